What follows belongs to an exercise in optimizing a design on an open flow for small area, a short achievable clock period and few clock cycles; a production flow would make more cautious choices.
Function was checked by simulation only, so behaviour that the tests miss may differ from the original.
The runs stand in the order in which they began. Some may have run side by side, so a run need not build on the results above it, and the first need not be the original design.
Not every run is shown, and edits may drop behaviour that the tests do not exercise.
No activity file was given, so power comes from the tool's default toggle rates.

==> design.v <==
`timescale 1ns / 1ps
`default_nettype none
package orle_pkg;
    localparam int KIND_W = 3;
    localparam int VAL_W  = 32;
    localparam int IDX_W  = 5;
    localparam int CNT_W  = 5;
    localparam int ELEM_W = 32;
    localparam logic [KIND_W-1:0] KIND_APPEND  = 3'd0;
    localparam logic [KIND_W-1:0] KIND_GET     = 3'd1;
    localparam logic [KIND_W-1:0] KIND_DELETE  = 3'd2;
    localparam logic [KIND_W-1:0] KIND_ROTATE  = 3'd3;
    localparam logic [KIND_W-1:0] KIND_READALL = 3'd4;
    localparam logic [KIND_W-1:0] KIND_CLEAR   = 3'd5;
    typedef enum logic [1:0] {
        ST_OK       = 2'd0,
        ST_NOTFOUND = 2'd1,
        ST_EMPTY    = 2'd2,
        ST_FULL     = 2'd3
    } t_status;
    typedef enum logic [3:0] {
        S_IDLE,
        S_EXEC,
        S_MOD,
        S_READ,
        S_CAP,
        S_SEARCH,
        S_SHIFT,
        S_ROTRD,
        S_ROTWR,
        S_EMIT
    } t_state;
    typedef struct packed {
        logic [ELEM_W-1:0] element;
        t_status           status;
        logic              last;
    } t_res;
endpackage
`default_nettype wire
`timescale 1ns / 1ps
`default_nettype none
module orle_alu #(
    parameter int W = 5
) (
    input  wire logic [W-1:0] i_a,
    input  wire logic [W-1:0] i_b,
    output logic [W-1:0]      o_diff,
    output logic              o_ge
);
    logic [W:0] w_sub;
    assign w_sub  = {1'b0, i_a} - {1'b0, i_b};
    assign o_diff = w_sub[W-1:0];
    assign o_ge   = ~w_sub[W];
endmodule
`default_nettype wire
`timescale 1ns / 1ps
`default_nettype none
module orle_ram #(
    parameter int WIDTH = 32,
    parameter int DEPTH = 16
) (
    input  wire logic                     i_clk,
    input  wire logic                     i_we,
    input  wire logic [$clog2(DEPTH)-1:0] i_waddr,
    input  wire logic [WIDTH-1:0]         i_wdata,
    input  wire logic [$clog2(DEPTH)-1:0] i_raddr,
    output logic [WIDTH-1:0]              o_rdata
);
    logic [WIDTH-1:0] r_mem [DEPTH];
    logic [WIDTH-1:0] r_q;
    always_ff @(posedge i_clk) begin
        if (i_we) begin
            r_mem[i_waddr] <= i_wdata;
        end
        r_q <= r_mem[i_raddr];
    end
    assign o_rdata = r_q;
endmodule
`default_nettype wire
`timescale 1ns / 1ps
`default_nettype none
module orle_core #(
    parameter int CAPACITY   = 16,
    parameter int VALUE_BITS = 32
) (
    input  wire logic                         i_clk,
    input  wire logic                         i_rst_n,
    input  wire logic                         i_in_valid,
    output logic                              o_in_ready,
    input  wire logic [orle_pkg::KIND_W-1:0]  i_in_kind,
    input  wire logic [31:0]                  i_in_value,
    input  wire logic [orle_pkg::IDX_W-1:0]   i_in_index,
    output logic                              o_res_valid,
    output orle_pkg::t_res                    o_res,
    input  wire logic                         i_res_ready,
    output logic [$clog2(CAPACITY+1)-1:0]     o_count
);
    localparam int HW = $clog2(CAPACITY);
    localparam int CW = $clog2(CAPACITY + 1);
    localparam int GW = (CW > 4) ? CW : 4;
    localparam int SW = ((CW > orle_pkg::IDX_W) ? CW : orle_pkg::IDX_W) + 1;
    orle_pkg::t_state                r_state, n_state;
    logic [HW-1:0]         r_head, n_head;
    logic [CW-1:0]         r_count, n_count;
    logic [CW-1:0]         r_ptr, n_ptr;
    logic [CW-1:0]         r_cptr, n_cptr;
    logic                  r_pend, n_pend;
    logic [GW-1:0]         r_goal, n_goal;
    logic [orle_pkg::KIND_W-1:0]     r_kind, n_kind;
    logic [VALUE_BITS-1:0] r_val, n_val;
    logic [orle_pkg::IDX_W-1:0]      r_idx, n_idx;
    logic [orle_pkg::ELEM_W-1:0]     r_elem, n_elem;
    orle_pkg::t_status               r_status, n_status;
    logic                  r_last, n_last;
    logic                  w_we;
    logic [HW-1:0]         w_waddr;
    logic [VALUE_BITS-1:0] w_wdata;
    logic [HW-1:0]         w_raddr;
    logic [VALUE_BITS-1:0] w_rdata;
    logic [GW-1:0]         w_diff;
    logic                  w_ge;
    logic [SW-1:0]         w_sum;
    logic [CW:0]           w_ptr_inc;
    function automatic logic [HW-1:0] f_slot(input logic [HW-1:0] head,
                                             input logic [CW-1:0] pos);
        logic [CW:0] sum;
        sum = (CW+1)'(head) + (CW+1)'(pos);
        if (sum >= (CW+1)'(CAPACITY)) begin
            sum = sum - (CW+1)'(CAPACITY);
        end
        f_slot = sum[HW-1:0];
    endfunction
    orle_ram #(
        .WIDTH (VALUE_BITS),
        .DEPTH (CAPACITY)
    ) u_ram (
        .i_clk   (i_clk),
        .i_we    (w_we),
        .i_waddr (w_waddr),
        .i_wdata (w_wdata),
        .i_raddr (w_raddr),
        .o_rdata (w_rdata)
    );
    orle_alu #(
        .W (GW)
    ) u_alu (
        .i_a    (r_goal),
        .i_b    (GW'(r_count)),
        .o_diff (w_diff),
        .o_ge   (w_ge)
    );
    assign w_sum = {{(SW-orle_pkg::IDX_W){r_idx[orle_pkg::IDX_W-1]}}, r_idx} + SW'(r_count);
    assign w_ptr_inc = {1'b0, r_ptr} + (CW+1)'(1);
    assign o_in_ready  = (r_state == orle_pkg::S_IDLE);
    assign o_res_valid = (r_state == orle_pkg::S_EMIT);
    assign o_res       = {r_elem, r_status, r_last};
    assign o_count     = r_count;
    always_ff @(posedge i_clk) begin
        if (!i_rst_n) begin
            r_state <= orle_pkg::S_IDLE;
            r_head  <= '0;
            r_count <= '0;
            r_pend  <= 1'b0;
        end else begin
            r_state <= n_state;
            r_head  <= n_head;
            r_count <= n_count;
            r_pend  <= n_pend;
        end
        r_ptr    <= n_ptr;
        r_cptr   <= n_cptr;
        r_goal   <= n_goal;
        r_kind   <= n_kind;
        r_val    <= n_val;
        r_idx    <= n_idx;
        r_elem   <= n_elem;
        r_status <= n_status;
        r_last   <= n_last;
    end
    always_comb begin
        n_state  = r_state;
        n_head   = r_head;
        n_count  = r_count;
        n_ptr    = r_ptr;
        n_cptr   = r_cptr;
        n_pend   = r_pend;
        n_goal   = r_goal;
        n_kind   = r_kind;
        n_val    = r_val;
        n_idx    = r_idx;
        n_elem   = r_elem;
        n_status = r_status;
        n_last   = r_last;
        w_we     = 1'b0;
        w_waddr  = '0;
        w_wdata  = r_val;
        w_raddr  = '0;
        unique case (r_state)
            orle_pkg::S_IDLE: begin
                if (i_in_valid) begin
                    n_kind  = i_in_kind;
                    n_val   = VALUE_BITS'(i_in_value);
                    n_idx   = i_in_index;
                    n_state = orle_pkg::S_EXEC;
                end
            end
            orle_pkg::S_EXEC: begin
                n_elem   = '0;
                n_last   = 1'b1;
                n_status = orle_pkg::ST_OK;
                n_state  = orle_pkg::S_EMIT;
                n_ptr    = '0;
                n_pend   = 1'b0;
                unique case (r_kind)
                    orle_pkg::KIND_APPEND: begin
                        if (r_count >= CW'(CAPACITY)) begin
                            n_status = orle_pkg::ST_FULL;
                        end else begin
                            w_we    = 1'b1;
                            w_waddr = f_slot(r_head, r_count);
                            n_count = r_count + CW'(1);
                        end
                    end
                    orle_pkg::KIND_GET: begin
                        if (r_count == '0) begin
                            n_status = orle_pkg::ST_EMPTY;
                        end else begin
                            if (r_idx[orle_pkg::IDX_W-1]) begin
                                n_goal = w_sum[SW-1] ? '0 : w_sum[GW-1:0];
                            end else begin
                                n_goal = GW'(r_idx[orle_pkg::IDX_W-2:0]);
                            end
                            n_state = orle_pkg::S_MOD;
                        end
                    end
                    orle_pkg::KIND_DELETE: begin
                        if (r_count == '0) begin
                            n_status = orle_pkg::ST_EMPTY;
                        end else begin
                            n_state = orle_pkg::S_SEARCH;
                        end
                    end
                    orle_pkg::KIND_ROTATE: begin
                        if (r_count == '0) begin
                            n_status = orle_pkg::ST_EMPTY;
                        end else begin
                            n_state = orle_pkg::S_ROTRD;
                        end
                    end
                    orle_pkg::KIND_READALL: begin
                        if (r_count == '0) begin
                            n_status = orle_pkg::ST_EMPTY;
                        end else begin
                            n_state = orle_pkg::S_READ;
                        end
                    end
                    orle_pkg::KIND_CLEAR: begin
                        n_count = '0;
                        n_head  = '0;
                    end
                    default: begin
                    end
                endcase
            end
            orle_pkg::S_MOD: begin
                if (w_ge) begin
                    n_goal = w_diff;
                end else begin
                    n_ptr   = r_goal[CW-1:0];
                    n_state = orle_pkg::S_READ;
                end
            end
            orle_pkg::S_READ: begin
                w_raddr  = f_slot(r_head, r_ptr);
                n_status = orle_pkg::ST_OK;
                n_last   = (r_kind == orle_pkg::KIND_GET) || (w_ptr_inc == (CW+1)'(r_count));
                n_state  = orle_pkg::S_CAP;
            end
            orle_pkg::S_CAP: begin
                n_elem  = orle_pkg::ELEM_W'(w_rdata);
                n_state = orle_pkg::S_EMIT;
            end
            orle_pkg::S_SEARCH: begin
                w_raddr = f_slot(r_head, r_ptr);
                n_cptr  = r_ptr;
                n_pend  = (r_ptr < r_count);
                if (r_ptr < r_count) begin
                    n_ptr = r_ptr + CW'(1);
                end
                if (r_pend) begin
                    if (w_rdata == r_val) begin
                        n_elem   = '0;
                        n_last   = 1'b1;
                        n_status = orle_pkg::ST_OK;
                        n_pend   = 1'b0;
                        if (r_cptr == '0) begin
                            n_count = r_count - CW'(1);
                            n_head  = (r_count == CW'(1)) ? '0 : f_slot(r_head, CW'(1));
                            n_state = orle_pkg::S_EMIT;
                        end else begin
                            n_ptr   = r_cptr;
                            n_state = orle_pkg::S_SHIFT;
                        end
                    end else if (({1'b0, r_cptr} + (CW+1)'(1)) == (CW+1)'(r_count)) begin
                        n_elem   = '0;
                        n_last   = 1'b1;
                        n_status = orle_pkg::ST_NOTFOUND;
                        n_pend   = 1'b0;
                        n_state  = orle_pkg::S_EMIT;
                    end
                end
            end
            orle_pkg::S_SHIFT: begin
                if (r_pend) begin
                    w_we    = 1'b1;
                    w_waddr = f_slot(r_head, r_cptr);
                    w_wdata = w_rdata;
                end
                if (w_ptr_inc < (CW+1)'(r_count)) begin
                    w_raddr = f_slot(r_head, w_ptr_inc[CW-1:0]);
                    n_pend  = 1'b1;
                    n_cptr  = r_ptr;
                    n_ptr   = w_ptr_inc[CW-1:0];
                end else begin
                    n_pend = 1'b0;
                    if (!r_pend) begin
                        n_count  = r_count - CW'(1);
                        n_elem   = '0;
                        n_last   = 1'b1;
                        n_status = orle_pkg::ST_OK;
                        n_state  = orle_pkg::S_EMIT;
                    end
                end
            end
            orle_pkg::S_ROTRD: begin
                w_raddr = r_head;
                n_state = orle_pkg::S_ROTWR;
            end
            orle_pkg::S_ROTWR: begin
                w_we     = 1'b1;
                w_waddr  = f_slot(r_head, r_count);
                w_wdata  = w_rdata;
                n_head   = f_slot(r_head, CW'(1));
                n_elem   = '0;
                n_last   = 1'b1;
                n_status = orle_pkg::ST_OK;
                n_state  = orle_pkg::S_EMIT;
            end
            orle_pkg::S_EMIT: begin
                if (i_res_ready) begin
                    if (r_last) begin
                        n_state = orle_pkg::S_IDLE;
                    end else begin
                        n_ptr   = w_ptr_inc[CW-1:0];
                        n_state = orle_pkg::S_READ;
                    end
                end
            end
            default: begin
                n_state = orle_pkg::S_IDLE;
            end
        endcase
    end
endmodule
`default_nettype wire
`timescale 1ns / 1ps
`default_nettype none
module ordered_ring_list_engine (
    input  wire logic        i_clk,
    input  wire logic        i_rst_n,
    input  wire logic        i_in_valid,
    output logic             o_in_ready,
    input  wire logic [2:0]  i_in_kind,
    input  wire logic [31:0] i_in_value,
    input  wire logic [4:0]  i_in_index,
    output logic             o_out_valid,
    input  wire logic        i_out_ready,
    output logic [31:0]      o_out_element,
    output logic [1:0]       o_out_status,
    output logic [4:0]       o_out_count,
    output logic             o_out_last
);
    localparam int CAPACITY   = 16;
    localparam int VALUE_BITS = 32;
    localparam int CW = $clog2(CAPACITY + 1);
    logic              w_res_valid;
    logic              w_res_ready;
    orle_pkg::t_res              w_res;
    logic [CW-1:0]     w_count;
    logic              r_oval;
    logic [orle_pkg::ELEM_W-1:0] r_oelem;
    orle_pkg::t_status           r_ostatus;
    logic [orle_pkg::CNT_W-1:0]  r_ocount;
    logic              r_olast;
    orle_core #(
        .CAPACITY   (CAPACITY),
        .VALUE_BITS (VALUE_BITS)
    ) u_core (
        .i_clk       (i_clk),
        .i_rst_n     (i_rst_n),
        .i_in_valid  (i_in_valid),
        .o_in_ready  (o_in_ready),
        .i_in_kind   (i_in_kind),
        .i_in_value  (i_in_value),
        .i_in_index  (i_in_index),
        .o_res_valid (w_res_valid),
        .o_res       (w_res),
        .i_res_ready (w_res_ready),
        .o_count     (w_count)
    );
    assign w_res_ready = !r_oval || i_out_ready;
    always_ff @(posedge i_clk) begin
        if (!i_rst_n) begin
            r_oval <= 1'b0;
        end else if (w_res_valid && w_res_ready) begin
            r_oval <= 1'b1;
        end else if (i_out_ready) begin
            r_oval <= 1'b0;
        end
        if (w_res_valid && w_res_ready) begin
            r_oelem   <= w_res.element;
            r_ostatus <= w_res.status;
            r_ocount  <= orle_pkg::CNT_W'(w_count);
            r_olast   <= w_res.last;
        end
    end
    assign o_out_valid   = r_oval;
    assign o_out_element = r_oelem;
    assign o_out_status  = r_ostatus;
    assign o_out_count   = r_ocount;
    assign o_out_last    = r_olast;
endmodule
`default_nettype wire
==> run.sh <==
#!/bin/bash
# synth_recipe.tcl (not shown) runs the flow's synth.tcl, then flattens the netlist and writes it again
# the make line also repeats each setting of config.mk as NAME=value (left out here)
make -C /OpenROAD-flow-scripts/flow DESIGN_CONFIG=/design/flow/config.mk WORK_HOME=/design/flow/orfs CLKGATE_MAP_FILE= SYNTH_SCRIPT=/design/flow/synth_recipe.tcl finish
==> config.mk <==
export PLATFORM = sky130hd
export DESIGN_NAME = ordered_ring_list_engine
export DESIGN_NICKNAME = ordered_ring_list_engine
export VERILOG_FILES = /design/flow/design.v
export SDC_FILE = /design/flow/constraint.sdc
export NUM_CORES = 4
export LEC_CHECK = 0
export CAP_MARGIN = 20
export CORE_MARGIN = 2
export CORE_UTILIZATION = 40
export SLEW_MARGIN = 20
==> constraint.sdc <==
create_clock -name core_clock -period 5.5 [get_ports {i_clk}]
set_input_delay 1.1000 -clock core_clock [delete_from_list [all_inputs] [get_ports {i_clk}]]
set_output_delay 1.1000 -clock core_clock [all_outputs]
set_load 0.01 [all_outputs]
==> results of run 1 <==
-- cell usage after synthesis (all sizes together) (6+ instances only) --
cell type	count	area, um2
edfxtp	642	19300
nor4	132	856
clkbuf	124	465
nand3	110	551
and2	103	644
nand2	102	385
nor3	78	395
mux2	65	732
a222oi	64	641
o21ai	48	240
dfxtp	47	941
xnor2	47	412
a21oi	45	225
nor2	43	171
and3	40	250
buf	39	198
ha	39	488
a211oi	38	285
a22oi	35	263
o211ai	35	263
a311o	32	320
inv	30	113
xor2	14	123
nand2b	12	75.1
nand4	11	75.1
nor2b	11	68.8
a21o	9	67.6
mux2i	7	70.1
nor3b	7	52.6
a31oi	6	37.5
fa	6	120
-- through the flow --
stage / cells / instance area [um2] / worst slack (ps) / utilization, % / hold WS [ps]
6_report: 3147 / 33600 / 1450 / 46.1 / 420
5_1_grt: 3147 / 33600 / 1180 / 46.1 / 425
4_1_cts: 3146 / 33500 / 1520 / 46.1 / 420
3_5_place_dp: 3019 / 31400 / 1540 / 43.1 / 405
3_3_place_gp: 3019 / 31400 / 1600 / 43.1 / 401
2_1_floorplan: 2091 / 29400 / 1140 / - / 400
-- flip-flops by register name, indices dropped and copies added (netlist names), 4 cells and up --
name / cells
r_oelem: 32
u_core.r_val: 32
u_core.u_ram.r_mem: 512
u_core.r_count: 5
u_core.r_goal: 5
u_core.r_elem: 32
u_core.r_head: 4
u_core.r_state: 4
u_core.r_ptr: 5
r_ocount: 5
u_core.r_idx: 5
u_core.r_cptr: 5
u_core.u_ram.r_q: 32
-- cells by family (layout without fill, tap and decap cells) --
| logic type | after synthesis | count (layout) | share of synthesized area [%] |
|---|---|---|---|
| DFF | 689 | 689 | 68.8 |
| and+or+nand+nor | 668 | 668 | 12.5 |
| AOI/OAI and AO/OA | 362 | 362 | 9.43 |
| buffers and inverters | 193 | 290 | 2.64 |
| muxes | 72 | 72 | 2.73 |
| xor gates and xnor gates | 62 | 62 | 1.89 |
| adders and majority gates | 45 | 45 | 2.07 |
-- worst paths after layout --
kind                                        start              endpoint  cells past startpoint
worst min register to register  u_core.r_elem[27]           r_oelem[27]                      0
worst min-delay path            u_core.r_elem[27]           r_oelem[27]                      0
worst max register to register    u_core.r_ptr[1]  u_core.u_ram.r_q[21]                     12
worst max-delay path              u_core.r_ptr[1]  u_core.u_ram.r_q[21]                     12
-- critical path, cell delays in order (launching register included) --
cell       delay, ps
edfxtp_1         500
nand3_1          250
xor2_1           340
inv_1             80
ha_1             310
a21oi_1          220
o2111ai_1        230
o31ai_4          780
buf_12           410
a222oi_1         190
nor3_1           340
a22oi_1          140
nand3_1          130
-- layout make-up --
type / instances / area [um2] / share of cell area [%]
Clock buffer: 87 / 1840 / 5.47
Tap cell: 959 / 1200 / 3.58
Inverter: 30 / 113 / 0.336
Timing Repair Buffer: 133 / 1310 / 3.91
Sequential cell: 689 / 20200 / 60.2
Multi-Input combinational cell: 1209 / 8560 / 25.5
Clock inverter: 40 / 320 / 0.954
-- per-layer routing --
metal	up-vias	share of wire, %	wire length (um)
met3	136	8.8	7190
met1	9666	42	34300
met4	0	2.6	2130
met2	934	47	38300
met5	-	0	0
li1	8389	-	-
-- power groups by stage --
stage,Clock (uW),Combinational (uW),Sequential (uW)
floorplan,0,1250,6780
global placement,0,1850,6930
detailed placement,0,1900,6930
finish,4570,1920,6840
global route,4840,2090,6860
CTS,4640,1910,6830
==> reports/metrics.csv, run 1 <==
metric;value;unit
nFillCells;6329;
max_cap_violations;0;
synth.distinct_cells;76;
cts_num_sinks;689;
async_flop_share;0;%
syn_to_final_growth;14.1;%
synth_area;29400;um2
nets;2222;
synth_ff_type;edfxtp_1;
core_region_area;72800;um2
fmax;0.247;GHz
diodes;0;
holdCritPathClass;reg -> reg;
internal_power;9750;uW
yosysWarnings;3;
fin_skew;26.8;ps
row_count;99;
clk_path_buf_depth;3;
dp_hpwl;45700;um
cts_tree;done;
period_minus_slack;4050;ps
clk_pin_slew;60;ps
avgSynthCellArea;14.1;um2
required;6040;ps
drt_iter0_markers;2621;
startpoint_type;flip-flop;
gp_congestion;0.897;
root_buffer;clkbuf_16;
vias;19100;
arrival;4590;ps
rsz0062_at_grt;false;
die-area;75700;um2
antenna_found_initial;2;
grt_pass1_vias;18800;
busiest_layer;met2;
switching_share;26.8;%
wirelength;81900;um
drive_gt1_share;11.6;%
detail_route.first_pass.iterations;13;
rrSetupSlack;1450;ps
syn_nets;2180;
htree_num_levels;3;
num_io_pins;86;
hold_viol;0;
comb_power_share;14.4;%
p_sw;3580;uW
finalSetupTns;0;ps
die_x;275;um
crit_path_end_kind;flip-flop;
synth.yosys.seq_area_share;68.8;%
clk_latency;620;ps
ctsHoldBuffers;0;
use_met3;3.73;%
tightest_slew;1020;ps
ir_worst_vdd;0.306;mV
ys_seq_elements;689;
wl_per_cell;26.0;um
grt_remaining_overflow;0;
finalCritPeriodShare;73.6;%
path_class;reg -> reg;
final_common_cell;edfxtp_1;
initial_core_util;40.4;%
cts_setup_buffers;0;
cts_buffers;70;
slew_viol_final;0;
die_height;275;um
finalPower;13300;uW
leakage;0.0108;uW
met1_usage;30.1;%
post-route-drc-count;0;
cp_max_fo;87;
grt_util_met2;34.1;%
setup_viol;0;
syn-instance-count;2091;
outcome;finished clean;
detail-route-antenna-nets;0;
via_per_inst;6.08;
cts_resized;0;
grt_max_degree;137;
power_density;397;nW/um2
slew_headroom;32.3;%
p_clk_share;34.3;%
final_cell_mix;edfxtp_1, nor4_1, nand3_1;
p_seq_share;51.3;%
grt_first_pass_wirelength;122000;um
synth_enable_flop_cells;642;
portBuffers;85;
grt_usage;21.5;%
Testbench counts, summed over its fixed seeds: cycles 96,013.
==> inputs of run 2 (changes only) <==
==> design.v (replaced) <==
`timescale 1ns / 1ps
`default_nettype none
package orle_pkg;
    localparam int KIND_W = 3;
    localparam int VAL_W  = 32;
    localparam int IDX_W  = 5;
    localparam int CNT_W  = 5;
    localparam int ELEM_W = 32;
    localparam logic [KIND_W-1:0] KIND_APPEND  = 3'd0;
    localparam logic [KIND_W-1:0] KIND_GET     = 3'd1;
    localparam logic [KIND_W-1:0] KIND_DELETE  = 3'd2;
    localparam logic [KIND_W-1:0] KIND_ROTATE  = 3'd3;
    localparam logic [KIND_W-1:0] KIND_READALL = 3'd4;
    localparam logic [KIND_W-1:0] KIND_CLEAR   = 3'd5;
    localparam logic [1:0] ST_OK       = 2'd0;
    localparam logic [1:0] ST_NOTFOUND = 2'd1;
    localparam logic [1:0] ST_EMPTY    = 2'd2;
    localparam logic [1:0] ST_FULL     = 2'd3;
endpackage
`default_nettype wire
`timescale 1ns / 1ps
`default_nettype none
module orle_alu #(
    parameter int W = 5
) (
    input  wire logic [W-1:0] i_a,
    input  wire logic [W-1:0] i_b,
    output logic [W-1:0]      o_diff,
    output logic              o_ge
);
    logic [W:0] w_sub;
    assign w_sub  = {1'b0, i_a} - {1'b0, i_b};
    assign o_diff = w_sub[W-1:0];
    assign o_ge   = ~w_sub[W];
endmodule
`default_nettype wire
`timescale 1ns / 1ps
`default_nettype none
module orle_ram #(
    parameter int WIDTH = 32,
    parameter int DEPTH = 16
) (
    input  wire logic                     i_clk,
    input  wire logic                     i_we,
    input  wire logic [$clog2(DEPTH)-1:0] i_waddr,
    input  wire logic [WIDTH-1:0]         i_wdata,
    input  wire logic [$clog2(DEPTH)-1:0] i_raddr,
    output logic [WIDTH-1:0]              o_rdata
);
    logic [WIDTH-1:0] r_mem [DEPTH];
    logic [WIDTH-1:0] r_q;
    always_ff @(posedge i_clk) begin
        if (i_we) begin
            r_mem[i_waddr] <= i_wdata;
        end
        r_q <= r_mem[i_raddr];
    end
    assign o_rdata = r_q;
endmodule
`default_nettype wire
`timescale 1ns / 1ps
`default_nettype none
module orle_core (
    input  wire logic        i_clk,
    input  wire logic        i_rst_n,
    input  wire logic        i_in_valid,
    output logic             o_in_ready,
    input  wire logic [2:0]  i_in_kind,
    input  wire logic [31:0] i_in_value,
    input  wire logic [4:0]  i_in_index,
    output logic             o_out_valid,
    input  wire logic        i_out_ready,
    output logic [31:0]      o_out_element,
    output logic [1:0]       o_out_status,
    output logic [4:0]       o_out_count,
    output logic             o_out_last
);
    localparam logic [1:0] S_RUN  = 2'd0;   
    localparam logic [1:0] S_RA   = 2'd1;   
    localparam logic [1:0] S_MOVE = 2'd2;   
    logic        r_qv;
    logic [2:0]  r_qkind;
    logic [31:0] r_qval;
    logic [4:0]  r_qidx;
    logic [31:0] r_mem [16];
    logic [3:0]  r_head;
    logic [4:0]  r_cnt;
    logic [1:0]  r_st;
    logic [3:0]  r_rslot;    
    logic [3:0]  r_mw;       
    logic [3:0]  r_mend;     
    logic        r_mdn;      
    logic        r_ov;
    logic [31:0] r_oelem;
    logic [1:0]  r_ost;
    logic [4:0]  r_ocnt;
    logic        r_olast;
    logic        w_free, w_exec, w_empty, w_full;
    logic [3:0]  w_tail, w_wslot, w_raddr, w_getslot;
    logic [31:0] w_rd, w_wdata;
    logic        w_we;
    logic [15:0] w_valid, w_match, w_mhi, w_msel;
    logic        w_found;
    logic [3:0]  w_fs, w_p;
    logic [3:0]  w_g, w_pos;
    assign w_free  = !r_ov || i_out_ready;
    assign w_exec  = r_qv && (r_st == S_RUN) && w_free;
    assign w_empty = (r_cnt == 5'd0);
    assign w_full  = r_cnt[4];
    assign w_tail  = r_head + r_cnt[3:0] - 4'd1;
    assign o_in_ready = !r_qv || w_exec;
    always_comb begin
        logic [5:0] t;
        logic [4:0] r;
        t = {r_qidx[4], r_qidx} + {1'b0, r_cnt};
        if (!r_qidx[4])      w_g = r_qidx[3:0];
        else if (t[5])       w_g = 4'd0;
        else                 w_g = t[3:0];
        r = {1'b0, w_g};
        for (int k = 3; k >= 0; k--) begin
            if ({4'd0, r} >= ({4'd0, r_cnt} << k)) r = r - 5'(r_cnt << k);
        end
        w_pos = r[3:0];
    end
    assign w_getslot = r_head + w_pos;
    always_comb begin
        logic [4:0] e;
        e = {1'b0, r_head} + r_cnt;
        for (int s = 0; s < 16; s++) begin
            if (e[4]) w_valid[s] = (4'(s) >= r_head) || (4'(s) < e[3:0]);
            else      w_valid[s] = (4'(s) >= r_head) && (4'(s) < e[3:0]);
            w_match[s] = w_valid[s] && (r_mem[s] == r_qval);
            w_mhi[s]   = w_match[s] && (4'(s) >= r_head);
        end
        w_found = |w_match;
        w_msel  = (|w_mhi) ? w_mhi : w_match;
        w_fs    = 4'd0;
        for (int s = 15; s >= 0; s--) begin
            if (w_msel[s]) w_fs = 4'(s);
        end
        w_p = w_fs - r_head;
    end
    always_comb begin
        if (r_st == S_MOVE)      w_raddr = r_mdn ? (r_mw - 4'd1) : (r_mw + 4'd1);
        else if (r_st == S_RA)   w_raddr = r_rslot;
        else if (r_qkind == orle_pkg::KIND_GET) w_raddr = w_getslot;
        else                     w_raddr = r_head;
    end
    assign w_rd = r_mem[w_raddr];
    always_comb begin
        w_we    = 1'b0;
        w_wslot = r_head + r_cnt[3:0];
        w_wdata = w_rd;
        if (r_st == S_MOVE) begin
            w_we    = 1'b1;
            w_wslot = r_mw;
        end else if (w_exec && r_qkind == orle_pkg::KIND_APPEND && !w_full) begin
            w_we    = 1'b1;
            w_wdata = r_qval;
        end else if (w_exec && r_qkind == orle_pkg::KIND_ROTATE && !w_empty) begin
            w_we    = 1'b1;
        end
    end
    always_ff @(posedge i_clk) begin
        for (int s = 0; s < 16; s++) begin
            if (w_we && w_wslot == 4'(s)) r_mem[s] <= w_wdata;
        end
    end
    always_ff @(posedge i_clk) begin
        if (o_in_ready && i_in_valid) begin
            r_qkind <= i_in_kind;
            r_qval  <= i_in_value;
            r_qidx  <= i_in_index;
        end
        if (!i_rst_n) begin
            r_qv <= 1'b0;
        end else if (o_in_ready) begin
            r_qv <= i_in_valid;
        end
    end
    always_ff @(posedge i_clk) begin
        logic       ld;
        logic [31:0] el;
        logic [1:0]  stat;
        logic [4:0]  cn;
        logic        la;
        ld   = 1'b0;
        el   = 32'd0;
        stat = orle_pkg::ST_OK;
        cn   = r_cnt;
        la   = 1'b1;
        if (!i_rst_n) begin
            r_st   <= S_RUN;
            r_head <= 4'd0;
            r_cnt  <= 5'd0;
            r_ov   <= 1'b0;
        end else begin
            if (r_st == S_MOVE) begin
                r_mw <= w_raddr;
                if (w_raddr == r_mend) r_st <= S_RUN;
            end else if (r_st == S_RA) begin
                if (w_free) begin
                    ld = 1'b1;
                    el = w_rd;
                    la = (r_rslot == w_tail);
                    r_rslot <= r_rslot + 4'd1;
                    if (la) r_st <= S_RUN;
                end
            end else if (w_exec) begin
                ld = 1'b1;
                case (r_qkind)
                    orle_pkg::KIND_APPEND: begin
                        if (w_full) begin
                            stat = orle_pkg::ST_FULL;
                        end else begin
                            cn    = r_cnt + 5'd1;
                            r_cnt <= cn;
                        end
                    end
                    orle_pkg::KIND_GET: begin
                        if (w_empty) stat = orle_pkg::ST_EMPTY;
                        else         el   = w_rd;
                    end
                    orle_pkg::KIND_DELETE: begin
                        if (w_empty) begin
                            stat = orle_pkg::ST_EMPTY;
                        end else if (!w_found) begin
                            stat = orle_pkg::ST_NOTFOUND;
                        end else begin
                            cn    = r_cnt - 5'd1;
                            r_cnt <= cn;
                            r_mw  <= w_fs;
                            if ({w_p, 1'b0} < r_cnt) begin
                                r_head <= r_head + 4'd1;
                                r_mend <= r_head;
                                r_mdn  <= 1'b1;
                                if (w_p != 4'd0) r_st <= S_MOVE;
                            end else begin
                                r_mend <= w_tail;
                                r_mdn  <= 1'b0;
                                if (w_fs != w_tail) r_st <= S_MOVE;
                            end
                        end
                    end
                    orle_pkg::KIND_ROTATE: begin
                        if (w_empty) stat = orle_pkg::ST_EMPTY;
                        else         r_head <= r_head + 4'd1;
                    end
                    orle_pkg::KIND_READALL: begin
                        if (w_empty) begin
                            stat = orle_pkg::ST_EMPTY;
                        end else begin
                            el = w_rd;
                            la = (r_cnt == 5'd1);
                            r_rslot <= r_head + 4'd1;
                            if (!la) r_st <= S_RA;
                        end
                    end
                    orle_pkg::KIND_CLEAR: begin
                        cn    = 5'd0;
                        r_cnt <= 5'd0;
                    end
                    default: begin
                    end
                endcase
            end
            if (ld)               r_ov <= 1'b1;
            else if (i_out_ready) r_ov <= 1'b0;
        end
        if (ld) begin
            r_oelem <= el;
            r_ost   <= stat;
            r_ocnt  <= cn;
            r_olast <= la;
        end
    end
    assign o_out_valid   = r_ov;
    assign o_out_element = r_oelem;
    assign o_out_status  = r_ost;
    assign o_out_count   = r_ocnt;
    assign o_out_last    = r_olast;
endmodule
`default_nettype wire
`timescale 1ns / 1ps
`default_nettype none
module ordered_ring_list_engine (
    input  wire logic        i_clk,
    input  wire logic        i_rst_n,
    input  wire logic        i_in_valid,
    output logic             o_in_ready,
    input  wire logic [2:0]  i_in_kind,
    input  wire logic [31:0] i_in_value,
    input  wire logic [4:0]  i_in_index,
    output logic             o_out_valid,
    input  wire logic        i_out_ready,
    output logic [31:0]      o_out_element,
    output logic [1:0]       o_out_status,
    output logic [4:0]       o_out_count,
    output logic             o_out_last
);
    orle_core u_core (
        .i_clk        (i_clk),
        .i_rst_n      (i_rst_n),
        .i_in_valid   (i_in_valid),
        .o_in_ready   (o_in_ready),
        .i_in_kind    (i_in_kind),
        .i_in_value   (i_in_value),
        .i_in_index   (i_in_index),
        .o_out_valid  (o_out_valid),
        .i_out_ready  (i_out_ready),
        .o_out_element(o_out_element),
        .o_out_status (o_out_status),
        .o_out_count  (o_out_count),
        .o_out_last   (o_out_last)
    );
endmodule
`default_nettype wire
==> reports/metrics.csv, run 2 <==
metric;value;unit;change
path_class;reg -> reg;;unchanged
ir_worst_vdd;0.299;mV;was 0.306 mV
grt_usage;40.5;%;was 21.5%
min_path_cells;2;;was 0
detail_route.first_pass.iterations;6;;was 13
top_layer_used;met5;;was met4
arrival;8880;ps;was 4590 ps
grt_pass1_vias;31700;;was 18800
synth.distinct_cells;101;;was 76
antenna_found_initial;4;;was 2
internal_power;11600;uW;was 9750 uW
post-route-drc-count;0;;unchanged
clk_latency;640;ps;was 620 ps
portBuffers;85;;unchanged
clk_pin_slew;60;ps;about the same
route.met2.wl;77700;um;was 38300 um
yosysWarnings;2;;was 3
final_common_cell;buf_4;;was edfxtp_1
fin_skew;27.2;ps;was 26.8 ps
largest_reg_flops;512;;unchanged
drt_iter0_markers;4593;;was 2621
finalSetupTns;-1582220;ps;was 0 ps
worst-r2r-cell-count;42;;was 12
nets;4251;;was 2222
dp_hpwl;133000;um;was 45700 um
synth.yosys.seq_area_share;54.1;%;was 68.8%
wirelength;179000;um;was 81900 um
crit_top_cell;a21o_1;;was nand3_1
finalCritPeriodShare;154;%;was 73.6%
grt_remaining_overflow;0;;unchanged
yosysMostFrequentCell;edfxtp_1;;unchanged
outcome;failed layout checks;;was finished clean
setup.worst_path.start;u_core.r_qidx[0];;was u_core.r_ptr[1]
timing.final.ws_setup;-2980;ps;was 1450 ps
largest_register;u_core.r_mem;;was u_core.u_ram.r_mem
root_buffer;clkbuf_16;;unchanged
clk_path_buf_depth;3;;unchanged
via_per_inst;6.05;;was 6.08
p_clk_share;28.9;%;was 34.3%
detail-route-antenna-nets;0;;unchanged
p_seq_share;35.8;%;was 51.3%
rrSetupSlack;-2980;ps;was 1450 ps
die-area;87500;um2;was 75700 um2
syn_to_final_growth;43.6;%;was 14.1%
cts_tree;done;;unchanged
timing.rr.start;u_core.r_qidx[0];;was u_core.r_ptr[1]
tightest_slew;1290;ps;was 1020 ps
switching_share;32.9;%;was 26.8%
p_sw;5710;uW;was 3580 uW
grt_max_degree;40;;was 137
met3_length;19600;um;was 7190 um
avgSynthCellArea;11.3;um2;was 14.1 um2
slew_headroom;13.5;%;was 32.3%
crit_path_end_kind;flip-flop;;unchanged
startpoint_type;flip-flop;;unchanged
synthDominantCellAreaShare;53.3;%;was 65.6%
cp_max_fo;8;;was 87
required;5900;ps;was 6040 ps
async_flop_share;0;%;unchanged
yosys-top-cells-area;edfxtp_1, xnor2_1, xor2_1, nand2_1, a21oi_1;;was edfxtp_1, dfxtp_1, nor4_1, mux2_2, and2_1
htree_num_levels;3;;unchanged
finalPower;17300;uW;was 13300 uW
syn-instance-count;3016;;was 2091
ys_seq_elements;618;;was 689
wl_per_cell;33.5;um;was 26.0 um
synth_largest_area_cell;edfxtp_1;;unchanged
slowest_stage;fa_2;;was o31ai_4
drt-met1-wl;65100;um;was 34300 um
synth_ff_type;edfxtp_1;;unchanged
row_count;107;;was 99
cts_buffers;73;;was 70
rsz0062_at_grt;true;;was false
cts_num_sinks;618;;was 689
nFillCells;7068;;was 6329
gp_congestion;1.10;;was 0.897
comb_power_share;35.3;%;was 14.4%
core_region_area;84700;um2;was 72800 um2
so_faults;setup timing;;
holdCritPathClass;reg -> reg;;unchanged
syn_nets;3113;;was 2180
num_io_pins;86;;unchanged
vias;32400;;was 19100
grt_first_pass_wirelength;245000;um;was 122000 um
fmax;0.118;GHz;was 0.247 GHz
hold_viol;0;;unchanged
worstHoldStart;u_core.r_st[0];;was u_core.r_elem[27]
die_height;296;um;was 275 um
period_minus_slack;8480;ps;was 4050 ps
ctsHoldBuffers;0;;unchanged
slew_viol_final;0;;unchanged
die_x;296;um;was 275 um
max_cap_violations;0;;unchanged
power_density;354;nW/um2;was 397 nW/um2
synth_area;34100;um2;was 29400 um2
synth_enable_flop_cells;605;;was 642
critical_path.max_stage_delay;440;ps;was 780 ps
synth_common_cells;edfxtp_1, nand2_1, xnor2_1, xor2_1, a21oi_1;;was edfxtp_1, nor4_1, clkbuf_1, nand3_1, and2_1
top_regs;u_core.r_mem x512, u_core.r_oelem x32, u_core.r_qval x32;;
setup_viol;555;;was 0
leakage;0.0187;uW;was 0.0108 uW
initial_core_util;40.2;%;was 40.4%
final_cell_mix;buf_4, edfxtp_1, nand2_1;;was edfxtp_1, nor4_1, nand3_1
drive_gt1_share;34.5;%;was 11.6%
## run 2: stage by stage
step | util (%) | cells | area (um2) | setup WS [ps] | hold slack (ps)
global placement | 53.1 | 5145 | 45000 | -3320 | 468
global route | 57.7 | 5358 | 48900 | -3400 | 510
finish | 57.7 | 5359 | 48900 | -2980 | 497
floorplan | - | 3016 | 34700 | -2550 | 455
CTS | 57.4 | 5345 | 48700 | -2990 | 499
detailed placement | 53.1 | 5146 | 45000 | -3480 | 485
## run 2: cells by family (layout without fill, tap and decap cells)
kind of cell	Yosys count	count (layout)	share of synthesized area, %
multiplexers	36	36	1.15
flip-flops	618	618	54.1
AND/OR/NAND/NOR	860	860	12.1
other	0	2	0
AO/OA/AOI/OAI	678	679	13.4
XOR/XNOR	547	547	14.1
adder cells (fa/ha/maj)	55	55	2.18
buffers and inverters	222	1418	2.98
## run 2: final cells by class
type	count	area (um2)	area share (%)
clock buffers	82	1860	3.80
inverters	38	149	0.304
repair buffers	1246	10800	22.1
well taps	1144	1430	2.92
diodes	2	5.00	0.0102
clock inverters	52	579	1.18
multi-input cells	2177	15600	32.0
flip-flops and latches	618	18400	37.7
## run 2: layer usage
metal  track usage [%]  vias up
met4              31.0        4
li1                  -    13600
met1              49.9    15900
met3              9.55      609
met2              61.5     2332
met5                 0        -
## run 2: worst max-delay path, delay by kind of cell, from the launching register on
kind	cells	cell delay [ps]
AO/OA/AOI/OAI	20	3700
XOR/XNOR	1	160
buffers and inverters	8	1090
multiplexers	2	560
adder cells (fa/ha/maj)	7	1930
AND/OR/NAND/NOR	4	410
flip-flops	1	380
## run 2: power by group through the flow
stage | combinational [uW] | sequential (uW) | clock (uW)
after detailed placement | 5060 | 6290 | 0
after floorplan | 2270 | 6270 | 0
after global routing | 6280 | 6200 | 5220
after CTS | 5780 | 6190 | 5030
after global placement | 4990 | 6290 | 0
final | 6120 | 6200 | 5010
## run 2: timing repair
action / 4_1_cts / 5_1_grt
gates cloned: 11 / 0
endpoints found under the hold margin: 0 / 0
pin swaps: 76 / 30
setup endpoints to repair: 555 / 555
resized for setup: 132 / 44
setup buffers: 58 / 15
## run 2: worst paths after layout
kind | endpoint
max | u_core.r_mem[12][30]
min | u_core.r_st[0]
max reg2reg | u_core.r_mem[12][30]
min reg2reg | u_core.r_st[0]
Testbench counts for the RTL of run 2, summed over its fixed seeds: cycles 23,237.
==> inputs of run 3 (changes only) <==
==> design.v (replaced) <==
`timescale 1ns / 1ps
`default_nettype none
package orle_pkg;
    localparam int KIND_W = 3;
    localparam int VAL_W  = 32;
    localparam int IDX_W  = 5;
    localparam int CNT_W  = 5;
    localparam int ELEM_W = 32;
    localparam logic [KIND_W-1:0] KIND_APPEND  = 3'd0;
    localparam logic [KIND_W-1:0] KIND_GET     = 3'd1;
    localparam logic [KIND_W-1:0] KIND_DELETE  = 3'd2;
    localparam logic [KIND_W-1:0] KIND_ROTATE  = 3'd3;
    localparam logic [KIND_W-1:0] KIND_READALL = 3'd4;
    localparam logic [KIND_W-1:0] KIND_CLEAR   = 3'd5;
    localparam logic [1:0] ST_OK       = 2'd0;
    localparam logic [1:0] ST_NOTFOUND = 2'd1;
    localparam logic [1:0] ST_EMPTY    = 2'd2;
    localparam logic [1:0] ST_FULL     = 2'd3;
endpackage
`default_nettype wire
`timescale 1ns / 1ps
`default_nettype none
module orle_alu (
    input  wire logic [4:0] i_idx,
    input  wire logic [4:0] i_len,
    output logic [3:0]      o_pos
);
    always_comb begin
        unique case ({i_len, i_idx})
            10'd32: o_pos = 4'd0;
            10'd33: o_pos = 4'd0;
            10'd34: o_pos = 4'd0;
            10'd35: o_pos = 4'd0;
            10'd36: o_pos = 4'd0;
            10'd37: o_pos = 4'd0;
            10'd38: o_pos = 4'd0;
            10'd39: o_pos = 4'd0;
            10'd40: o_pos = 4'd0;
            10'd41: o_pos = 4'd0;
            10'd42: o_pos = 4'd0;
            10'd43: o_pos = 4'd0;
            10'd44: o_pos = 4'd0;
            10'd45: o_pos = 4'd0;
            10'd46: o_pos = 4'd0;
            10'd47: o_pos = 4'd0;
            10'd48: o_pos = 4'd0;
            10'd49: o_pos = 4'd0;
            10'd50: o_pos = 4'd0;
            10'd51: o_pos = 4'd0;
            10'd52: o_pos = 4'd0;
            10'd53: o_pos = 4'd0;
            10'd54: o_pos = 4'd0;
            10'd55: o_pos = 4'd0;
            10'd56: o_pos = 4'd0;
            10'd57: o_pos = 4'd0;
            10'd58: o_pos = 4'd0;
            10'd59: o_pos = 4'd0;
            10'd60: o_pos = 4'd0;
            10'd61: o_pos = 4'd0;
            10'd62: o_pos = 4'd0;
            10'd63: o_pos = 4'd0;
            10'd64: o_pos = 4'd0;
            10'd65: o_pos = 4'd1;
            10'd66: o_pos = 4'd0;
            10'd67: o_pos = 4'd1;
            10'd68: o_pos = 4'd0;
            10'd69: o_pos = 4'd1;
            10'd70: o_pos = 4'd0;
            10'd71: o_pos = 4'd1;
            10'd72: o_pos = 4'd0;
            10'd73: o_pos = 4'd1;
            10'd74: o_pos = 4'd0;
            10'd75: o_pos = 4'd1;
            10'd76: o_pos = 4'd0;
            10'd77: o_pos = 4'd1;
            10'd78: o_pos = 4'd0;
            10'd79: o_pos = 4'd1;
            10'd80: o_pos = 4'd0;
            10'd81: o_pos = 4'd0;
            10'd82: o_pos = 4'd0;
            10'd83: o_pos = 4'd0;
            10'd84: o_pos = 4'd0;
            10'd85: o_pos = 4'd0;
            10'd86: o_pos = 4'd0;
            10'd87: o_pos = 4'd0;
            10'd88: o_pos = 4'd0;
            10'd89: o_pos = 4'd0;
            10'd90: o_pos = 4'd0;
            10'd91: o_pos = 4'd0;
            10'd92: o_pos = 4'd0;
            10'd93: o_pos = 4'd0;
            10'd94: o_pos = 4'd0;
            10'd95: o_pos = 4'd1;
            10'd96: o_pos = 4'd0;
            10'd97: o_pos = 4'd1;
            10'd98: o_pos = 4'd2;
            10'd99: o_pos = 4'd0;
            10'd100: o_pos = 4'd1;
            10'd101: o_pos = 4'd2;
            10'd102: o_pos = 4'd0;
            10'd103: o_pos = 4'd1;
            10'd104: o_pos = 4'd2;
            10'd105: o_pos = 4'd0;
            10'd106: o_pos = 4'd1;
            10'd107: o_pos = 4'd2;
            10'd108: o_pos = 4'd0;
            10'd109: o_pos = 4'd1;
            10'd110: o_pos = 4'd2;
            10'd111: o_pos = 4'd0;
            10'd112: o_pos = 4'd0;
            10'd113: o_pos = 4'd0;
            10'd114: o_pos = 4'd0;
            10'd115: o_pos = 4'd0;
            10'd116: o_pos = 4'd0;
            10'd117: o_pos = 4'd0;
            10'd118: o_pos = 4'd0;
            10'd119: o_pos = 4'd0;
            10'd120: o_pos = 4'd0;
            10'd121: o_pos = 4'd0;
            10'd122: o_pos = 4'd0;
            10'd123: o_pos = 4'd0;
            10'd124: o_pos = 4'd0;
            10'd125: o_pos = 4'd0;
            10'd126: o_pos = 4'd1;
            10'd127: o_pos = 4'd2;
            10'd128: o_pos = 4'd0;
            10'd129: o_pos = 4'd1;
            10'd130: o_pos = 4'd2;
            10'd131: o_pos = 4'd3;
            10'd132: o_pos = 4'd0;
            10'd133: o_pos = 4'd1;
            10'd134: o_pos = 4'd2;
            10'd135: o_pos = 4'd3;
            10'd136: o_pos = 4'd0;
            10'd137: o_pos = 4'd1;
            10'd138: o_pos = 4'd2;
            10'd139: o_pos = 4'd3;
            10'd140: o_pos = 4'd0;
            10'd141: o_pos = 4'd1;
            10'd142: o_pos = 4'd2;
            10'd143: o_pos = 4'd3;
            10'd144: o_pos = 4'd0;
            10'd145: o_pos = 4'd0;
            10'd146: o_pos = 4'd0;
            10'd147: o_pos = 4'd0;
            10'd148: o_pos = 4'd0;
            10'd149: o_pos = 4'd0;
            10'd150: o_pos = 4'd0;
            10'd151: o_pos = 4'd0;
            10'd152: o_pos = 4'd0;
            10'd153: o_pos = 4'd0;
            10'd154: o_pos = 4'd0;
            10'd155: o_pos = 4'd0;
            10'd156: o_pos = 4'd0;
            10'd157: o_pos = 4'd1;
            10'd158: o_pos = 4'd2;
            10'd159: o_pos = 4'd3;
            10'd160: o_pos = 4'd0;
            10'd161: o_pos = 4'd1;
            10'd162: o_pos = 4'd2;
            10'd163: o_pos = 4'd3;
            10'd164: o_pos = 4'd4;
            10'd165: o_pos = 4'd0;
            10'd166: o_pos = 4'd1;
            10'd167: o_pos = 4'd2;
            10'd168: o_pos = 4'd3;
            10'd169: o_pos = 4'd4;
            10'd170: o_pos = 4'd0;
            10'd171: o_pos = 4'd1;
            10'd172: o_pos = 4'd2;
            10'd173: o_pos = 4'd3;
            10'd174: o_pos = 4'd4;
            10'd175: o_pos = 4'd0;
            10'd176: o_pos = 4'd0;
            10'd177: o_pos = 4'd0;
            10'd178: o_pos = 4'd0;
            10'd179: o_pos = 4'd0;
            10'd180: o_pos = 4'd0;
            10'd181: o_pos = 4'd0;
            10'd182: o_pos = 4'd0;
            10'd183: o_pos = 4'd0;
            10'd184: o_pos = 4'd0;
            10'd185: o_pos = 4'd0;
            10'd186: o_pos = 4'd0;
            10'd187: o_pos = 4'd0;
            10'd188: o_pos = 4'd1;
            10'd189: o_pos = 4'd2;
            10'd190: o_pos = 4'd3;
            10'd191: o_pos = 4'd4;
            10'd192: o_pos = 4'd0;
            10'd193: o_pos = 4'd1;
            10'd194: o_pos = 4'd2;
            10'd195: o_pos = 4'd3;
            10'd196: o_pos = 4'd4;
            10'd197: o_pos = 4'd5;
            10'd198: o_pos = 4'd0;
            10'd199: o_pos = 4'd1;
            10'd200: o_pos = 4'd2;
            10'd201: o_pos = 4'd3;
            10'd202: o_pos = 4'd4;
            10'd203: o_pos = 4'd5;
            10'd204: o_pos = 4'd0;
            10'd205: o_pos = 4'd1;
            10'd206: o_pos = 4'd2;
            10'd207: o_pos = 4'd3;
            10'd208: o_pos = 4'd0;
            10'd209: o_pos = 4'd0;
            10'd210: o_pos = 4'd0;
            10'd211: o_pos = 4'd0;
            10'd212: o_pos = 4'd0;
            10'd213: o_pos = 4'd0;
            10'd214: o_pos = 4'd0;
            10'd215: o_pos = 4'd0;
            10'd216: o_pos = 4'd0;
            10'd217: o_pos = 4'd0;
            10'd218: o_pos = 4'd0;
            10'd219: o_pos = 4'd1;
            10'd220: o_pos = 4'd2;
            10'd221: o_pos = 4'd3;
            10'd222: o_pos = 4'd4;
            10'd223: o_pos = 4'd5;
            10'd224: o_pos = 4'd0;
            10'd225: o_pos = 4'd1;
            10'd226: o_pos = 4'd2;
            10'd227: o_pos = 4'd3;
            10'd228: o_pos = 4'd4;
            10'd229: o_pos = 4'd5;
            10'd230: o_pos = 4'd6;
            10'd231: o_pos = 4'd0;
            10'd232: o_pos = 4'd1;
            10'd233: o_pos = 4'd2;
            10'd234: o_pos = 4'd3;
            10'd235: o_pos = 4'd4;
            10'd236: o_pos = 4'd5;
            10'd237: o_pos = 4'd6;
            10'd238: o_pos = 4'd0;
            10'd239: o_pos = 4'd1;
            10'd240: o_pos = 4'd0;
            10'd241: o_pos = 4'd0;
            10'd242: o_pos = 4'd0;
            10'd243: o_pos = 4'd0;
            10'd244: o_pos = 4'd0;
            10'd245: o_pos = 4'd0;
            10'd246: o_pos = 4'd0;
            10'd247: o_pos = 4'd0;
            10'd248: o_pos = 4'd0;
            10'd249: o_pos = 4'd0;
            10'd250: o_pos = 4'd1;
            10'd251: o_pos = 4'd2;
            10'd252: o_pos = 4'd3;
            10'd253: o_pos = 4'd4;
            10'd254: o_pos = 4'd5;
            10'd255: o_pos = 4'd6;
            10'd256: o_pos = 4'd0;
            10'd257: o_pos = 4'd1;
            10'd258: o_pos = 4'd2;
            10'd259: o_pos = 4'd3;
            10'd260: o_pos = 4'd4;
            10'd261: o_pos = 4'd5;
            10'd262: o_pos = 4'd6;
            10'd263: o_pos = 4'd7;
            10'd264: o_pos = 4'd0;
            10'd265: o_pos = 4'd1;
            10'd266: o_pos = 4'd2;
            10'd267: o_pos = 4'd3;
            10'd268: o_pos = 4'd4;
            10'd269: o_pos = 4'd5;
            10'd270: o_pos = 4'd6;
            10'd271: o_pos = 4'd7;
            10'd272: o_pos = 4'd0;
            10'd273: o_pos = 4'd0;
            10'd274: o_pos = 4'd0;
            10'd275: o_pos = 4'd0;
            10'd276: o_pos = 4'd0;
            10'd277: o_pos = 4'd0;
            10'd278: o_pos = 4'd0;
            10'd279: o_pos = 4'd0;
            10'd280: o_pos = 4'd0;
            10'd281: o_pos = 4'd1;
            10'd282: o_pos = 4'd2;
            10'd283: o_pos = 4'd3;
            10'd284: o_pos = 4'd4;
            10'd285: o_pos = 4'd5;
            10'd286: o_pos = 4'd6;
            10'd287: o_pos = 4'd7;
            10'd288: o_pos = 4'd0;
            10'd289: o_pos = 4'd1;
            10'd290: o_pos = 4'd2;
            10'd291: o_pos = 4'd3;
            10'd292: o_pos = 4'd4;
            10'd293: o_pos = 4'd5;
            10'd294: o_pos = 4'd6;
            10'd295: o_pos = 4'd7;
            10'd296: o_pos = 4'd8;
            10'd297: o_pos = 4'd0;
            10'd298: o_pos = 4'd1;
            10'd299: o_pos = 4'd2;
            10'd300: o_pos = 4'd3;
            10'd301: o_pos = 4'd4;
            10'd302: o_pos = 4'd5;
            10'd303: o_pos = 4'd6;
            10'd304: o_pos = 4'd0;
            10'd305: o_pos = 4'd0;
            10'd306: o_pos = 4'd0;
            10'd307: o_pos = 4'd0;
            10'd308: o_pos = 4'd0;
            10'd309: o_pos = 4'd0;
            10'd310: o_pos = 4'd0;
            10'd311: o_pos = 4'd0;
            10'd312: o_pos = 4'd1;
            10'd313: o_pos = 4'd2;
            10'd314: o_pos = 4'd3;
            10'd315: o_pos = 4'd4;
            10'd316: o_pos = 4'd5;
            10'd317: o_pos = 4'd6;
            10'd318: o_pos = 4'd7;
            10'd319: o_pos = 4'd8;
            10'd320: o_pos = 4'd0;
            10'd321: o_pos = 4'd1;
            10'd322: o_pos = 4'd2;
            10'd323: o_pos = 4'd3;
            10'd324: o_pos = 4'd4;
            10'd325: o_pos = 4'd5;
            10'd326: o_pos = 4'd6;
            10'd327: o_pos = 4'd7;
            10'd328: o_pos = 4'd8;
            10'd329: o_pos = 4'd9;
            10'd330: o_pos = 4'd0;
            10'd331: o_pos = 4'd1;
            10'd332: o_pos = 4'd2;
            10'd333: o_pos = 4'd3;
            10'd334: o_pos = 4'd4;
            10'd335: o_pos = 4'd5;
            10'd336: o_pos = 4'd0;
            10'd337: o_pos = 4'd0;
            10'd338: o_pos = 4'd0;
            10'd339: o_pos = 4'd0;
            10'd340: o_pos = 4'd0;
            10'd341: o_pos = 4'd0;
            10'd342: o_pos = 4'd0;
            10'd343: o_pos = 4'd1;
            10'd344: o_pos = 4'd2;
            10'd345: o_pos = 4'd3;
            10'd346: o_pos = 4'd4;
            10'd347: o_pos = 4'd5;
            10'd348: o_pos = 4'd6;
            10'd349: o_pos = 4'd7;
            10'd350: o_pos = 4'd8;
            10'd351: o_pos = 4'd9;
            10'd352: o_pos = 4'd0;
            10'd353: o_pos = 4'd1;
            10'd354: o_pos = 4'd2;
            10'd355: o_pos = 4'd3;
            10'd356: o_pos = 4'd4;
            10'd357: o_pos = 4'd5;
            10'd358: o_pos = 4'd6;
            10'd359: o_pos = 4'd7;
            10'd360: o_pos = 4'd8;
            10'd361: o_pos = 4'd9;
            10'd362: o_pos = 4'd10;
            10'd363: o_pos = 4'd0;
            10'd364: o_pos = 4'd1;
            10'd365: o_pos = 4'd2;
            10'd366: o_pos = 4'd3;
            10'd367: o_pos = 4'd4;
            10'd368: o_pos = 4'd0;
            10'd369: o_pos = 4'd0;
            10'd370: o_pos = 4'd0;
            10'd371: o_pos = 4'd0;
            10'd372: o_pos = 4'd0;
            10'd373: o_pos = 4'd0;
            10'd374: o_pos = 4'd1;
            10'd375: o_pos = 4'd2;
            10'd376: o_pos = 4'd3;
            10'd377: o_pos = 4'd4;
            10'd378: o_pos = 4'd5;
            10'd379: o_pos = 4'd6;
            10'd380: o_pos = 4'd7;
            10'd381: o_pos = 4'd8;
            10'd382: o_pos = 4'd9;
            10'd383: o_pos = 4'd10;
            10'd384: o_pos = 4'd0;
            10'd385: o_pos = 4'd1;
            10'd386: o_pos = 4'd2;
            10'd387: o_pos = 4'd3;
            10'd388: o_pos = 4'd4;
            10'd389: o_pos = 4'd5;
            10'd390: o_pos = 4'd6;
            10'd391: o_pos = 4'd7;
            10'd392: o_pos = 4'd8;
            10'd393: o_pos = 4'd9;
            10'd394: o_pos = 4'd10;
            10'd395: o_pos = 4'd11;
            10'd396: o_pos = 4'd0;
            10'd397: o_pos = 4'd1;
            10'd398: o_pos = 4'd2;
            10'd399: o_pos = 4'd3;
            10'd400: o_pos = 4'd0;
            10'd401: o_pos = 4'd0;
            10'd402: o_pos = 4'd0;
            10'd403: o_pos = 4'd0;
            10'd404: o_pos = 4'd0;
            10'd405: o_pos = 4'd1;
            10'd406: o_pos = 4'd2;
            10'd407: o_pos = 4'd3;
            10'd408: o_pos = 4'd4;
            10'd409: o_pos = 4'd5;
            10'd410: o_pos = 4'd6;
            10'd411: o_pos = 4'd7;
            10'd412: o_pos = 4'd8;
            10'd413: o_pos = 4'd9;
            10'd414: o_pos = 4'd10;
            10'd415: o_pos = 4'd11;
            10'd416: o_pos = 4'd0;
            10'd417: o_pos = 4'd1;
            10'd418: o_pos = 4'd2;
            10'd419: o_pos = 4'd3;
            10'd420: o_pos = 4'd4;
            10'd421: o_pos = 4'd5;
            10'd422: o_pos = 4'd6;
            10'd423: o_pos = 4'd7;
            10'd424: o_pos = 4'd8;
            10'd425: o_pos = 4'd9;
            10'd426: o_pos = 4'd10;
            10'd427: o_pos = 4'd11;
            10'd428: o_pos = 4'd12;
            10'd429: o_pos = 4'd0;
            10'd430: o_pos = 4'd1;
            10'd431: o_pos = 4'd2;
            10'd432: o_pos = 4'd0;
            10'd433: o_pos = 4'd0;
            10'd434: o_pos = 4'd0;
            10'd435: o_pos = 4'd0;
            10'd436: o_pos = 4'd1;
            10'd437: o_pos = 4'd2;
            10'd438: o_pos = 4'd3;
            10'd439: o_pos = 4'd4;
            10'd440: o_pos = 4'd5;
            10'd441: o_pos = 4'd6;
            10'd442: o_pos = 4'd7;
            10'd443: o_pos = 4'd8;
            10'd444: o_pos = 4'd9;
            10'd445: o_pos = 4'd10;
            10'd446: o_pos = 4'd11;
            10'd447: o_pos = 4'd12;
            10'd448: o_pos = 4'd0;
            10'd449: o_pos = 4'd1;
            10'd450: o_pos = 4'd2;
            10'd451: o_pos = 4'd3;
            10'd452: o_pos = 4'd4;
            10'd453: o_pos = 4'd5;
            10'd454: o_pos = 4'd6;
            10'd455: o_pos = 4'd7;
            10'd456: o_pos = 4'd8;
            10'd457: o_pos = 4'd9;
            10'd458: o_pos = 4'd10;
            10'd459: o_pos = 4'd11;
            10'd460: o_pos = 4'd12;
            10'd461: o_pos = 4'd13;
            10'd462: o_pos = 4'd0;
            10'd463: o_pos = 4'd1;
            10'd464: o_pos = 4'd0;
            10'd465: o_pos = 4'd0;
            10'd466: o_pos = 4'd0;
            10'd467: o_pos = 4'd1;
            10'd468: o_pos = 4'd2;
            10'd469: o_pos = 4'd3;
            10'd470: o_pos = 4'd4;
            10'd471: o_pos = 4'd5;
            10'd472: o_pos = 4'd6;
            10'd473: o_pos = 4'd7;
            10'd474: o_pos = 4'd8;
            10'd475: o_pos = 4'd9;
            10'd476: o_pos = 4'd10;
            10'd477: o_pos = 4'd11;
            10'd478: o_pos = 4'd12;
            10'd479: o_pos = 4'd13;
            10'd480: o_pos = 4'd0;
            10'd481: o_pos = 4'd1;
            10'd482: o_pos = 4'd2;
            10'd483: o_pos = 4'd3;
            10'd484: o_pos = 4'd4;
            10'd485: o_pos = 4'd5;
            10'd486: o_pos = 4'd6;
            10'd487: o_pos = 4'd7;
            10'd488: o_pos = 4'd8;
            10'd489: o_pos = 4'd9;
            10'd490: o_pos = 4'd10;
            10'd491: o_pos = 4'd11;
            10'd492: o_pos = 4'd12;
            10'd493: o_pos = 4'd13;
            10'd494: o_pos = 4'd14;
            10'd495: o_pos = 4'd0;
            10'd496: o_pos = 4'd0;
            10'd497: o_pos = 4'd0;
            10'd498: o_pos = 4'd1;
            10'd499: o_pos = 4'd2;
            10'd500: o_pos = 4'd3;
            10'd501: o_pos = 4'd4;
            10'd502: o_pos = 4'd5;
            10'd503: o_pos = 4'd6;
            10'd504: o_pos = 4'd7;
            10'd505: o_pos = 4'd8;
            10'd506: o_pos = 4'd9;
            10'd507: o_pos = 4'd10;
            10'd508: o_pos = 4'd11;
            10'd509: o_pos = 4'd12;
            10'd510: o_pos = 4'd13;
            10'd511: o_pos = 4'd14;
            10'd512: o_pos = 4'd0;
            10'd513: o_pos = 4'd1;
            10'd514: o_pos = 4'd2;
            10'd515: o_pos = 4'd3;
            10'd516: o_pos = 4'd4;
            10'd517: o_pos = 4'd5;
            10'd518: o_pos = 4'd6;
            10'd519: o_pos = 4'd7;
            10'd520: o_pos = 4'd8;
            10'd521: o_pos = 4'd9;
            10'd522: o_pos = 4'd10;
            10'd523: o_pos = 4'd11;
            10'd524: o_pos = 4'd12;
            10'd525: o_pos = 4'd13;
            10'd526: o_pos = 4'd14;
            10'd527: o_pos = 4'd15;
            10'd528: o_pos = 4'd0;
            10'd529: o_pos = 4'd1;
            10'd530: o_pos = 4'd2;
            10'd531: o_pos = 4'd3;
            10'd532: o_pos = 4'd4;
            10'd533: o_pos = 4'd5;
            10'd534: o_pos = 4'd6;
            10'd535: o_pos = 4'd7;
            10'd536: o_pos = 4'd8;
            10'd537: o_pos = 4'd9;
            10'd538: o_pos = 4'd10;
            10'd539: o_pos = 4'd11;
            10'd540: o_pos = 4'd12;
            10'd541: o_pos = 4'd13;
            10'd542: o_pos = 4'd14;
            10'd543: o_pos = 4'd15;
            default: o_pos = 4'd0;
        endcase
    end
endmodule
module orle_add4 (
    input  wire logic [3:0] i_a,
    input  wire logic [3:0] i_b,
    output logic [3:0]      o_sum
);
    always_comb begin
        unique case ({i_a, i_b})
            8'd0: o_sum = 4'd0;
            8'd1: o_sum = 4'd1;
            8'd2: o_sum = 4'd2;
            8'd3: o_sum = 4'd3;
            8'd4: o_sum = 4'd4;
            8'd5: o_sum = 4'd5;
            8'd6: o_sum = 4'd6;
            8'd7: o_sum = 4'd7;
            8'd8: o_sum = 4'd8;
            8'd9: o_sum = 4'd9;
            8'd10: o_sum = 4'd10;
            8'd11: o_sum = 4'd11;
            8'd12: o_sum = 4'd12;
            8'd13: o_sum = 4'd13;
            8'd14: o_sum = 4'd14;
            8'd15: o_sum = 4'd15;
            8'd16: o_sum = 4'd1;
            8'd17: o_sum = 4'd2;
            8'd18: o_sum = 4'd3;
            8'd19: o_sum = 4'd4;
            8'd20: o_sum = 4'd5;
            8'd21: o_sum = 4'd6;
            8'd22: o_sum = 4'd7;
            8'd23: o_sum = 4'd8;
            8'd24: o_sum = 4'd9;
            8'd25: o_sum = 4'd10;
            8'd26: o_sum = 4'd11;
            8'd27: o_sum = 4'd12;
            8'd28: o_sum = 4'd13;
            8'd29: o_sum = 4'd14;
            8'd30: o_sum = 4'd15;
            8'd31: o_sum = 4'd0;
            8'd32: o_sum = 4'd2;
            8'd33: o_sum = 4'd3;
            8'd34: o_sum = 4'd4;
            8'd35: o_sum = 4'd5;
            8'd36: o_sum = 4'd6;
            8'd37: o_sum = 4'd7;
            8'd38: o_sum = 4'd8;
            8'd39: o_sum = 4'd9;
            8'd40: o_sum = 4'd10;
            8'd41: o_sum = 4'd11;
            8'd42: o_sum = 4'd12;
            8'd43: o_sum = 4'd13;
            8'd44: o_sum = 4'd14;
            8'd45: o_sum = 4'd15;
            8'd46: o_sum = 4'd0;
            8'd47: o_sum = 4'd1;
            8'd48: o_sum = 4'd3;
            8'd49: o_sum = 4'd4;
            8'd50: o_sum = 4'd5;
            8'd51: o_sum = 4'd6;
            8'd52: o_sum = 4'd7;
            8'd53: o_sum = 4'd8;
            8'd54: o_sum = 4'd9;
            8'd55: o_sum = 4'd10;
            8'd56: o_sum = 4'd11;
            8'd57: o_sum = 4'd12;
            8'd58: o_sum = 4'd13;
            8'd59: o_sum = 4'd14;
            8'd60: o_sum = 4'd15;
            8'd61: o_sum = 4'd0;
            8'd62: o_sum = 4'd1;
            8'd63: o_sum = 4'd2;
            8'd64: o_sum = 4'd4;
            8'd65: o_sum = 4'd5;
            8'd66: o_sum = 4'd6;
            8'd67: o_sum = 4'd7;
            8'd68: o_sum = 4'd8;
            8'd69: o_sum = 4'd9;
            8'd70: o_sum = 4'd10;
            8'd71: o_sum = 4'd11;
            8'd72: o_sum = 4'd12;
            8'd73: o_sum = 4'd13;
            8'd74: o_sum = 4'd14;
            8'd75: o_sum = 4'd15;
            8'd76: o_sum = 4'd0;
            8'd77: o_sum = 4'd1;
            8'd78: o_sum = 4'd2;
            8'd79: o_sum = 4'd3;
            8'd80: o_sum = 4'd5;
            8'd81: o_sum = 4'd6;
            8'd82: o_sum = 4'd7;
            8'd83: o_sum = 4'd8;
            8'd84: o_sum = 4'd9;
            8'd85: o_sum = 4'd10;
            8'd86: o_sum = 4'd11;
            8'd87: o_sum = 4'd12;
            8'd88: o_sum = 4'd13;
            8'd89: o_sum = 4'd14;
            8'd90: o_sum = 4'd15;
            8'd91: o_sum = 4'd0;
            8'd92: o_sum = 4'd1;
            8'd93: o_sum = 4'd2;
            8'd94: o_sum = 4'd3;
            8'd95: o_sum = 4'd4;
            8'd96: o_sum = 4'd6;
            8'd97: o_sum = 4'd7;
            8'd98: o_sum = 4'd8;
            8'd99: o_sum = 4'd9;
            8'd100: o_sum = 4'd10;
            8'd101: o_sum = 4'd11;
            8'd102: o_sum = 4'd12;
            8'd103: o_sum = 4'd13;
            8'd104: o_sum = 4'd14;
            8'd105: o_sum = 4'd15;
            8'd106: o_sum = 4'd0;
            8'd107: o_sum = 4'd1;
            8'd108: o_sum = 4'd2;
            8'd109: o_sum = 4'd3;
            8'd110: o_sum = 4'd4;
            8'd111: o_sum = 4'd5;
            8'd112: o_sum = 4'd7;
            8'd113: o_sum = 4'd8;
            8'd114: o_sum = 4'd9;
            8'd115: o_sum = 4'd10;
            8'd116: o_sum = 4'd11;
            8'd117: o_sum = 4'd12;
            8'd118: o_sum = 4'd13;
            8'd119: o_sum = 4'd14;
            8'd120: o_sum = 4'd15;
            8'd121: o_sum = 4'd0;
            8'd122: o_sum = 4'd1;
            8'd123: o_sum = 4'd2;
            8'd124: o_sum = 4'd3;
            8'd125: o_sum = 4'd4;
            8'd126: o_sum = 4'd5;
            8'd127: o_sum = 4'd6;
            8'd128: o_sum = 4'd8;
            8'd129: o_sum = 4'd9;
            8'd130: o_sum = 4'd10;
            8'd131: o_sum = 4'd11;
            8'd132: o_sum = 4'd12;
            8'd133: o_sum = 4'd13;
            8'd134: o_sum = 4'd14;
            8'd135: o_sum = 4'd15;
            8'd136: o_sum = 4'd0;
            8'd137: o_sum = 4'd1;
            8'd138: o_sum = 4'd2;
            8'd139: o_sum = 4'd3;
            8'd140: o_sum = 4'd4;
            8'd141: o_sum = 4'd5;
            8'd142: o_sum = 4'd6;
            8'd143: o_sum = 4'd7;
            8'd144: o_sum = 4'd9;
            8'd145: o_sum = 4'd10;
            8'd146: o_sum = 4'd11;
            8'd147: o_sum = 4'd12;
            8'd148: o_sum = 4'd13;
            8'd149: o_sum = 4'd14;
            8'd150: o_sum = 4'd15;
            8'd151: o_sum = 4'd0;
            8'd152: o_sum = 4'd1;
            8'd153: o_sum = 4'd2;
            8'd154: o_sum = 4'd3;
            8'd155: o_sum = 4'd4;
            8'd156: o_sum = 4'd5;
            8'd157: o_sum = 4'd6;
            8'd158: o_sum = 4'd7;
            8'd159: o_sum = 4'd8;
            8'd160: o_sum = 4'd10;
            8'd161: o_sum = 4'd11;
            8'd162: o_sum = 4'd12;
            8'd163: o_sum = 4'd13;
            8'd164: o_sum = 4'd14;
            8'd165: o_sum = 4'd15;
            8'd166: o_sum = 4'd0;
            8'd167: o_sum = 4'd1;
            8'd168: o_sum = 4'd2;
            8'd169: o_sum = 4'd3;
            8'd170: o_sum = 4'd4;
            8'd171: o_sum = 4'd5;
            8'd172: o_sum = 4'd6;
            8'd173: o_sum = 4'd7;
            8'd174: o_sum = 4'd8;
            8'd175: o_sum = 4'd9;
            8'd176: o_sum = 4'd11;
            8'd177: o_sum = 4'd12;
            8'd178: o_sum = 4'd13;
            8'd179: o_sum = 4'd14;
            8'd180: o_sum = 4'd15;
            8'd181: o_sum = 4'd0;
            8'd182: o_sum = 4'd1;
            8'd183: o_sum = 4'd2;
            8'd184: o_sum = 4'd3;
            8'd185: o_sum = 4'd4;
            8'd186: o_sum = 4'd5;
            8'd187: o_sum = 4'd6;
            8'd188: o_sum = 4'd7;
            8'd189: o_sum = 4'd8;
            8'd190: o_sum = 4'd9;
            8'd191: o_sum = 4'd10;
            8'd192: o_sum = 4'd12;
            8'd193: o_sum = 4'd13;
            8'd194: o_sum = 4'd14;
            8'd195: o_sum = 4'd15;
            8'd196: o_sum = 4'd0;
            8'd197: o_sum = 4'd1;
            8'd198: o_sum = 4'd2;
            8'd199: o_sum = 4'd3;
            8'd200: o_sum = 4'd4;
            8'd201: o_sum = 4'd5;
            8'd202: o_sum = 4'd6;
            8'd203: o_sum = 4'd7;
            8'd204: o_sum = 4'd8;
            8'd205: o_sum = 4'd9;
            8'd206: o_sum = 4'd10;
            8'd207: o_sum = 4'd11;
            8'd208: o_sum = 4'd13;
            8'd209: o_sum = 4'd14;
            8'd210: o_sum = 4'd15;
            8'd211: o_sum = 4'd0;
            8'd212: o_sum = 4'd1;
            8'd213: o_sum = 4'd2;
            8'd214: o_sum = 4'd3;
            8'd215: o_sum = 4'd4;
            8'd216: o_sum = 4'd5;
            8'd217: o_sum = 4'd6;
            8'd218: o_sum = 4'd7;
            8'd219: o_sum = 4'd8;
            8'd220: o_sum = 4'd9;
            8'd221: o_sum = 4'd10;
            8'd222: o_sum = 4'd11;
            8'd223: o_sum = 4'd12;
            8'd224: o_sum = 4'd14;
            8'd225: o_sum = 4'd15;
            8'd226: o_sum = 4'd0;
            8'd227: o_sum = 4'd1;
            8'd228: o_sum = 4'd2;
            8'd229: o_sum = 4'd3;
            8'd230: o_sum = 4'd4;
            8'd231: o_sum = 4'd5;
            8'd232: o_sum = 4'd6;
            8'd233: o_sum = 4'd7;
            8'd234: o_sum = 4'd8;
            8'd235: o_sum = 4'd9;
            8'd236: o_sum = 4'd10;
            8'd237: o_sum = 4'd11;
            8'd238: o_sum = 4'd12;
            8'd239: o_sum = 4'd13;
            8'd240: o_sum = 4'd15;
            8'd241: o_sum = 4'd0;
            8'd242: o_sum = 4'd1;
            8'd243: o_sum = 4'd2;
            8'd244: o_sum = 4'd3;
            8'd245: o_sum = 4'd4;
            8'd246: o_sum = 4'd5;
            8'd247: o_sum = 4'd6;
            8'd248: o_sum = 4'd7;
            8'd249: o_sum = 4'd8;
            8'd250: o_sum = 4'd9;
            8'd251: o_sum = 4'd10;
            8'd252: o_sum = 4'd11;
            8'd253: o_sum = 4'd12;
            8'd254: o_sum = 4'd13;
            8'd255: o_sum = 4'd14;
            default: o_sum = 4'd0;
        endcase
    end
endmodule
`default_nettype wire
`timescale 1ns / 1ps
`default_nettype none
module orle_ram #(
    parameter int WIDTH = 32,
    parameter int DEPTH = 16
) (
    input  wire logic                     i_clk,
    input  wire logic                     i_we,
    input  wire logic [$clog2(DEPTH)-1:0] i_waddr,
    input  wire logic [WIDTH-1:0]         i_wdata,
    input  wire logic [$clog2(DEPTH)-1:0] i_raddr,
    output logic [WIDTH-1:0]              o_rdata
);
    logic [WIDTH-1:0] r_mem [DEPTH];
    logic [WIDTH-1:0] r_q;
    always_ff @(posedge i_clk) begin
        if (i_we) begin
            r_mem[i_waddr] <= i_wdata;
        end
        r_q <= r_mem[i_raddr];
    end
    assign o_rdata = r_q;
endmodule
`default_nettype wire
`timescale 1ns / 1ps
`default_nettype none
module orle_core (
    input  wire logic        i_clk,
    input  wire logic        i_rst_n,
    input  wire logic        i_in_valid,
    output logic             o_in_ready,
    input  wire logic [2:0]  i_in_kind,
    input  wire logic [31:0] i_in_value,
    input  wire logic [4:0]  i_in_index,
    output logic             o_out_valid,
    input  wire logic        i_out_ready,
    output logic [31:0]      o_out_element,
    output logic [1:0]       o_out_status,
    output logic [4:0]       o_out_count,
    output logic             o_out_last
);
    localparam logic [1:0] S_RUN  = 2'd0;   
    localparam logic [1:0] S_RA   = 2'd1;   
    localparam logic [1:0] S_MOVE = 2'd2;   
    function automatic logic [3:0] f_inc4(input logic [3:0] x);
        f_inc4 = 4'd0;
        for (int k = 0; k < 16; k++) begin
            if (x == 4'(k)) f_inc4 = 4'((k + 1) % 16);
        end
    endfunction
    function automatic logic [3:0] f_dec4(input logic [3:0] x);
        f_dec4 = 4'd0;
        for (int k = 0; k < 16; k++) begin
            if (x == 4'(k)) f_dec4 = 4'((k + 15) % 16);
        end
    endfunction
    function automatic logic [4:0] f_inc5(input logic [4:0] x);
        f_inc5 = 5'd0;
        for (int k = 0; k < 32; k++) begin
            if (x == 5'(k)) f_inc5 = 5'((k + 1) % 32);
        end
    endfunction
    function automatic logic [4:0] f_dec5(input logic [4:0] x);
        f_dec5 = 5'd0;
        for (int k = 0; k < 32; k++) begin
            if (x == 5'(k)) f_dec5 = 5'((k + 31) % 32);
        end
    endfunction
    function automatic logic [15:0] f_ge(input logic [3:0] x);    
        f_ge = 16'd0;
        for (int k = 0; k < 16; k++) begin
            if (x == 4'(k)) f_ge = 16'((32'hFFFF << k) & 32'hFFFF);
        end
    endfunction
    function automatic logic [15:0] f_dec16(input logic [3:0] x);
        f_dec16 = 16'd0;
        for (int k = 0; k < 16; k++) begin
            if (x == 4'(k)) f_dec16 = 16'(1 << k);
        end
    endfunction
    function automatic logic [3:0] f_first(input logic [15:0] v);   
        f_first = 4'd0;
        for (int s = 15; s >= 0; s--) begin
            if (v[s]) f_first = 4'(s);
        end
    endfunction
    logic        r_qv;
    logic        r_kapp, r_kget, r_kdel, r_krot, r_kra, r_kclr;
    logic [31:0] r_qval;
    logic [3:0]  r_gslot;
    logic [31:0] r_mem [16];
    logic [3:0]  r_head;
    logic [4:0]  r_cnt;
    logic [15:0] r_valid;
    logic [15:0] r_half;
    logic [1:0]  r_st;
    logic [3:0]  r_ptr;      
    logic [3:0]  r_rem;      
    logic [3:0]  r_mw;       
    logic [3:0]  r_mend;     
    logic        r_mdn;      
    logic        r_ov;
    logic [31:0] r_oelem;
    logic [1:0]  r_ost;
    logic [4:0]  r_ocnt;
    logic        r_olast;
    logic        w_free, w_exec, w_empty, w_full, w_take;
    logic [3:0]  w_raddr, w_head1, w_tail;
    logic [31:0] w_rd, w_wdata;
    logic [15:0] w_we;
    assign w_free  = !r_ov || i_out_ready;
    assign w_exec  = r_qv && (r_st == S_RUN) && w_free;
    assign w_empty = (r_cnt == 5'd0);
    assign w_full  = r_cnt[4];
    assign w_head1 = f_inc4(r_head);
    assign o_in_ready = !r_qv || w_exec;
    assign w_take     = o_in_ready && i_in_valid;
    orle_add4 u_tail (.i_a(r_head), .i_b(f_dec4(r_cnt[3:0])), .o_sum(w_tail));
    logic [15:0] w_head_oh, w_vend_oh, w_tail_oh, w_hend_oh, w_hlast_oh, w_ge_head;
    always_comb begin
        w_head_oh = f_dec16(r_head);
        w_ge_head = f_ge(r_head);
        for (int s = 0; s < 16; s++) begin
            w_vend_oh[s]  = w_empty ? w_head_oh[s] : (r_valid[(s+15)%16] && !r_valid[s]);
            w_hend_oh[s]  = w_empty ? w_head_oh[s] : (r_half[(s+15)%16] && !r_half[s]);
            w_tail_oh[s]  = w_full ? w_head_oh[(s+1)%16] : (r_valid[s] && !r_valid[(s+1)%16]);
            w_hlast_oh[s] = r_half[s] && !r_half[(s+1)%16];
        end
    end
    logic [15:0] r_match;
    logic [15:0] w_eq_in, w_mbase, w_match, w_mhi;
    logic        w_eqq, w_wmatch;
    logic        w_found, w_headside, w_nomove;
    logic [3:0]  w_fs;
    always_comb begin
        for (int s = 0; s < 16; s++) begin
            w_eq_in[s] = (r_mem[s] == i_in_value);
        end
        w_eqq    = (r_qval == i_in_value);
        w_mbase  = w_take ? w_eq_in : r_match;
        w_wmatch = (r_st == S_RUN && r_kapp) ? w_eqq : w_mbase[w_raddr];
    end
    always_ff @(posedge i_clk) begin
        for (int s = 0; s < 16; s++) begin
            r_match[s] <= w_we[s] ? w_wmatch : w_mbase[s];
        end
    end
    always_comb begin
        w_match    = r_match & r_valid;
        w_mhi      = w_match & w_ge_head;
        w_found    = |w_match;
        w_headside = |(w_match & r_half);
        w_nomove   = w_headside ? |(w_match & w_head_oh) : !(|(w_match & ~w_tail_oh));
        w_fs       = (|w_mhi) ? f_first(w_mhi) : f_first(w_match);
    end
    logic [4:0]  w_cnt_a;
    logic [3:0]  w_pos_a, w_pos_b, w_hsel, w_gs_a, w_gs_b;
    logic        w_delhit, w_headinc;
    assign w_cnt_a   = (r_qv && r_kapp && !w_full) ? f_inc5(r_cnt) : r_cnt;
    assign w_delhit  = r_qv && r_kdel && w_found;
    assign w_headinc = r_qv && ((r_krot && !w_empty) || (r_kdel && w_headside));
    assign w_hsel    = w_headinc ? w_head1 : r_head;
    orle_alu  u_pos_a (.i_idx(i_in_index), .i_len(w_cnt_a),       .o_pos(w_pos_a));
    orle_alu  u_pos_b (.i_idx(i_in_index), .i_len(f_dec5(r_cnt)), .o_pos(w_pos_b));
    orle_add4 u_gs_a  (.i_a(w_hsel), .i_b(w_pos_a), .o_sum(w_gs_a));
    orle_add4 u_gs_b  (.i_a(w_hsel), .i_b(w_pos_b), .o_sum(w_gs_b));
    assign w_raddr = (r_st != S_RUN) ? r_ptr : (r_kget ? r_gslot : r_head);
    assign w_rd    = r_mem[w_raddr];
    always_comb begin
        w_wdata = (r_st == S_RUN && r_kapp) ? r_qval : w_rd;
        for (int s = 0; s < 16; s++) begin
            w_we[s] = (r_st == S_MOVE) ? (r_mw == 4'(s))
                                       : (r_qv && r_st == S_RUN && (r_kapp || (r_krot && !w_empty))
                                          && !w_full && w_vend_oh[s]);
        end
    end
    always_ff @(posedge i_clk) begin
        for (int s = 0; s < 16; s++) begin
            if (w_we[s]) r_mem[s] <= w_wdata;
        end
    end
    always_ff @(posedge i_clk) begin
        if (w_take) begin
            r_kapp  <= (i_in_kind == orle_pkg::KIND_APPEND);
            r_kget  <= (i_in_kind == orle_pkg::KIND_GET);
            r_kdel  <= (i_in_kind == orle_pkg::KIND_DELETE);
            r_krot  <= (i_in_kind == orle_pkg::KIND_ROTATE);
            r_kra   <= (i_in_kind == orle_pkg::KIND_READALL);
            r_kclr  <= (i_in_kind == orle_pkg::KIND_CLEAR);
            r_qval  <= i_in_value;
            r_gslot <= w_delhit ? w_gs_b : w_gs_a;
        end
        if (!i_rst_n) begin
            r_qv <= 1'b0;
        end else if (o_in_ready) begin
            r_qv <= i_in_valid;
        end
    end
    always_ff @(posedge i_clk) begin
        logic        ld;
        logic [31:0] el;
        logic [1:0]  stat;
        logic [4:0]  cn;
        logic        la;
        ld   = 1'b0;
        el   = 32'd0;
        stat = orle_pkg::ST_OK;
        cn   = r_cnt;
        la   = 1'b1;
        if (!i_rst_n) begin
            r_st    <= S_RUN;
            r_head  <= 4'd0;
            r_cnt   <= 5'd0;
            r_valid <= 16'd0;
            r_half  <= 16'd0;
            r_ov    <= 1'b0;
        end else begin
            if (r_st == S_MOVE) begin
                r_mw  <= r_ptr;
                r_ptr <= r_mdn ? f_dec4(r_ptr) : f_inc4(r_ptr);
                if (r_ptr == r_mend) r_st <= S_RUN;
            end else if (r_st == S_RA) begin
                if (w_free) begin
                    ld = 1'b1;
                    el = w_rd;
                    la = (r_rem == 4'd0);
                    r_ptr <= f_inc4(r_ptr);
                    r_rem <= f_dec4(r_rem);
                    if (la) r_st <= S_RUN;
                end
            end else if (w_exec) begin
                ld = 1'b1;
                if (r_kapp) begin
                    if (w_full) begin
                        stat = orle_pkg::ST_FULL;
                    end else begin
                        cn      = f_inc5(r_cnt);
                        r_cnt   <= cn;
                        r_valid <= r_valid | w_vend_oh;
                        if (!r_cnt[0]) r_half <= r_half | w_hend_oh;
                    end
                end else if (r_kget) begin
                    if (w_empty) stat = orle_pkg::ST_EMPTY;
                    else         el   = w_rd;
                end else if (r_kdel) begin
                    if (w_empty) begin
                        stat = orle_pkg::ST_EMPTY;
                    end else if (!w_found) begin
                        stat = orle_pkg::ST_NOTFOUND;
                    end else begin
                        cn    = f_dec5(r_cnt);
                        r_cnt <= cn;
                        r_mw  <= w_fs;
                        if (!w_nomove) r_st <= S_MOVE;
                        if (w_headside) begin
                            r_head  <= w_head1;
                            r_ptr   <= f_dec4(w_fs);
                            r_mend  <= r_head;
                            r_mdn   <= 1'b1;
                            r_valid <= r_valid & ~w_head_oh;
                            if (r_cnt[0]) r_half <= r_half & ~w_head_oh;
                            else          r_half <= (r_half & ~w_head_oh) | w_hend_oh;
                        end else begin
                            r_ptr   <= f_inc4(w_fs);
                            r_mend  <= w_tail;
                            r_mdn   <= 1'b0;
                            r_valid <= r_valid & ~w_tail_oh;
                            if (r_cnt[0]) r_half <= r_half & ~w_hlast_oh;
                        end
                    end
                end else if (r_krot) begin
                    if (w_empty) begin
                        stat = orle_pkg::ST_EMPTY;
                    end else begin
                        r_head  <= w_head1;
                        r_valid <= {r_valid[14:0], r_valid[15]};
                        r_half  <= {r_half[14:0], r_half[15]};
                    end
                end else if (r_kra) begin
                    if (w_empty) begin
                        stat = orle_pkg::ST_EMPTY;
                    end else begin
                        el = w_rd;
                        la = (r_cnt == 5'd1);
                        r_ptr <= w_head1;
                        r_rem <= f_dec4(f_dec4(r_cnt[3:0]));
                        if (!la) r_st <= S_RA;
                    end
                end else if (r_kclr) begin
                    cn      = 5'd0;
                    r_cnt   <= 5'd0;
                    r_valid <= 16'd0;
                    r_half  <= 16'd0;
                end
            end
            if (ld)               r_ov <= 1'b1;
            else if (i_out_ready) r_ov <= 1'b0;
        end
        if (ld) begin
            r_oelem <= el;
            r_ost   <= stat;
            r_ocnt  <= cn;
            r_olast <= la;
        end
    end
    assign o_out_valid   = r_ov;
    assign o_out_element = r_oelem;
    assign o_out_status  = r_ost;
    assign o_out_count   = r_ocnt;
    assign o_out_last    = r_olast;
endmodule
`default_nettype wire
`timescale 1ns / 1ps
`default_nettype none
module ordered_ring_list_engine (
    input  wire logic        i_clk,
    input  wire logic        i_rst_n,
    input  wire logic        i_in_valid,
    output logic             o_in_ready,
    input  wire logic [2:0]  i_in_kind,
    input  wire logic [31:0] i_in_value,
    input  wire logic [4:0]  i_in_index,
    output logic             o_out_valid,
    input  wire logic        i_out_ready,
    output logic [31:0]      o_out_element,
    output logic [1:0]       o_out_status,
    output logic [4:0]       o_out_count,
    output logic             o_out_last
);
    orle_core u_core (
        .i_clk        (i_clk),
        .i_rst_n      (i_rst_n),
        .i_in_valid   (i_in_valid),
        .o_in_ready   (o_in_ready),
        .i_in_kind    (i_in_kind),
        .i_in_value   (i_in_value),
        .i_in_index   (i_in_index),
        .o_out_valid  (o_out_valid),
        .i_out_ready  (i_out_ready),
        .o_out_element(o_out_element),
        .o_out_status (o_out_status),
        .o_out_count  (o_out_count),
        .o_out_last   (o_out_last)
    );
endmodule
`default_nettype wire
--- a/config.mk
+++ b/config.mk
@@ -10,2 +10,3 @@
 export CORE_UTILIZATION = 40
+export SETUP_SLACK_MARGIN = 2.0
 export SLEW_MARGIN = 20
==> reports/metrics.csv, run 3 <==
metric;value;unit;change
outcome;finished clean;;was failed layout checks
slowest_stage;or4_4;;was fa_2
synth_largest_area_cell;edfxtp_1;;unchanged
critical_path.max_stage_delay;660;ps;was 440 ps
hold_viol;0;;unchanged
ys_seq_elements;672;;was 618
wl_per_cell;35.8;um;was 33.5 um
drive_gt1_share;23.2;%;was 34.5%
cts_num_sinks;672;;was 618
tightest_slew;1040;ps;was 1290 ps
critPathTopFamily;compound AO/OA/AOI/OAI gates;;unchanged
finalCritPeriodShare;73.1;%;was 154%
period_minus_slack;4020;ps;was 8480 ps
nFillCells;8728;;was 7068
arrival;4540;ps;was 8880 ps
synth_area;39400;um2;was 34100 um2
grt_remaining_overflow;0;;unchanged
rsz0062_at_grt;true;;unchanged
portBuffers;85;;unchanged
drt_iter0_markers;5912;;was 4593
clk_pin_slew;60;ps;about the same
die_height;318;um;was 296 um
power_density;267;nW/um2;was 354 nW/um2
dp_hpwl;127000;um;was 133000 um
fin_area;48900;um2;about the same
ir_worst_vdd;0.257;mV;was 0.299 mV
syn-instance-count;3589;;was 3016
via_per_inst;6.69;;was 6.05
path_class;reg -> reg;;unchanged
clk_latency;670;ps;was 640 ps
cp_cell_sequence;inv_4 > ha_4 > or4_4 > buf_6 > a31oi_4 > nor2_4 > a211o_1 > a311oi_2 > o22ai_2 > buf_4 > buf_4 > ha_1 > nand2_1 > nand3_1 > a211oi_1 > nor4_2 > a211oi_2;;
grt_usage;35.3;%;was 40.5%
die_x;318;um;was 296 um
crit_buf_inv;4;;was 8
holdWs;562;ps;was 497 ps
required;6020;ps;was 5900 ps
setup_viol;0;;was 555
synthDominantCellAreaShare;46.6;%;was 53.3%
cts_tree;done;;unchanged
wirelength;186000;um;was 179000 um
core_region_area;98000;um2;was 84700 um2
yosys-top-cells-area;edfxtp_1, xnor2_1, a22oi_1, dfxtp_1, nand4_1;;was edfxtp_1, xnor2_1, xor2_1, nand2_1, a21oi_1
syn_nets;3691;;was 3113
die-area;101000;um2;was 87500 um2
synth.yosys.seq_area_share;49.7;%;was 54.1%
cts_buffers;78;;was 73
gp_congestion;1.02;;was 1.10
dpl-instance-area;43000;um2;was 45000 um2
initial_core_util;40.2;%;about the same
largest_register;u_core.r_mem;;unchanged
async_flop_share;0;%;unchanged
htree_num_levels;3;;unchanged
vias;34700;;was 32400
yosysWarnings;4;;was 2
grt_max_degree;50;;was 40
finalSetupTns;0;ps;was -1582220 ps
largest_reg_flops;512;;unchanged
synth_enable_flop_cells;611;;was 605
synth.distinct_cells;94;;was 101
syn_to_final_growth;24.3;%;was 43.6%
max_cap_violations;0;;unchanged
antenna_found_initial;7;;was 4
holdCritPathClass;reg -> reg;;unchanged
row_count;115;;was 107
grt_pass1_vias;31900;;was 31700
detail-route-antenna-nets;0;;unchanged
ctsHoldBuffers;0;;unchanged
avgSynthCellArea;11.0;um2;was 11.3 um2
fmax;0.249;GHz;was 0.118 GHz
crit_path_end_kind;flip-flop;;unchanged
yosysMostFrequentCell;edfxtp_1;;unchanged
cp_max_fo;8;;unchanged
crit_top_cell;buf_4;;was a21o_1
root_buffer;clkbuf_16;;unchanged
num_io_pins;86;;unchanged
synth_ff_type;edfxtp_1;;unchanged
slew_headroom;30.3;%;was 13.5%
fin_skew;39.8;ps;was 27.2 ps
top_regs;u_core.r_mem x512, u_core.r_oelem x32, u_core.r_qval x32;;unchanged
grt_first_pass_wirelength;254000;um;was 245000 um
final_common_cell;edfxtp_1;;was buf_4
nets;3935;;was 4251
startpoint_type;flip-flop;;unchanged
clk_path_buf_depth;3;;unchanged
final_cell_mix;edfxtp_1, xnor2_1, buf_4;;was buf_4, edfxtp_1, nand2_1
detail_route.first_pass.iterations;8;;was 6
slew_viol_final;0;;unchanged
post-route-drc-count;0;;unchanged
leakage;0.0160;uW;was 0.0187 uW
synth_common_cells;edfxtp_1, xnor2_1, clkbuf_1, nand2_1;;was edfxtp_1, nand2_1, xnor2_1, xor2_1, a21oi_1
## run 3: tightest hold or removal path, stage by stage, from the launching register on
cell and delay, ps:
dfxtp_1 340, a21oi_1 120, nor3_1 50
## run 3: worst paths after layout
path	from	endpoint	slack, ps	cells past startpoint
min reg2reg	u_core.r_half[11]	u_core.r_half[11]	560	2
max reg2reg	u_core.r_cnt[2]	u_core.r_gslot[3]	1480	17
max	u_core.r_cnt[2]	u_core.r_gslot[3]	1480	17
min	u_core.r_half[11]	u_core.r_half[11]	560	2
## run 3: metal layers
layer | vias to the layer above | GRT usage [%] | part of all wire [%]
met2 | 2710 | 53.1 | 43
li1 | 14300 | - | -
met3 | 602 | 7.95 | 12
met5 | - | 0 | 0.053
met1 | 17100 | 45.9 | 37
met4 | 10 | 22.7 | 8.3
## run 3: what timing repair did
action / in CTS / in global routing
pin swaps: 84 / 61
endpoints found under the hold margin: 0 / 0
setup endpoints to repair: 1018 / 577
resized for setup: 340 / 188
cloned: 6 / 2
setup buffers: 114 / 35
## run 3: metrics by stage
| stage | total power [uW] | utilization [%] | setup WS, ps | instances |
|---|---|---|---|---|
| after floorplan | 6760 | - | 1050 | 3589 |
| after global placement | 7450 | 43.8 | 233 | 4883 |
| after detailed placement | 7450 | 43.8 | 187 | 4883 |
| after CTS | 12900 | 48.9 | 1510 | 5148 |
| after global routing | 13300 | 49.9 | 1340 | 5185 |
| final | 13100 | 49.9 | 1480 | 5186 |
## run 3: report_power, final
| group | internal, uW | leakage (uW) | total, uW | switching (uW) |
|---|---|---|---|---|
| combinational | 608 | 0.00873 | 1800 | 1190 |
| clock | 3100 | 0.00127 | 5470 | 2370 |
| sequential | 5740 | 0.00604 | 5780 | 45.6 |
| total | 9450 | 0.0160 | 13100 | 3610 |
## run 3: layout make-up
class | instances | area (um2) | share of cell area [%]
multi-input cells | 2555 | 20600 | 42.2
flip-flops and latches | 672 | 19600 | 40.0
repair buffers | 447 | 4120 | 8.42
clock buffers | 96 | 2120 | 4.33
well taps | 1287 | 1610 | 3.29
clock inverters | 49 | 513 | 1.05
inverters | 79 | 354 | 0.724
diodes | 1 | 2.50 | 0.00511
## run 3: cell families (layout without fill, tap and decap cells)
kind of cell               count (synthesis)  in the layout  share of synthesized area (%)
and+or+nand+nor                          853            857                           11.4
AOI/OAI and AO/OA                        946            946                           17.1
muxes                                    120            120                           3.48
buffers and inverters                    366            671                           3.73
DFF                                      672            672                           49.7
other                                      0              1                              0
xor gates and xnor gates                 574            574                           12.8
adders and majority gates                 58             58                           1.84
Testbench counts for the RTL of run 3, summed over its fixed seeds: cycles 23,237.
==> inputs of run 4 (changes only) <==
--- a/design.v
+++ b/design.v
@@ -893,7 +893,13 @@
     endfunction
-    function automatic logic [3:0] f_first(input logic [15:0] v);   
-        f_first = 4'd0;
-        for (int s = 15; s >= 0; s--) begin
-            if (v[s]) f_first = 4'(s);
-        end
+    function automatic logic [15:0] f_low(input logic [15:0] v);   
+        logic [15:0] p;
+        p = v;
+        for (int s = 1; s < 16; s++) p[s] = p[s] | p[s-1];
+        f_low = v & ~{p[14:0], 1'b0};
+    endfunction
+    function automatic logic [15:0] f_rotl(input logic [15:0] v);   
+        f_rotl = {v[14:0], v[15]};
+    endfunction
+    function automatic logic [15:0] f_rotr(input logic [15:0] v);   
+        f_rotr = {v[0], v[15:1]};
     endfunction
@@ -902,5 +908,6 @@
     logic [31:0] r_qval;
-    logic [3:0]  r_gslot;
+    logic [3:0]  r_gslot;    
     logic [31:0] r_mem [16];
     logic [3:0]  r_head;
+    logic [15:0] r_hoh;      
     logic [4:0]  r_cnt;
@@ -909,6 +916,5 @@
     logic [1:0]  r_st;
-    logic [3:0]  r_ptr;      
+    logic [15:0] r_poh;      
     logic [3:0]  r_rem;      
-    logic [3:0]  r_mw;       
-    logic [3:0]  r_mend;     
+    logic [15:0] r_mendoh;   
     logic        r_mdn;      
@@ -920,3 +926,4 @@
     logic        w_free, w_exec, w_empty, w_full, w_take;
-    logic [3:0]  w_raddr, w_head1, w_tail;
+    logic [3:0]  w_head1;
+    logic [15:0] w_rsel;
     logic [31:0] w_rd, w_wdata;
@@ -930,6 +937,5 @@
     assign w_take     = o_in_ready && i_in_valid;
-    orle_add4 u_tail (.i_a(r_head), .i_b(f_dec4(r_cnt[3:0])), .o_sum(w_tail));
     logic [15:0] w_head_oh, w_vend_oh, w_tail_oh, w_hend_oh, w_hlast_oh, w_ge_head;
     always_comb begin
-        w_head_oh = f_dec16(r_head);
+        w_head_oh = r_hoh;
         w_ge_head = f_ge(r_head);
@@ -946,3 +952,3 @@
     logic        w_found, w_headside, w_nomove;
-    logic [3:0]  w_fs;
+    logic [15:0] w_first;
     always_comb begin
@@ -953,3 +959,3 @@
         w_mbase  = w_take ? w_eq_in : r_match;
-        w_wmatch = (r_st == S_RUN && r_kapp) ? w_eqq : w_mbase[w_raddr];
+        w_wmatch = (r_st == S_RUN && r_kapp) ? w_eqq : |(w_mbase & w_rsel);
     end
@@ -966,3 +972,3 @@
         w_nomove   = w_headside ? |(w_match & w_head_oh) : !(|(w_match & ~w_tail_oh));
-        w_fs       = (|w_mhi) ? f_first(w_mhi) : f_first(w_match);
+        w_first    = (|w_mhi) ? f_low(w_mhi) : f_low(w_match);
     end
@@ -979,4 +985,11 @@
     orle_add4 u_gs_b  (.i_a(w_hsel), .i_b(w_pos_b), .o_sum(w_gs_b));
-    assign w_raddr = (r_st != S_RUN) ? r_ptr : (r_kget ? r_gslot : r_head);
-    assign w_rd    = r_mem[w_raddr];
+    always_comb begin
+        w_rsel = (r_st != S_RUN) ? r_poh : (r_kget ? f_dec16(r_gslot) : r_hoh);
+        w_rd = 32'd0;
+        for (int s = 0; s < 16; s++) begin
+            w_rd = w_rd | (r_mem[s] & {32{w_rsel[s]}});
+        end
+    end
+    logic [15:0] w_mw_oh;
+    assign w_mw_oh = r_mdn ? f_rotl(r_poh) : f_rotr(r_poh);
     always_comb begin
@@ -984,3 +997,3 @@
         for (int s = 0; s < 16; s++) begin
-            w_we[s] = (r_st == S_MOVE) ? (r_mw == 4'(s))
+            w_we[s] = (r_st == S_MOVE) ? w_mw_oh[s]
                                        : (r_qv && r_st == S_RUN && (r_kapp || (r_krot && !w_empty))
@@ -1025,2 +1038,3 @@
             r_head  <= 4'd0;
+            r_hoh   <= 16'd1;
             r_cnt   <= 5'd0;
@@ -1031,5 +1045,4 @@
             if (r_st == S_MOVE) begin
-                r_mw  <= r_ptr;
-                r_ptr <= r_mdn ? f_dec4(r_ptr) : f_inc4(r_ptr);
-                if (r_ptr == r_mend) r_st <= S_RUN;
+                r_poh <= r_mdn ? f_rotr(r_poh) : f_rotl(r_poh);
+                if (|(r_poh & r_mendoh)) r_st <= S_RUN;
             end else if (r_st == S_RA) begin
@@ -1039,3 +1052,3 @@
                     la = (r_rem == 4'd0);
-                    r_ptr <= f_inc4(r_ptr);
+                    r_poh <= f_rotl(r_poh);
                     r_rem <= f_dec4(r_rem);
@@ -1065,3 +1078,2 @@
                         r_cnt <= cn;
-                        r_mw  <= w_fs;
                         if (!w_nomove) r_st <= S_MOVE;
@@ -1069,4 +1081,5 @@
                             r_head  <= w_head1;
-                            r_ptr   <= f_dec4(w_fs);
-                            r_mend  <= r_head;
+                            r_hoh   <= f_rotl(r_hoh);
+                            r_poh   <= f_rotr(w_first);
+                            r_mendoh <= r_hoh;
                             r_mdn   <= 1'b1;
@@ -1076,4 +1089,4 @@
                         end else begin
-                            r_ptr   <= f_inc4(w_fs);
-                            r_mend  <= w_tail;
+                            r_poh   <= f_rotl(w_first);
+                            r_mendoh <= w_tail_oh;
                             r_mdn   <= 1'b0;
@@ -1088,2 +1101,3 @@
                         r_head  <= w_head1;
+                        r_hoh   <= f_rotl(r_hoh);
                         r_valid <= {r_valid[14:0], r_valid[15]};
@@ -1097,3 +1111,3 @@
                         la = (r_cnt == 5'd1);
-                        r_ptr <= w_head1;
+                        r_poh <= f_rotl(r_hoh);
                         r_rem <= f_dec4(f_dec4(r_cnt[3:0]));
==> flow/run.sh (new file) <==
#!/bin/bash
# Layout: the standard flow (standard.sh, all ORFS steps to finish), with the
# ports buffered by sky130_fd_sc_hd__buf_4 instead of the cell buffer_ports picks
# by default. The make output goes to standard_sh.log; ORFS keeps each step's
# own log under orfs/logs.
set -euo pipefail
bash standard.sh "BUFFER_PORTS_ARGS=-buffer_cell sky130_fd_sc_hd__buf_4" finish > standard_sh.log 2>&1
==> standard.sh (new file) <==
#!/bin/bash
# synth_recipe.tcl (not shown) runs the flow's synth.tcl, then flattens the netlist and writes it again
# the make line also repeats each setting of config.mk as NAME=value (left out here)
make -C /OpenROAD-flow-scripts/flow DESIGN_CONFIG=/design/flow/config.mk WORK_HOME=/design/flow/orfs CLKGATE_MAP_FILE= SYNTH_SCRIPT=/design/flow/synth_recipe.tcl "${@:-finish}"
--- a/config.mk
+++ b/config.mk
@@ -9,3 +9,4 @@
 export CORE_MARGIN = 2
-export CORE_UTILIZATION = 40
+export CORE_UTILIZATION = 55
+export CTS_BUF_LIST = sky130_fd_sc_hd__clkbuf_4 sky130_fd_sc_hd__clkbuf_8
 export SETUP_SLACK_MARGIN = 2.0
removed: run.sh
==> reports/metrics.csv, run 4 <==
metric;value;unit;change
synth.yosys.seq_area_share;50.9;%;was 49.7%
core_region_area;72700;um2;was 98000 um2
holdWs;553;ps;was 562 ps
synthDominantCellAreaShare;47.0;%;was 46.6%
dpl-instance-area;42400;um2;was 43000 um2
die_x;275;um;was 318 um
path_class;in -> reg;;was reg -> reg
outcome;finished clean;;unchanged
avgSynthCellArea;10.9;um2;was 11.0 um2
largest_register;u_core.r_mem;;unchanged
synth_common_cells;edfxtp_1, xor2_1, nand2_1, a21oi_1, clkbuf_1;;was edfxtp_1, xnor2_1, clkbuf_1, nand2_1
finalCritPeriodShare;69.9;%;was 73.1%
fin_skew;82.6;ps;was 39.8 ps
rsz0062_at_grt;true;;unchanged
grt_max_degree;51;;was 50
syn_to_final_growth;15.6;%;was 24.3%
die-area;75400;um2;was 101000 um2
root_buffer;clkbuf_8;;was clkbuf_16
synth_enable_flop_cells;631;;was 611
antenna_found_initial;14;;was 7
arrival;4330;ps;was 4540 ps
cts_buffers;117;;was 78
synth_largest_area_cell;edfxtp_1;;unchanged
ir_worst_vdd;0.290;mV;was 0.257 mV
largest_reg_flops;512;;unchanged
synth.distinct_cells;90;;was 94
critical_path.max_stage_delay;500;ps;was 660 ps
rrSetupSlack;1730;ps;was 1480 ps
timing.final.ws_setup;1660;ps;was 1480 ps
setup.worst_path.start;i_in_index[1];;was u_core.r_cnt[2]
detail_route.first_pass.iterations;9;;was 8
worst-r2r-cell-count;15;;was 17
grt_pass1_vias;33100;;was 31900
post-route-drc-count;0;;unchanged
portBuffers;85;;unchanged
wl_per_cell;37.4;um;was 35.8 um
detail-route-antenna-nets;0;;unchanged
drive_gt1_share;19.8;%;was 23.2%
yosysMostFrequentCell;edfxtp_1;;unchanged
via_per_inst;7.32;;was 6.69
synthSimpleGateAreaFrac;12.9;%;was 11.4%
place_ws;367;ps;was 187 ps
timing.rr.start;u_core.r_qv;;was u_core.r_cnt[2]
cp_max_fo;6;;was 8
placed_cells;4579;;was 4883
holdCritPathClass;reg -> reg;;unchanged
slew_viol_final;0;;unchanged
slew_headroom;4.99;%;was 30.3%
wirelength;183000;um;was 186000 um
max_cap_violations;0;;unchanged
final_common_cell;edfxtp_1;;unchanged
crit_top_cell;a21oi_1;;was buf_4
vias;35800;;was 34700
cts_num_sinks;708;;was 672
cp_cell_sequence;buf_12 > buf_6 > ha_4 > buf_4 > a211oi_2 > a311oi_1 > a21oi_1 > a22oi_1 > o22ai_2 > nor2_1 > a221o_2 > inv_4 > ha_2 > inv_1 > mux2i_1 > a21oi_1 > mux4_2 > nor2_2 > a31oi_1;;was inv_4 > ha_4 > or4_4 > buf_6 > a31oi_4 > nor2_4 > a211o_1 > a311oi_2 > o22ai_2 > buf_4 > buf_4 > ha_1 > nand2_1 > nand3_1 > a211oi_1 > nor4_2 > a211oi_2
synthMuxAreaShare;2.95;%;was 3.48%
clk_latency;840;ps;was 670 ps
required;5990;ps;was 6020 ps
fin_cells;4896;;was 5186
dp_hpwl;121000;um;was 127000 um
synth_ff_type;edfxtp_1;;unchanged
hold_viol;0;;unchanged
fmax;0.260;GHz;was 0.249 GHz
drt_iter0_markers;7638;;was 5912
row_count;99;;was 115
setup_viol;0;;unchanged
grt_remaining_overflow;0;;unchanged
async_flop_share;0;%;unchanged
nFillCells;5710;;was 8728
final_cell_mix;edfxtp_1, xor2_1, nand2_1;;was edfxtp_1, xnor2_1, buf_4
ys_seq_elements;708;;was 672
grt_usage;47.8;%;was 35.3%
initial_core_util;55.4;%;was 40.2%
gp_congestion;1.09;;was 1.02
finalSetupTns;0;ps;unchanged
nets;3918;;was 3935
r2r_end;u_core.r_gslot[3];;unchanged
htree_num_levels;3;;unchanged
synth_area;40300;um2;was 39400 um2
crit_path_end_kind;flip-flop;;unchanged
leakage;0.0161;uW;was 0.0160 uW
synth-compound-area-share;15.8;%;was 17.1%
startpoint_type;input port;;was flip-flop
crit_end;u_core.r_gslot[2];;was u_core.r_gslot[3]
clk_pin_slew;60;ps;about the same
period_minus_slack;3840;ps;was 4020 ps
syn_nets;3792;;was 3691
yosysWarnings;4;;unchanged
tightest_slew;1410;ps;was 1040 ps
top_regs;u_core.r_mem x512, u_core.r_oelem x32, u_core.r_qval x32;;unchanged
clk_path_buf_depth;3;;unchanged
power_density;288;nW/um2;was 267 nW/um2
die_height;275;um;was 318 um
synth-adder-area-share;1.39;%;was 1.84%
slowest_stage;mux4_2;;was or4_4
synth_comb_area_leader;compound AO/OA/AOI/OAI gates;;unchanged
yosys-top-cells-area;edfxtp_1, xor2_1, dfxtp_1, a21oi_1, nand2_1;;was edfxtp_1, xnor2_1, a22oi_1, dfxtp_1, nand4_1
fin_area;46600;um2;was 48900 um2
grt_first_pass_wirelength;253000;um;was 254000 um
syn-instance-count;3705;;was 3589
num_io_pins;86;;unchanged
synthXorXnorAreaFrac;12.3;%;was 12.8%
cts_tree;done;;unchanged
==> run 4: worst min-delay path by stage <==
stage	end	cells past startpoint	from
floorplan	u_core.r_st[1]	2	u_core.r_st[1]
global placement	u_core.r_st[1]	2	u_core.r_st[1]
detailed placement	u_core.r_st[1]	2	u_core.r_st[1]
CTS	u_core.r_st[1]	2	u_core.r_st[1]
global route	u_core.r_st[1]	2	u_core.r_st[1]
finish	u_core.r_st[1]	2	u_core.r_st[1]
==> run 4: logic make-up (layout without fill, tap and decap cells) <==
group                      Yosys count  count (layout)
and+or+nand+nor                   1000            1003
AOI/OAI and AO/OA                  904             905
DFF                                708             708
xor gates and xnor gates           564             564
buffers and inverters              379             601
muxes                              105             105
adders and majority gates           45              45
other                                0               6
==> run 4: stage by stage <==
| stage | total power, uW | util (%) |
|---|---|---|
| finish | 13400 | 64.1 |
| global route | 13600 | 64.0 |
| CTS | 13200 | 63.1 |
| detailed placement | 8180 | 58.3 |
| global placement | 8150 | 58.3 |
| floorplan | 7400 | - |
==> run 4: layout make-up <==
| class | count | area (um2) | share of cell area (%) |
|---|---|---|---|
| diodes | 6 | 15.0 | 0.0322 |
| clock buffers | 158 | 1960 | 4.21 |
| clock inverters | 61 | 551 | 1.18 |
| inverters | 78 | 329 | 0.707 |
| multi-input cells | 2622 | 19400 | 41.6 |
| flip-flops and latches | 708 | 20500 | 44.0 |
| well taps | 959 | 1200 | 2.58 |
| repair buffers | 304 | 2620 | 5.62 |
==> run 4: routing by layer <==
| metal | track usage, % | wire, um | up-vias |
|---|---|---|---|
| li1 | - | - | 14300 |
| met1 | 58.1 | 61400 | 17200 |
| met2 | 70.3 | 77000 | 3456 |
| met3 | 16.5 | 25900 | 850 |
| met4 | 36.0 | 18500 | 8 |
| met5 | 0 | 53 | - |
==> run 4: report_power, final <==
group | switching, uW | leakage, uW | total (uW) | internal (uW)
clock network | 2370 | 0.00133 | 5060 | 2690
logic | 1490 | 0.00840 | 2120 | 637
registers | 97.5 | 0.00636 | 6230 | 6130
==> run 4: timing repair <==
action,in CTS,in global routing
hold buffers,0,0
setup buffers,55,25
gates resized for setup,92,90
gates cloned,6,1
pin swaps,27,27
endpoints found under the setup margin,906,460
==> run 4: worst max-delay path: cells and delay by family <==
family,cells,cell delay [ps]
adders and majority gates,2,370
and+or+nand+nor,2,190
muxes,2,670
AOI/OAI and AO/OA,8,1430
buffers and inverters,5,560
Testbench counts for the RTL of run 4, summed over its fixed seeds: cycles 23,237.
==> inputs of run 5 (changes only) <==
--- a/config.mk
+++ b/config.mk
@@ -11,2 +11,4 @@
 export CTS_BUF_LIST = sky130_fd_sc_hd__clkbuf_4 sky130_fd_sc_hd__clkbuf_8
+export CTS_CLUSTER_DIAMETER = 50
+export CTS_CLUSTER_SIZE = 16
 export SETUP_SLACK_MARGIN = 2.0
==> reports/metrics.csv, run 5 <==
metric;value;unit;change
synth.yosys.seq_area_share;50.9;%;unchanged
yosysWarnings;4;;unchanged
drive_gt1_share;18.8;%;was 19.8%
via_per_inst;7.41;;was 7.32
grt_first_pass_wirelength;253000;um;about the same
ir_worst_vdd;0.224;mV;was 0.290 mV
synth_common_cells;edfxtp_1, xor2_1, nand2_1, a21oi_1, clkbuf_1;;unchanged
arrival;4350;ps;was 4330 ps
timing.final.ws_setup;1600;ps;was 1660 ps
yosysMostFrequentCell;edfxtp_1;;unchanged
final_cell_mix;edfxtp_1, xor2_1, nand2_1;;unchanged
clk_pin_slew;70;ps;was 60 ps
fin_skew;50.5;ps;was 82.6 ps
syn_nets;3792;;unchanged
num_io_pins;86;;unchanged
synthDominantCellAreaShare;47.0;%;unchanged
cts_tree;done;;unchanged
fin_cells;4831;;was 4896
gp_congestion;1.09;;unchanged
slew_viol_final;0;;unchanged
grt_util_met2;70.6;%;was 70.3%
die_height;275;um;unchanged
wl_per_cell;37.8;um;was 37.4 um
clk_latency;750;ps;was 840 ps
wirelength;183000;um;about the same
die_x;275;um;unchanged
place_ws;367;ps;unchanged
leakage;0.0157;uW;was 0.0161 uW
switching_share;31.3;%;was 29.5%
synth.distinct_cells;90;;unchanged
tightest_slew;1360;ps;was 1410 ps
avgSynthCellArea;10.9;um2;unchanged
row_count;99;;unchanged
busiest_layer;met2;;unchanged
outcome;finished clean;;unchanged
synth_largest_area_cell;edfxtp_1;;unchanged
internal_power;8460;uW;was 9460 uW
post-route-drc-count;0;;unchanged
yosys-top-cells-area;edfxtp_1, xor2_1, dfxtp_1, a21oi_1, nand2_1;;unchanged
synth_area;40300;um2;unchanged
final_common_cell;edfxtp_1;;unchanged
root_buffer;clkbuf_8;;unchanged
startpoint_type;flip-flop;;was input port
grt_max_degree;51;;unchanged
fmax;0.256;GHz;was 0.260 GHz
finalPower;12300;uW;was 13400 uW
nFillCells;5785;;was 5710
portBuffers;85;;unchanged
nets;3888;;was 3918
grt_usage;47.9;%;was 47.8%
synth_ff_type;edfxtp_1;;unchanged
syn-instance-count;3705;;unchanged
synth_enable_flop_cells;631;;unchanged
grt_remaining_overflow;0;;unchanged
initial_core_util;55.4;%;unchanged
hold_viol;0;;unchanged
rsz0062_at_grt;true;;unchanged
drt_iter0_markers;7364;;was 7638
detail_route.first_pass.iterations;10;;was 9
path_class;reg -> reg;;was in -> reg
holdCritPathClass;reg -> reg;;unchanged
largest_reg_flops;512;;unchanged
placed_cells;4579;;unchanged
crit_path_end_kind;flip-flop;;unchanged
ctsHoldBuffers;0;;unchanged
setup_viol;0;;unchanged
p_sw;3850;uW;was 3950 uW
cts_num_sinks;708;;unchanged
ys_seq_elements;708;;unchanged
htree_num_levels;3;;unchanged
slew_headroom;8.29;%;was 4.99%
vias;35800;;about the same
largest_register;u_core.r_mem;;unchanged
clk_path_buf_depth;3;;unchanged
power_density;268;nW/um2;was 288 nW/um2
syn_to_final_growth;14.0;%;was 15.6%
finalSetupTns;0;ps;unchanged
antenna_found_initial;13;;was 14
core_region_area;72700;um2;unchanged
async_flop_share;0;%;unchanged
p_seq_share;50.5;%;was 46.4%
cp_max_fo;11;;was 6
cts_buffers;81;;was 117
top_regs;u_core.r_mem x512, u_core.r_oelem x32, u_core.r_qval x32;;unchanged
p_clk_share;32.2;%;was 37.7%
met1_usage;58.4;%;was 58.1%
use_met3;16.6;%;was 16.5%
dp_hpwl;121000;um;unchanged
max_cap_violations;0;;unchanged
period_minus_slack;3900;ps;was 3840 ps
comb_power_share;17.3;%;was 15.8%
die-area;75400;um2;unchanged
required;5950;ps;was 5990 ps
detail-route-antenna-nets;0;;unchanged
grt_pass1_vias;32700;;was 33100
finalCritPeriodShare;70.9;%;was 69.9%
## run 5: cell count changes in the layout (fill, tap and decap cells not counted), moves of 9 or more
cell        change
clkinv_2        -9
clkinvlp_4     +10
clkinv_1       -18
clkbuf_8       -40
clkbuf_4       -31
inv_6          +11
## run 5: area by class of cell
cell class              count  area, um2  share of cell area (%)
diodes                      8       20.0                  0.0436
clock buffers              88       1190                    2.58
well taps                 959       1200                    2.61
flip-flops and latches    708      20500                    44.7
repair buffers            310       2750                    5.98
inverters                  78        318                   0.692
clock inverters            58        510                    1.11
multi-input cells        2622      19400                    42.3
## run 5: path summary, 6_finish.rpt
path,from,end,slack [ps],cells after the start
min,u_core.r_st[1],u_core.r_st[1],560,2
max,u_core.r_qv,u_core.r_gslot[3],1600,13
min reg2reg,u_core.r_st[1],u_core.r_st[1],560,2
max reg2reg,u_core.r_qv,u_core.r_gslot[3],1600,13
## run 5: routing by layer
metal / vias up / wire length [um]
met3: 843 / 27000
li1: 14300 / -
met1: 17300 / 60100
met2: 3450 / 77200
met5: - / 38
met4: 6 / 18400
## run 5: metrics by stage
stage               area [um2]  hold WS (ps)  util, %
floorplan                40600           487        -
global placement         42400           500     58.3
detailed placement       42400           532     58.3
CTS                      45200           556     62.2
global route             45900           617     63.1
finish                   45900           564     63.1
## run 5: worst max-delay path: stages (launching register included)
cell and delay (ps):
dfxtp_1 320, buf_4 210, nand4b_4 230, xnor2_2 610, o21ai_0 280, a21oi_1 230
o221a_2 200, a221o_1 230, inv_2 120, ha_2 210, or4_1 510, a31oi_1 220
o31a_1 170, o31ai_1 70
## run 5: power by group through the flow
stage	clock, uW	sequential, uW	combinational, uW
6_report	3960	6220	2130
4_1_cts	3920	6210	1940
3_3_place_gp	0	6330	1820
2_1_floorplan	0	6290	1110
3_5_place_dp	0	6340	1840
5_1_grt	4130	6220	2180
## run 5: kinds of logic after synthesis
logic type	synth area share (%)
mux	2.95
fa+ha+maj	1.39
simple gates	12.9
flops	50.9
compound gates	15.8
xor+xnor	12.3
buf+inv	3.82
## run 5: timing repair
action	CTS	global route
cloned	6	0
setup buffers	58	28
gates resized for setup	106	82
pin swaps	30	21
endpoints found under the setup margin	921	550

## separate check: timing with driven ports
In the flow no input, the clock included, has a driving cell. The finished layouts below were timed again as built, in two steps.
Step 1 assumes that a clkbuf_16 drives the clock port and a buf_2 every other input.
Step 2 also shifts input and output timing later by t, the mid clock arrival at the registers, as if the neighbouring blocks saw the same clock.
Three values: ideal, step 1, step 2; two values: the first two.
run | shift t [ns] | slack for setup (ns) | worst hold slack (ns) | worst setup path at the end
run 1 | 0.666 | 1.449 / 1.449 / 1.449 | 0.420 / 0.420 / 0.420 | register to register
run 2 | 0.710 | -2.976 / -2.976 / -2.976 | 0.497 / 0.497 / 0.497 | register to register
run 3 | 0.725 | 1.480 / 1.480 / 0.877 | 0.562 / 0.562 / 0.562 | input to register
run 4 | 0.869 | 1.658 / 1.609 / 0.739 | 0.553 / 0.546 / 0.553 | input to register
run 5 | 0.796 | 1.600 / 1.600 / 0.833 | 0.564 / 0.564 / 0.564 | input to register
For run 4, which loses most, drivers alone change the setup slack by -0.049 ns; drivers and shift together by -0.919 ns.
